Context: an optimization exercise on an open-source flow, tuned for small area. The choices shown serve that exercise and are no tape-out recipe.
Only simulation tests tie the RTL to the original design; equivalence was not proved.
Runs are listed by start time; runs that overlapped did not see each other's results, and the first one shown may already differ from the original design.
Not every run is shown, and edits may drop behaviour that the tests do not exercise. The clock port is modelled as an ideal driver; clocking choices that lean on that would not hold on a real chip.

==> design/flow/design.v <==
`default_nettype none
package usbAudioPkg;
   typedef enum logic [7:0] {
      SET_CUR           = 8'h01,    
      SET_ADDRESS       = 8'h05,
      GET_DESCRIPTOR    = 8'h06,    
      SET_CONFIGURATION = 8'h09,
      SET_INTERFACE     = 8'h0B,
      GET_CUR           = 8'h81,    
      GET_MIN           = 8'h82,
      GET_MAX           = 8'h83,
      GET_RES           = 8'h84
   } requestCodeT;
   typedef enum logic [3:0] {
      idle,
      getRequest, getValueLow, getValueHigh,    
      getIndexLow, getIndexHigh,
      getLengthLow, getLengthHigh,
      getEoP,
      setAddress, setConfiguration, setInterface,
      setControl, getControl, sendControl
   } controlStateT;
   localparam logic [7:0]  MUTE_CONTROL        = 8'h01;
   localparam logic [7:0]  VOLUME_CONTROL      = 8'h02;
   localparam logic [15:0] FEATURE_UNIT_TARGET = 16'h0002;    
   localparam logic [15:0] STREAM_INTERFACE    = 16'd1;
   localparam logic [15:0] VOLUME_RESET = 16'h1400;    
   localparam logic [15:0] VOLUME_MIN   = 16'h0000;
   localparam logic [15:0] VOLUME_MAX   = 16'h7FFF;
   localparam logic [15:0] VOLUME_RES   = 16'h0001;
   localparam int FIFO_ADDR_BITS = 10;
   localparam logic [FIFO_ADDR_BITS-1:0] FIFO_PREFILL = 10'd384;    
   localparam logic [9:0]  SAMPLE_PERIOD    = 10'd1000;            
   localparam logic [9:0]  SAMPLE_PHASE     = 10'd501;             
   localparam logic [9:0]  PWM_MIDPOINT     = 10'd500;
   localparam logic [3:0]  AUDIO_ENDPOINT   = 4'd1;
endpackage
`default_nettype wire
`default_nettype none
import usbAudioPkg::*;
module setupControl (
   input  wire         USB_Clk,
   input  wire         softReset,
   input  wire  [3:0]  endpoint,
   input  wire         outSetup,
   input  wire         outSoP,
   input  wire         outEoP,
   input  wire  [7:0]  outData,
   input  wire         outValid,
   input  wire         inAck,
   input  wire         error,
   input  wire         inWaitRequest,
   input  wire  [15:0] getValue,
   input  wire         getValid,
   input  wire         lastByte,
   output logic [6:0]  address,
   output logic        stall,
   output logic        inReady,
   output logic        writeMute,
   output logic        writeVolumeLeft,
   output logic        writeVolumeRight,
   output logic        writeAltSetting,
   output logic [15:0] writeValue,
   output logic        loadResponse,
   output logic [15:0] responseValue,
   output logic [1:0]  responseSize,
   output logic [7:0]  requestCode,
   output logic [7:0]  controlSelect,
   output logic [7:0]  channelSelect,
   output logic [15:0] target
);
   usbAudioPkg::controlStateT state;
   usbAudioPkg::controlStateT dispatchState;
   logic [1:0]   requestType;      
   logic [15:0]  value;            
   logic [15:0]  index;            
   logic [15:0]  dataWord;         
   logic         dataStageDone;
   logic         muteSel;
   logic         leftSel;
   logic         rightSel;
   logic         setState;
   logic         commit;
   assign controlSelect = value[15:8];
   assign channelSelect = value[7:0];
   assign target        = index;
   assign muteSel  = (target == FEATURE_UNIT_TARGET) && (controlSelect == MUTE_CONTROL)
                     && (channelSelect == 8'd0);
   assign leftSel  = (target == FEATURE_UNIT_TARGET) && (controlSelect == VOLUME_CONTROL)
                     && (channelSelect == 8'd1);
   assign rightSel = (target == FEATURE_UNIT_TARGET) && (controlSelect == VOLUME_CONTROL)
                     && (channelSelect == 8'd2);
   assign commit           = (state == setControl) && dataStageDone && inAck;
   assign writeMute        = commit && muteSel;
   assign writeVolumeLeft  = commit && leftSel;
   assign writeVolumeRight = commit && rightSel;
   assign writeAltSetting  = (state == setInterface) && inAck && (index == STREAM_INTERFACE);
   assign writeValue       = (state == setInterface) ? value : dataWord;
   assign setState = (state == setAddress) || (state == setConfiguration)
                     || (state == setInterface) || (state == setControl);
   assign loadResponse  = (setState && !inReady) || ((state == getControl) && getValid);
   assign responseValue = getValue;
   assign responseSize  = (state != getControl)          ? 2'd0 :
                          (controlSelect == MUTE_CONTROL) ? 2'd1 : 2'd2;
   always_comb begin
      dispatchState = idle;    
      if (requestType == 2'b00) begin    
         case (requestCode)
            SET_ADDRESS:       dispatchState = setAddress;
            SET_CONFIGURATION: dispatchState = setConfiguration;
            SET_INTERFACE:     dispatchState = setInterface;
            GET_DESCRIPTOR:    dispatchState = idle;    
            default:           dispatchState = idle;
         endcase
      end else if (requestType == 2'b01) begin    
         case (requestCode)
            SET_CUR:                            dispatchState = setControl;
            GET_CUR, GET_MIN, GET_MAX, GET_RES: dispatchState = getControl;
            default:                            dispatchState = idle;
         endcase
      end
   end
   always_ff @(posedge USB_Clk) begin
      if (softReset) begin
         state         <= idle;
         address       <= '0;
         stall         <= 1'b0;
         inReady       <= 1'b0;
         dataStageDone <= 1'b0;
      end else if (outValid && outSoP && outSetup) begin    
         requestType   <= outData[6:5];
         stall         <= 1'b0;
         inReady       <= 1'b0;
         dataStageDone <= 1'b0;
         state         <= getRequest;
      end else if (endpoint == 4'd0) begin
         case (state)
            getRequest: if (outValid) begin
               requestCode <= outData;
               state       <= getValueLow;
            end
            getValueLow: if (outValid) begin
               value[7:0] <= outData;
               state      <= getValueHigh;
            end
            getValueHigh: if (outValid) begin
               value[15:8] <= outData;
               state       <= getIndexLow;
            end
            getIndexLow: if (outValid) begin
               index[7:0] <= outData;
               state      <= getIndexHigh;
            end
            getIndexHigh: if (outValid) begin
               index[15:8] <= outData;
               state       <= getLengthLow;
            end
            getLengthLow:  if (outValid) state <= getLengthHigh;
            getLengthHigh: if (outValid) state <= getEoP;
            getEoP: if (outValid && outEoP) begin
               state <= dispatchState;
               if (dispatchState == idle) stall <= 1'b1;
            end
            setAddress, setConfiguration, setInterface: begin
               if (inAck) begin
                  inReady <= 1'b0;
                  state   <= idle;
                  if (state == setAddress) address <= value[6:0];
               end else begin
                  inReady <= 1'b1;    
               end
            end
            setControl: begin
               if (inAck) begin
                  inReady <= 1'b0;
                  state   <= idle;
               end else begin
                  inReady <= 1'b1;
                  if (outValid && outEoP) begin
                     dataStageDone <= 1'b1;
                     if (!(muteSel || leftSel || rightSel)) begin    
                        stall   <= 1'b1;
                        inReady <= 1'b0;
                        state   <= idle;
                     end
                  end else if (outValid) begin
                     dataWord <= {outData, dataWord[15:8]};    
                  end
               end
            end
            getControl: begin
               dataStageDone <= 1'b0;
               if (getValid) begin
                  inReady <= 1'b1;
                  state   <= sendControl;
               end else begin
                  stall <= 1'b1;
                  state <= idle;
               end
            end
            sendControl: begin
               if (outValid && outEoP) begin    
                  inReady <= 1'b0;
                  state   <= idle;
               end else if (inReady) begin
                  if (!inWaitRequest && lastByte) inReady <= 1'b0;
               end else if (inAck) begin
                  dataStageDone <= 1'b1;
               end else if (error && !dataStageDone) begin
                  state <= getControl;    
               end
            end
            default: state <= idle;
         endcase
      end
   end
endmodule
`default_nettype wire
`default_nettype none
import usbAudioPkg::*;
module featureUnitRegs (
   input  wire         USB_Clk,
   input  wire         softReset,
   input  wire         writeMute,
   input  wire         writeVolumeLeft,
   input  wire         writeVolumeRight,
   input  wire         writeAltSetting,
   input  wire  [15:0] writeValue,
   input  wire  [7:0]  requestCode,
   input  wire  [7:0]  controlSelect,
   input  wire  [7:0]  channelSelect,
   input  wire  [15:0] target,
   output logic        mute,
   output logic        altSetting,
   output logic [15:0] getValue,
   output logic        getValid
);
   logic [15:0] volumeLeft;     
   logic [15:0] volumeRight;
   always_ff @(posedge USB_Clk) begin
      if (softReset) begin
         mute        <= 1'b0;
         altSetting  <= 1'b0;    
         volumeLeft  <= VOLUME_RESET;
         volumeRight <= VOLUME_RESET;
      end else begin
         if (writeMute)        mute        <= writeValue[8];    
         if (writeVolumeLeft)  volumeLeft  <= writeValue;
         if (writeVolumeRight) volumeRight <= writeValue;
         if (writeAltSetting)  altSetting  <= writeValue[0];
      end
   end
   always_comb begin
      getValue = 16'h0000;
      getValid = 1'b0;
      if (target == FEATURE_UNIT_TARGET) begin
         if ((controlSelect == MUTE_CONTROL) && (channelSelect == 8'd0)
             && (requestCode == GET_CUR)) begin
            getValue = {15'd0, mute};
            getValid = 1'b1;
         end else if ((controlSelect == VOLUME_CONTROL)
                      && ((channelSelect == 8'd1) || (channelSelect == 8'd2))) begin
            getValid = 1'b1;
            case (requestCode)
               GET_CUR: getValue = (channelSelect == 8'd1) ? volumeLeft : volumeRight;
               GET_MIN: getValue = VOLUME_MIN;
               GET_MAX: getValue = VOLUME_MAX;
               GET_RES: getValue = VOLUME_RES;
               default: getValid = 1'b0;
            endcase
         end
      end
   end
endmodule
`default_nettype wire
`default_nettype none
module inResponder (
   input  wire         USB_Clk,
   input  wire         softReset,
   input  wire         loadResponse,
   input  wire  [15:0] responseValue,
   input  wire  [1:0]  responseSize,
   input  wire         inReady,
   input  wire         inWaitRequest,
   input  wire         inAck,
   output logic [7:0]  inData,
   output logic        inZeroLength,
   output logic        inSequence,
   output logic        lastByte
);
   logic [15:0] shiftReg;
   logic [1:0]  size;
   logic [1:0]  count;     
   logic        take;
   assign take         = inReady && !inWaitRequest;
   assign inData       = shiftReg[7:0];    
   assign inZeroLength = (size == 2'd0);   
   assign lastByte     = (count + 2'd1 == size);
   always_ff @(posedge USB_Clk) begin
      if (softReset) begin
         size       <= 2'd0;
         count      <= 2'd0;
         inSequence <= 1'b0;
      end else begin
         if (inAck) inSequence <= !inSequence;
         if (loadResponse) begin
            size       <= responseSize;
            count      <= 2'd0;
            inSequence <= 1'b1;    
         end else if (take) begin
            count <= count + 2'd1;
         end
      end
   end
   always_ff @(posedge USB_Clk) begin
      if (loadResponse) shiftReg <= responseValue;
      else if (take)    shiftReg <= {8'h00, shiftReg[15:8]};
   end
endmodule
`default_nettype wire
`default_nettype none
import usbAudioPkg::*;
module sampleFifo (
   input  wire         USB_Clk,
   input  wire         softReset,
   input  wire         altSetting,
   input  wire  [3:0]  endpoint,
   input  wire         outValid,
   input  wire         outEoP,
   input  wire  [7:0]  outData,
   input  wire         sampleStrobe,
   output logic [31:0] sampleWord         
);
   logic [31:0] mem [0:(2**FIFO_ADDR_BITS)/4-1];
   logic [FIFO_ADDR_BITS-1:0] writeAddr;     
   logic [FIFO_ADDR_BITS-3:0] readAddr;      
   logic [7:0]  writeByte;
   logic        writePending;
   logic        eopPending;
   logic        audioPacket;
   logic        clear;
   logic        playing;
   assign audioPacket = altSetting && (endpoint == AUDIO_ENDPOINT) && outValid;
   assign clear       = softReset || !altSetting;
   always_ff @(posedge USB_Clk) begin
      writeByte <= outData;
      if (clear) begin
         writePending <= 1'b0;
         eopPending   <= 1'b0;
      end else begin
         writePending <= audioPacket && !outEoP;
         eopPending   <= audioPacket && outEoP;
      end
   end
   always_ff @(posedge USB_Clk) begin
      if (writePending)
         mem[writeAddr[FIFO_ADDR_BITS-1:2]][{writeAddr[1:0], 3'b000} +: 8] <= writeByte;
   end
   always_ff @(posedge USB_Clk) begin
      if (clear) begin
         writeAddr  <= '0;
         readAddr   <= '0;
         playing    <= 1'b0;
         sampleWord <= '0;    
      end else begin
         if (writePending)    writeAddr <= writeAddr + 1'b1;
         else if (eopPending) writeAddr[1:0] <= 2'b00;    
         if (writeAddr == FIFO_PREFILL) playing <= 1'b1;
         if (playing && sampleStrobe) begin
            sampleWord <= mem[readAddr];
            readAddr   <= readAddr + 1'b1;
         end
      end
   end
endmodule
`default_nettype wire
`default_nettype none
import usbAudioPkg::*;
module audioPwm (
   input  wire         USB_Clk,
   input  wire         softReset,
   input  wire         mute,
   input  wire  [31:0] sampleWord,
   output logic        sampleStrobe,
   output logic [1:0]  audio
);
   logic [9:0]  phase;       
   logic [9:0]  pwmCount;
   logic [9:0]  leftDuty;
   logic [9:0]  rightDuty;
   logic        leftPwm;
   logic        rightPwm;
   assign sampleStrobe = (phase == SAMPLE_PHASE);
   always_ff @(posedge USB_Clk) begin
      if (softReset) begin
         phase     <= '0;
         pwmCount  <= '0;
         leftDuty  <= '0;
         rightDuty <= '0;
         leftPwm   <= 1'b0;
         rightPwm  <= 1'b0;
      end else begin
         phase    <= (phase == SAMPLE_PERIOD - 10'd1) ? 10'd0 : phase + 10'd1;
         if (sampleStrobe) begin
            leftDuty  <= {sampleWord[15], sampleWord[15:7]} + PWM_MIDPOINT;
            rightDuty <= {sampleWord[31], sampleWord[31:23]} + PWM_MIDPOINT;
            pwmCount  <= '0;
         end else begin
            pwmCount <= pwmCount + 10'd1;
         end
         leftPwm  <= (leftDuty > pwmCount);
         rightPwm <= (rightDuty > pwmCount);
      end
   end
   assign audio = mute ? 2'b00 : {leftPwm, rightPwm};
endmodule
`default_nettype wire
`default_nettype none
import usbAudioPkg::*;
module usbAudioFunction (
   input  wire        USB_Clk,
   input  wire        rst,
   input  wire  [3:0] endpoint,
   input  wire        outSetup,
   input  wire        outSoP,
   input  wire        outEoP,
   input  wire  [7:0] outData,
   input  wire        outValid,
   input  wire        inWaitRequest,
   input  wire        inAck,
   input  wire        error,
   input  wire        resetRequest,
   output logic [6:0] address,
   output logic       stall,
   output logic [7:0] inData,
   output logic       inReady,
   output logic       inZeroLength,
   output logic       inSequence,
   output logic       outWaitRequest,
   output logic [1:0] audio              
);
   logic        softReset;
   logic        writeMute;
   logic        writeVolumeLeft;
   logic        writeVolumeRight;
   logic        writeAltSetting;
   logic [15:0] writeValue;
   logic        loadResponse;
   logic [15:0] responseValue;
   logic [1:0]  responseSize;
   logic [7:0]  requestCode;
   logic [7:0]  controlSelect;
   logic [7:0]  channelSelect;
   logic [15:0] target;
   logic [15:0] getValue;
   logic        getValid;
   logic        lastByte;
   logic        mute;
   logic        altSetting;
   logic        sampleStrobe;
   logic [31:0] sampleWord;
   always_ff @(posedge USB_Clk) begin
      softReset <= rst || resetRequest;
   end
   assign outWaitRequest = (endpoint > AUDIO_ENDPOINT);    
   setupControl    setupControlInst (.*);
   featureUnitRegs featureUnitRegsInst (.*);
   inResponder     inResponderInst (.*);
   sampleFifo      sampleFifoInst (.*);
   audioPwm        audioPwmInst (.*);
endmodule
`default_nettype wire
==> design/flow/run.sh <==
#!/bin/bash
# synth_recipe.tcl (not shown) runs the flow's synth.tcl, then flattens the netlist and writes it again
# the make line also repeats each setting of config.mk as NAME=value (left out here)
make -C /OpenROAD-flow-scripts/flow DESIGN_CONFIG=/design/flow/config.mk WORK_HOME=/design/flow/orfs CLKGATE_MAP_FILE= SYNTH_SCRIPT=/design/flow/synth_recipe.tcl finish
==> design/flow/config.mk <==
export PLATFORM = sky130hd
export DESIGN_NAME = usbAudioFunction
export DESIGN_NICKNAME = usbAudioFunction
export VERILOG_FILES = /design/flow/design.v
export SDC_FILE = /design/flow/constraint.sdc
export NUM_CORES = 4
export LEC_CHECK = 0
export CAP_MARGIN = 20
export CORE_MARGIN = 2
export CORE_UTILIZATION = 45
export PLACE_DENSITY = 0.6
export SLEW_MARGIN = 20
export SYNTH_MEMORY_MAX_BITS = 16384
==> design/flow/constraint.sdc <==
create_clock -name core_clock -period 10.0 [get_ports {USB_Clk}]
set_input_delay 2.0000 -clock core_clock [delete_from_list [all_inputs] [get_ports {USB_Clk}]]
set_output_delay 2.0000 -clock core_clock [all_outputs]
set_load 0.01 [all_outputs]
==> impl_metrics.csv, run 1 <==
group,metric,value,unit
route,first_iter_violations,15900,
global_route,grt_pass1_wl,795,mm
placed_design,dp_slack,4560,ps
final_layout,syn2layout_area_growth,12.2,%
route,drt.antenna.violating_nets,0,
placed_design,io_buffers,43,
logic_synthesis,synthFlopType,"edfxtp_1",
logic_synthesis,ys_warn_count,6,
logic_synthesis,syn_area,190000,um2
route,drc,0,
clock_network,cts_setup_buffers,0,
clock_network,cts_tree,"built",
setup_path,critPathLaunchType,"register",
floorplanning,die_h,654,um
clock_network,clock_sinks,4825,
floorplanning,pin_count,44,
floorplanning,row_count,238,
setup_path,crit_path_end_kind,"register",
timing,tightest_slew,1290,ps
clock_network,postCtsHoldBufs,0,
global_route,grt_pass1_vias,100000,
floorplanning,initial_utilization,45.3,%
global_route,antenna_found_initial,48,
clock_network,htree_levels,5,
logic_synthesis,synth_fp_nets,10000,
clock_network,cts_resized,0,
floorplanning,die_x,654,um
logic_synthesis,yosysUniqueCellTypes,82,
logic_synthesis,ys_async_sr_fraction,0,%
setup_path,cp_max_fo,83,
job,drv_cap,0,
route,vias_per_cell,6.34,
timing,clock_skew,98.9,ps
global_route,grt_usage,26.6,%
setup_path,path_cells,"buf_12, buf_12, mux4_2, a22o_1, a211oi_1, a21oi_1, a21oi_1, o21ai_0, a41o_1",
final_layout,nNetsFinal,10200,
logic_synthesis,ys_ff_latch,4825,
timing,maxSlewHeadroom,14.2,%
floorplanning,fp.dieArea,428000,um2
route,vias,103000,
clock_network,cts-root-buf,"clkbuf_16",
floorplanning,core_area,421000,um2
route,wl_per_cell,35.7,um
timing,maxSlewViolCount,0,
logic_synthesis,avgSynthCellArea,19.1,um2
logic_synthesis,synth-seq-area-share,75.3,%
timing,hold_ws,452,ps
final_layout,nFillCells,33300,
clock_network,clk_pin_slew,60,ps
timing,setup_slack,4460,ps
global_route,grt_overflow_total,0,
setup_path,slowest_delay,880,ps
logic_synthesis,synth-edff-count,4682,
setup_path,cpLargestDelayFamily,"compound AO/OA/AOI/OAI gates",
clock_network,cts.path.max_buffers,4,
status,status,"finished clean",
timing,min_period_over_period,55.4,%
hold_path,worstHoldPathType,"reg2reg",
setup_path,cp_slowest_cell,"a21oi_1",
timing,max_freq,181,MHz
final_layout,drive_above_1_share,21.1,%
logic_synthesis,syn-instance-count,9960,
timing,finalHoldViolCount,0,
global_route,grt_max_degree,224,
setup_path,worstSetupPathType,"reg2reg",
placed_design,gp_congestion,0.945,
timing,setup_viol,0,
clock_network,cts_made_buffers,475,
route,drtPass1Iterations,7,
timing,final.min_clock_period,5540,ps
placed_design,dp_hpwl,363,mm
clock_network,clkLatencyLatePin,1040,ps
setup_path,arrival,6470,ps
setup_path,worstPathRequired,10940,ps
timing,setup_tns,0,ps
route,routed_wl,577,mm
timing,rsz0062_at_grt,"false",
setup_path,crit_buf_inv,2,
-- state kept, by name (all words and copies together) (netlist names), 16 cells and up --
register and count:
sampleFifoInst.mem 4608, sampleFifoInst.sampleWord 18, featureUnitRegsInst.volumeLeft 16, featureUnitRegsInst.volumeRight 16
inResponderInst.shiftReg 16, setupControlInst.dataWord 16, setupControlInst.index 16, setupControlInst.value 16
-- cells in the mapped netlist (27+ instances only) --
master       n  share of area (%)
o22ai_1     69               0.23
a21oi_1    153               0.40
a22oi_1     99               0.39
inv_1       31              0.061
nand3_1     67               0.18
nor2_1    1251                2.5
mux2_2      37               0.22
mux2i_1    401                2.1
mux4_2    1083                 13
clkbuf_1   356               0.70
a211oi_1    71               0.28
buf_1       82               0.16
buf_4       56               0.22
o221ai_1    53               0.24
a22o_1      39               0.18
nand4_1     29              0.095
ha_1        30               0.20
a221oi_1    73               0.34
dfxtp_1    143                1.5
xnor2_1     27               0.12
edfxtp_1  4682                 74
nor3_1      54               0.14
and3_1      32               0.11
nand2_1    416               0.82
nor2b_1     30              0.099
o21ai_0    120               0.32
buf_2      135               0.35
-- placed cells by master (no fill, tap or decap), types with 118 or more instances in the layout --
cell type and n:
dfxtp_1 135, nor2_1 1206, buf_4 227, mux4_2 1083
a21oi_1 153, mux2i_1 401, o21ai_0 118, clkbuf_16 482
nand2_1 411, edfxtp_1 4682
-- metrics by stage --
step | instance area (um2) | util [%] | std cells
after floorplan | 190000 | - | 9960
after global placement | 198000 | 47.0 | 15300
after detailed placement | 198000 | 47.1 | 15300
after CTS | 214000 | 50.7 | 16200
after global routing | 214000 | 50.8 | 16200
final | 214000 | 50.8 | 16200
-- path summary, 6_finish.rpt --
check / slack (ps) / cells after the start / to / start
worst min register to register: 450 / 0 / setupControlInst.dataWord[3]$_DFFE_PP_ / setupControlInst.dataWord[11]$_DFFE_PP_
worst min-delay path: 450 / 0 / setupControlInst.dataWord[3]$_DFFE_PP_ / setupControlInst.dataWord[11]$_DFFE_PP_
worst max register to register: 4460 / 9 / sampleFifoInst.sampleWord[9]$_SDFFE_PP0P_ / sampleFifoInst.readAddr[0]$_SDFFE_PP0P_
worst max-delay path: 4460 / 9 / sampleFifoInst.sampleWord[9]$_SDFFE_PP0P_ / sampleFifoInst.readAddr[0]$_SDFFE_PP0P_
-- final cells by class --
type	instances	area (um2)	share of cell area (%)
flip-flops and latches	4825	143000	67.1
repair buffers	309	2850	1.34
multi-input cells	4469	44700	20.9
inverters	34	139	0.0650
well taps	5640	7060	3.30
clock buffers	586	12600	5.88
diodes	21	52.6	0.0246
clock inverters	293	2890	1.35
-- routing by layer --
layer	vias up	global-route usage [%]	part of all wire, %
met5	-	0.0679	0.031
met4	22	11.2	5.0
met3	1110	5.94	11
met2	6142	41.3	46
met1	54500	36.3	38
li1	40700	-	-
-- logic make-up after synthesis --
logic type / synth area share [%]
fa+ha+maj: 0.197
flops: 75.3
xor+xnor: 0.184
buf+inv: 1.52
compound gates: 3.26
simple gates: 4.35
mux: 15.1
Power of run 1 is not shown: the default activity estimate is doubtful for this run.
==> inputs of run 2 (changes only) <==
--- a/design/flow/design.v
+++ b/design/flow/design.v
@@ -329,9 +329,11 @@
    input  wire         outEoP,
    input  wire  [7:0]  outData,
    input  wire         sampleStrobe,
-   output logic [31:0] sampleWord         
+   output logic [17:0] sampleWord         
 );
-   logic [31:0] mem [0:(2**FIFO_ADDR_BITS)/4-1];
+   localparam int WORDS = 256;
+   localparam int W     = 18;
+   localparam int TAPS  = 32;
    logic [FIFO_ADDR_BITS-1:0] writeAddr;     
    logic [FIFO_ADDR_BITS-3:0] readAddr;      
    logic [7:0]  writeByte;
@@ -352,9 +354,69 @@
          eopPending   <= audioPacket && outEoP;
       end
    end
+   function automatic logic [W-1:0] laneBits(input logic [3:0] lanes);
+      laneBits = {{8{lanes[3]}}, lanes[2], {8{lanes[1]}}, lanes[0]};
+   endfunction
+   logic [W-1:0] byteBits;                   
+   assign byteBits = {writeByte, writeByte[7], writeByte, writeByte[7]};
+   logic [3:0] writeLane;
+   assign writeLane = writePending ? (4'b0001 << writeAddr[1:0]) : 4'b0000;
+   logic [7:0]   turn;                       
+   logic [W-1:0] ring [0:WORDS-1];
+   logic [W-1:0] ringNext [0:WORDS-1];
+   logic [W-1:0] entryData [0:3];
+   logic [3:0]   entryMask [0:3];
+   logic [5:0]   entryWord [0:3];            
+   logic [1:0]   busEntry;
+   logic [7:0]   busPlace;
+   logic         busDue;
+   logic [W-1:0] busData;
+   logic [3:0]   busMask;
+   assign busEntry = ~turn[1:0];
+   assign busPlace = {entryWord[busEntry], busEntry} + turn + 8'd1;
+   assign busDue   = (busPlace[2:0] == 3'd0);
+   assign busData  = entryData[busEntry];
+   assign busMask  = busDue ? entryMask[busEntry] : 4'b0000;
+   always_comb begin
+      for (int p = 0; p < WORDS; p++) begin
+         ringNext[p] = ring[(p + WORDS - 1) % WORDS];
+         if ((p % (WORDS / TAPS)) == 0) begin
+            if (busPlace[7:3] == p / (WORDS / TAPS))
+               ringNext[p] = (busData & laneBits(busMask)) | (ring[(p + WORDS - 1) % WORDS] & ~laneBits(busMask));
+         end
+      end
+   end
    always_ff @(posedge USB_Clk) begin
-      if (writePending)
-         mem[writeAddr[FIFO_ADDR_BITS-1:2]][{writeAddr[1:0], 3'b000} +: 8] <= writeByte;
+      turn <= turn + 8'd1;
+      for (int p = 0; p < WORDS; p++)
+         ring[p] <= ringNext[p];
+   end
+   always_ff @(posedge USB_Clk) begin
+      for (int e = 0; e < 4; e++) begin
+         if (writePending && (writeAddr[3:2] == e[1:0])) begin
+            entryWord[e] <= writeAddr[9:4];
+            entryData[e] <= (entryData[e] & ~laneBits(writeLane)) | (byteBits & laneBits(writeLane));
+         end
+         entryMask[e] <= (entryMask[e] & ~((busEntry == e[1:0]) ? busMask : 4'b0000))
+                         | ((writeAddr[3:2] == e[1:0]) ? writeLane : 4'b0000);
+      end
+   end
+   logic [W-1:0] nextWord;
+   logic [3:0]   have;
+   logic         atTap0;
+   logic [3:0]   snoop;
+   logic [3:0]   load;
+   logic         advance;
+   assign advance = playing && sampleStrobe;
+   assign atTap0  = (readAddr + turn + 8'd1 == 8'd0);
+   assign snoop   = (writeAddr[9:2] == readAddr) ? writeLane : 4'b0000;
+   assign load    = atTap0 ? ~have : 4'b0000;
+   always_ff @(posedge USB_Clk) begin
+      nextWord <= (nextWord & ~laneBits(snoop | load))
+                  | (byteBits & laneBits(snoop))
+                  | (ringNext[0] & laneBits(load & ~snoop));
+      if (clear || advance) have <= 4'b0000;
+      else                  have <= have | snoop | load;
    end
    always_ff @(posedge USB_Clk) begin
       if (clear) begin
@@ -366,8 +428,8 @@
          if (writePending)    writeAddr <= writeAddr + 1'b1;
          else if (eopPending) writeAddr[1:0] <= 2'b00;    
          if (writeAddr == FIFO_PREFILL) playing <= 1'b1;
-         if (playing && sampleStrobe) begin
-            sampleWord <= mem[readAddr];
+         if (advance) begin
+            sampleWord <= nextWord;
             readAddr   <= readAddr + 1'b1;
          end
       end
@@ -380,36 +442,34 @@
    input  wire         USB_Clk,
    input  wire         softReset,
    input  wire         mute,
-   input  wire  [31:0] sampleWord,
+   input  wire  [17:0] sampleWord,
    output logic        sampleStrobe,
    output logic [1:0]  audio
 );
-   logic [9:0]  phase;       
-   logic [9:0]  pwmCount;
-   logic [9:0]  leftDuty;
-   logic [9:0]  rightDuty;
+   logic signed [9:0] count;
+   logic signed [8:0] leftSample;
+   logic signed [8:0] rightSample;
+   logic        dutyValid;
    logic        leftPwm;
    logic        rightPwm;
-   assign sampleStrobe = (phase == SAMPLE_PHASE);
+   assign sampleStrobe = (count == 10'sd499);
    always_ff @(posedge USB_Clk) begin
       if (softReset) begin
-         phase     <= '0;
-         pwmCount  <= '0;
-         leftDuty  <= '0;
-         rightDuty <= '0;
+         count     <= -10'sd2;
+         dutyValid <= 1'b0;
          leftPwm   <= 1'b0;
          rightPwm  <= 1'b0;
       end else begin
-         phase    <= (phase == SAMPLE_PERIOD - 10'd1) ? 10'd0 : phase + 10'd1;
-         if (sampleStrobe) begin
-            leftDuty  <= {sampleWord[15], sampleWord[15:7]} + PWM_MIDPOINT;
-            rightDuty <= {sampleWord[31], sampleWord[31:23]} + PWM_MIDPOINT;
-            pwmCount  <= '0;
-         end else begin
-            pwmCount <= pwmCount + 10'd1;
-         end
-         leftPwm  <= (leftDuty > pwmCount);
-         rightPwm <= (rightDuty > pwmCount);
+         count    <= sampleStrobe ? -10'sd500 : count + 10'sd1;
+         if (sampleStrobe) dutyValid <= 1'b1;
+         leftPwm  <= dutyValid && (leftSample > count);
+         rightPwm <= dutyValid && (rightSample > count);
+      end
+   end
+   always_ff @(posedge USB_Clk) begin
+      if (sampleStrobe) begin
+         leftSample  <= sampleWord[8:0];
+         rightSample <= sampleWord[17:9];
       end
    end
    assign audio = mute ? 2'b00 : {leftPwm, rightPwm};
@@ -458,7 +518,7 @@
    logic        mute;
    logic        altSetting;
    logic        sampleStrobe;
-   logic [31:0] sampleWord;
+   logic [17:0] sampleWord;
    always_ff @(posedge USB_Clk) begin
       softReset <= rst || resetRequest;
    end
==> impl_metrics.csv, run 2 <==
group,metric,value,unit
clock_network,cts_tree,"built",
global_route,grt_overflow_total,0,
placed_design,dpl-instance-area,120000,um2
clock_network,cts_setup_buffers,0,
logic_synthesis,ys_warn_count,11,
placed_design,gp_congestion,0.801,
timing,maxSlewHeadroom,29.0,%
global_route,grt_usage,13.5,%
setup_path,arrival,6090,ps
logic_synthesis,synth-seq-area-share,87.7,%
clock_network,postCtsHoldBufs,0,
logic_synthesis,synth-edff-count,188,
setup_path,worstPathRequired,10820,ps
logic_synthesis,ys_top_cells_by_count,"4768 x dfxtp_1, 566 x mux2_2, 207 x nand2_1",
clock_network,clk_pin_slew,60,ps
floorplanning,die_h,510,um
logic_synthesis,synth_fp_nets,6894,
route,drc,0,
job,drv_cap,0,
final_layout,multi_input_area,13600,um2
setup_path,cp_max_fo,37,
logic_synthesis,syn_area,115000,um2
status,status,"finished clean",
global_route,antenna_found_initial,3,
logic_synthesis,muxShareOfSynthArea,6.23,%
final_layout,nFillCells,20000,
placed_design,dp_hpwl,96.7,mm
final_layout,final-seq-area,101000,um2
logic_synthesis,synthXorXnorAreaFrac,0.355,%
logic_synthesis,synthAdderAreaFrac,0.467,%
route,wl_per_cell,16.1,um
logic_synthesis,ys_async_sr_fraction,0,%
timing,max_freq,190,MHz
logic_synthesis,yosysUniqueCellTypes,79,
final_layout,mostFrequentLayoutCell,"dfxtp_1",
floorplanning,fp.dieArea,260000,um2
floorplanning,pin_count,44,
logic_synthesis,synth_simple_gate_area_share,2.75,%
clock_network,clock_sinks,4956,
final_layout,final_cell_mix,"4767 x dfxtp_1, 566 x mux2_2, 451 x clkbuf_16, 207 x nand2_1, 188 x edfxtp_1",
logic_synthesis,avgSynthCellArea,16.9,um2
route,vias,47300,
final_layout,final_util,53.0,%
final_layout,nNetsFinal,7267,
setup_path,reg2reg_slack,4730,ps
final_layout,largest_reg_flops,4608,
timing,hold_ws,273,ps
global_route,grt_max_degree,64,
final_layout,fin_area,135000,um2
logic_synthesis,syn-instance-count,6829,
logic_synthesis,synthFlopType,"dfxtp_1",
global_route,grt_pass1_vias,47900,
timing,clock_skew,72.1,ps
timing,rsz0062_at_grt,"false",
logic_synthesis,synth_most_common_cell,"dfxtp_1",
logic_synthesis,synthTopCellsByArea,"dfxtp_1 83%, mux2_2 5.5%, edfxtp_1 4.9%, nand2_1 0.67%, mux2i_1 0.61%",
logic_synthesis,ys_ff_latch,4956,
timing,maxSlewViolCount,0,
logic_synthesis,synth_compound_area_share,1.78,%
route,drt.antenna.violating_nets,0,
timing,finalHoldViolCount,0,
clock_network,cts-root-buf,"clkbuf_16",
clock_network,cts_resized,0,
floorplanning,core_area,254000,um2
logic_synthesis,yosysTopAreaCellShare,82.8,%
clock_network,cts_made_buffers,436,
clock_network,clkLatencyLatePin,950,ps
logic_synthesis,synth_top_area_cell,"dfxtp_1",
final_layout,drive_above_1_share,18.6,%
setup_path,crit_path_end_kind,"register",
logic_synthesis,synth_comb_area_leader,"multiplexers",
hold_path,worstHoldPathType,"reg2reg",
global_route,grt_pass1_wl,273,mm
clock_network,htree_levels,5,
timing,setup_viol,0,
floorplanning,row_count,185,
floorplanning,initial_utilization,45.3,%
setup_path,worstSetupPathType,"reg2reg",
timing,min_period_over_period,52.7,%
route,vias_per_cell,4.33,
placed_design,io_buffers,43,
timing,tightest_slew,1060,ps
clock_network,cts.path.max_buffers,4,
floorplanning,die_x,510,um
route,first_iter_violations,2751,
final_layout,syn2layout_area_growth,16.9,%
timing,final.min_clock_period,5270,ps
route,routed_wl,176,mm
timing,setup_tns,0,ps
route,drtPass1Iterations,6,
setup_path,critPathLaunchType,"register",
[run 2: cell count changes after synthesis, sizes merged, moves of 73 or more]
cell	before	now
mux2i	401	70
edfxtp	4682	188
mux4	1083	0
nor2	1252	200
nand2	416	225
mux2	37	576
buf	276	37
dfxtp	143	4768
clkbuf	356	114
a21oi	160	64
o21ai	121	26
a22oi	99	2
a221oi	73	0
[run 2: final timing paths]
kind / start / to / depth (start not counted)
worst max-delay path: sampleFifoInst.turn[1]$_DFF_P_ / sampleFifoInst.ring[8][10]$_DFF_P_ / 10
worst min-delay path: sampleFifoInst.ring[202][3]$_DFF_P_ / sampleFifoInst.ring[203][3]$_DFF_P_ / 0
worst max register to register: sampleFifoInst.turn[1]$_DFF_P_ / sampleFifoInst.ring[8][10]$_DFF_P_ / 10
worst min register to register: sampleFifoInst.ring[202][3]$_DFF_P_ / sampleFifoInst.ring[203][3]$_DFF_P_ / 0
[run 2: worst max-delay path, cell delays in order (launching register included)]
cell and delay, ps:
dfxtp_1 460, ha_4 790, mux2_2 430, ha_1 460, or2_2 400, nor2_1 130
o21ai_0 150, mux2i_1 610, and2_0 680, nand2_1 510, mux2_1 460
[run 2: logic make-up (layout without fill, tap and decap cells)]
| logic type | Yosys count | count (layout) |
|---|---|---|
| buffers and inverters | 216 | 935 |
| adder cells (fa/ha/maj) | 43 | 43 |
| multiplexers | 646 | 646 |
| other | 0 | 3 |
| AND/OR/NAND/NOR | 634 | 634 |
| XOR/XNOR | 45 | 45 |
| flip-flops | 4956 | 4956 |
| AO/OA/AOI/OAI | 289 | 289 |
[run 2: area by class of cell]
cell class,count,share of cell area (%)
Sequential cell,4956,75.0
Multi-Input combinational cell,1657,10.1
Clock buffer,654,9.75
Tap cell,3366,3.13
Clock inverter,130,1.23
Timing Repair Buffer,86,0.559
Inverter,65,0.181
Antenna cell,3,0.00557
[run 2: through the flow]
stage          std cells  worst slack [ps]
3_3_place_gp       10100              4610
3_5_place_dp       10100              4740
4_1_cts            10900              4710
2_1_floorplan       6829              5680
6_report           10900              4730
5_1_grt            10900              4460
[run 2: metal layers]
metal  track usage [%]  part of all wire [%]
met2              19.8                    42
met1              19.7                    51
met4              4.89                   2.7
met3              2.83                   4.2
met5                 0                     0
Power of run 2 is not shown: the default activity estimate is doubtful for this run.
==> inputs of run 3 (changes only) <==
--- a/design/flow/design.v
+++ b/design/flow/design.v
@@ -50,7 +50,6 @@
    input  wire         inAck,
    input  wire         error,
    input  wire         inWaitRequest,
-   input  wire  [15:0] getValue,
    input  wire         getValid,
    input  wire         lastByte,
    output logic [6:0]  address,
@@ -60,63 +59,61 @@
    output logic        writeVolumeLeft,
    output logic        writeVolumeRight,
    output logic        writeAltSetting,
-   output logic [15:0] writeValue,
+   output logic        altValue,
+   output logic [15:0] dataWord,         
    output logic        loadResponse,
-   output logic [15:0] responseValue,
    output logic [1:0]  responseSize,
-   output logic [7:0]  requestCode,
-   output logic [7:0]  controlSelect,
-   output logic [7:0]  channelSelect,
-   output logic [15:0] target
+   output logic [1:0]  getKind,          
+   output logic        muteTarget,       
+   output logic        volumeTarget,     
+   output logic        leftChannel       
 );
    usbAudioPkg::controlStateT state;
-   usbAudioPkg::controlStateT dispatchState;
+   usbAudioPkg::controlStateT dispatch;    
    logic [1:0]   requestType;      
-   logic [15:0]  value;            
-   logic [15:0]  index;            
-   logic [15:0]  dataWord;         
+   logic [7:0]   channelSelect;    
+   logic         csMute;           
+   logic         csVolume;         
+   logic         index1;           
+   logic         index2;           
    logic         dataStageDone;
    logic         muteSel;
    logic         leftSel;
    logic         rightSel;
    logic         setState;
    logic         commit;
-   assign controlSelect = value[15:8];
-   assign channelSelect = value[7:0];
-   assign target        = index;
-   assign muteSel  = (target == FEATURE_UNIT_TARGET) && (controlSelect == MUTE_CONTROL)
-                     && (channelSelect == 8'd0);
-   assign leftSel  = (target == FEATURE_UNIT_TARGET) && (controlSelect == VOLUME_CONTROL)
-                     && (channelSelect == 8'd1);
-   assign rightSel = (target == FEATURE_UNIT_TARGET) && (controlSelect == VOLUME_CONTROL)
-                     && (channelSelect == 8'd2);
+   usbAudioPkg::controlStateT decoded;
+   assign muteSel      = index2 && csMute && (channelSelect == 8'd0);
+   assign leftSel      = index2 && csVolume && (channelSelect == 8'd1);
+   assign rightSel     = index2 && csVolume && (channelSelect == 8'd2);
+   assign muteTarget   = muteSel;
+   assign volumeTarget = leftSel || rightSel;
+   assign leftChannel  = channelSelect[0];
    assign commit           = (state == setControl) && dataStageDone && inAck;
    assign writeMute        = commit && muteSel;
    assign writeVolumeLeft  = commit && leftSel;
    assign writeVolumeRight = commit && rightSel;
-   assign writeAltSetting  = (state == setInterface) && inAck && (index == STREAM_INTERFACE);
-   assign writeValue       = (state == setInterface) ? value : dataWord;
+   assign writeAltSetting  = (state == setInterface) && inAck && index1;
+   assign altValue         = channelSelect[0];
    assign setState = (state == setAddress) || (state == setConfiguration)
                      || (state == setInterface) || (state == setControl);
    assign loadResponse  = (setState && !inReady) || ((state == getControl) && getValid);
-   assign responseValue = getValue;
-   assign responseSize  = (state != getControl)          ? 2'd0 :
-                          (controlSelect == MUTE_CONTROL) ? 2'd1 : 2'd2;
+   assign responseSize  = (state != getControl) ? 2'd0 :
+                          csMute                  ? 2'd1 : 2'd2;
    always_comb begin
-      dispatchState = idle;    
+      decoded = idle;    
       if (requestType == 2'b00) begin    
-         case (requestCode)
-            SET_ADDRESS:       dispatchState = setAddress;
-            SET_CONFIGURATION: dispatchState = setConfiguration;
-            SET_INTERFACE:     dispatchState = setInterface;
-            GET_DESCRIPTOR:    dispatchState = idle;    
-            default:           dispatchState = idle;
+         case (outData)
+            SET_ADDRESS:       decoded = setAddress;
+            SET_CONFIGURATION: decoded = setConfiguration;
+            SET_INTERFACE:     decoded = setInterface;
+            default:           decoded = idle;
          endcase
       end else if (requestType == 2'b01) begin    
-         case (requestCode)
-            SET_CUR:                            dispatchState = setControl;
-            GET_CUR, GET_MIN, GET_MAX, GET_RES: dispatchState = getControl;
-            default:                            dispatchState = idle;
+         case (outData)
+            SET_CUR:                            decoded = setControl;
+            GET_CUR, GET_MIN, GET_MAX, GET_RES: decoded = getControl;
+            default:                            decoded = idle;
          endcase
       end
    end
@@ -136,36 +133,42 @@
       end else if (endpoint == 4'd0) begin
          case (state)
             getRequest: if (outValid) begin
-               requestCode <= outData;
-               state       <= getValueLow;
+               dispatch <= decoded;
+               getKind  <= outData[1:0];
+               state    <= getValueLow;
             end
             getValueLow: if (outValid) begin
-               value[7:0] <= outData;
-               state      <= getValueHigh;
+               channelSelect <= outData;
+               state         <= getValueHigh;
             end
             getValueHigh: if (outValid) begin
-               value[15:8] <= outData;
-               state       <= getIndexLow;
+               csMute   <= (outData == MUTE_CONTROL);
+               csVolume <= (outData == VOLUME_CONTROL);
+               state    <= getIndexLow;
             end
             getIndexLow: if (outValid) begin
-               index[7:0] <= outData;
-               state      <= getIndexHigh;
+               index1 <= (outData == 8'd1);
+               index2 <= (outData == 8'd2);
+               state  <= getIndexHigh;
             end
             getIndexHigh: if (outValid) begin
-               index[15:8] <= outData;
-               state       <= getLengthLow;
+               if (outData != 8'd0) begin
+                  index1 <= 1'b0;
+                  index2 <= 1'b0;
+               end
+               state <= getLengthLow;
             end
             getLengthLow:  if (outValid) state <= getLengthHigh;
             getLengthHigh: if (outValid) state <= getEoP;
             getEoP: if (outValid && outEoP) begin
-               state <= dispatchState;
-               if (dispatchState == idle) stall <= 1'b1;
+               state <= dispatch;
+               if (dispatch == idle) stall <= 1'b1;
             end
             setAddress, setConfiguration, setInterface: begin
                if (inAck) begin
                   inReady <= 1'b0;
                   state   <= idle;
-                  if (state == setAddress) address <= value[6:0];
+                  if (state == setAddress) address <= channelSelect[6:0];
                end else begin
                   inReady <= 1'b1;    
                end
@@ -225,14 +228,15 @@
    input  wire         writeVolumeLeft,
    input  wire         writeVolumeRight,
    input  wire         writeAltSetting,
-   input  wire  [15:0] writeValue,
-   input  wire  [7:0]  requestCode,
-   input  wire  [7:0]  controlSelect,
-   input  wire  [7:0]  channelSelect,
-   input  wire  [15:0] target,
+   input  wire         altValue,
+   input  wire  [15:0] dataWord,
+   input  wire  [1:0]  getKind,         
+   input  wire         muteTarget,
+   input  wire         volumeTarget,
+   input  wire         leftChannel,
    output logic        mute,
    output logic        altSetting,
-   output logic [15:0] getValue,
+   output logic [15:0] getValue,        
    output logic        getValid
 );
    logic [15:0] volumeLeft;     
@@ -244,32 +248,21 @@
          volumeLeft  <= VOLUME_RESET;
          volumeRight <= VOLUME_RESET;
       end else begin
-         if (writeMute)        mute        <= writeValue[8];    
-         if (writeVolumeLeft)  volumeLeft  <= writeValue;
-         if (writeVolumeRight) volumeRight <= writeValue;
-         if (writeAltSetting)  altSetting  <= writeValue[0];
+         if (writeMute)        mute        <= dataWord[8];    
+         if (writeVolumeLeft)  volumeLeft  <= dataWord;
+         if (writeVolumeRight) volumeRight <= dataWord;
+         if (writeAltSetting)  altSetting  <= altValue;
       end
    end
+   assign getValid = (muteTarget && (getKind == 2'b01)) || volumeTarget;
    always_comb begin
-      getValue = 16'h0000;
-      getValid = 1'b0;
-      if (target == FEATURE_UNIT_TARGET) begin
-         if ((controlSelect == MUTE_CONTROL) && (channelSelect == 8'd0)
-             && (requestCode == GET_CUR)) begin
-            getValue = {15'd0, mute};
-            getValid = 1'b1;
-         end else if ((controlSelect == VOLUME_CONTROL)
-                      && ((channelSelect == 8'd1) || (channelSelect == 8'd2))) begin
-            getValid = 1'b1;
-            case (requestCode)
-               GET_CUR: getValue = (channelSelect == 8'd1) ? volumeLeft : volumeRight;
-               GET_MIN: getValue = VOLUME_MIN;
-               GET_MAX: getValue = VOLUME_MAX;
-               GET_RES: getValue = VOLUME_RES;
-               default: getValid = 1'b0;
-            endcase
-         end
-      end
+      case (getKind)
+         2'b01:   getValue = leftChannel ? volumeLeft : volumeRight;
+         2'b10:   getValue = VOLUME_MIN;
+         2'b11:   getValue = VOLUME_MAX;
+         default: getValue = VOLUME_RES;
+      endcase
+      if (muteTarget) getValue = {15'd0, mute};
    end
 endmodule
 `default_nettype wire
@@ -278,7 +271,7 @@
    input  wire         USB_Clk,
    input  wire         softReset,
    input  wire         loadResponse,
-   input  wire  [15:0] responseValue,
+   input  wire  [15:0] getValue,        
    input  wire  [1:0]  responseSize,
    input  wire         inReady,
    input  wire         inWaitRequest,
@@ -288,12 +281,13 @@
    output logic        inSequence,
    output logic        lastByte
 );
-   logic [15:0] shiftReg;
    logic [1:0]  size;
    logic [1:0]  count;     
+   logic        drained;   
    logic        take;
    assign take         = inReady && !inWaitRequest;
-   assign inData       = shiftReg[7:0];    
+   assign inData       = drained  ? 8'h00 :
+                         count[0] ? getValue[15:8] : getValue[7:0];    
    assign inZeroLength = (size == 2'd0);   
    assign lastByte     = (count + 2'd1 == size);
    always_ff @(posedge USB_Clk) begin
@@ -313,8 +307,8 @@
       end
    end
    always_ff @(posedge USB_Clk) begin
-      if (loadResponse) shiftReg <= responseValue;
-      else if (take)    shiftReg <= {8'h00, shiftReg[15:8]};
+      if (loadResponse)                        drained <= 1'b0;
+      else if (take && (count != 2'd0))        drained <= 1'b1;
    end
 endmodule
 `default_nettype wire
@@ -504,14 +498,14 @@
    logic        writeVolumeLeft;
    logic        writeVolumeRight;
    logic        writeAltSetting;
-   logic [15:0] writeValue;
+   logic        altValue;
+   logic [15:0] dataWord;
    logic        loadResponse;
-   logic [15:0] responseValue;
    logic [1:0]  responseSize;
-   logic [7:0]  requestCode;
-   logic [7:0]  controlSelect;
-   logic [7:0]  channelSelect;
-   logic [15:0] target;
+   logic [1:0]  getKind;
+   logic        muteTarget;
+   logic        volumeTarget;
+   logic        leftChannel;
    logic [15:0] getValue;
    logic        getValid;
    logic        lastByte;
--- a/design/flow/config.mk
+++ b/design/flow/config.mk
@@ -7,7 +7,9 @@
 export LEC_CHECK = 0
 export CAP_MARGIN = 20
 export CORE_MARGIN = 2
-export CORE_UTILIZATION = 45
-export PLACE_DENSITY = 0.6
+export CORE_UTILIZATION = 60
+export CTS_CLUSTER_DIAMETER = 100
+export CTS_CLUSTER_SIZE = 25
+export PLACE_DENSITY = 0.7
 export SLEW_MARGIN = 20
 export SYNTH_MEMORY_MAX_BITS = 16384
==> impl_metrics.csv, run 3 <==
group,metric,value,unit
logic_synthesis,synth_simple_gate_area_share,2.64,%
setup_path,arrival,3590,ps
final_layout,nNetsFinal,6924,
final_layout,syn2layout_area_growth,8.20,%
logic_synthesis,synth-seq-area-share,88.1,%
setup_path,worstSetupPathType,"reg2out",
route,wl_per_cell,17.6,um
setup_path,path_cells,"or4b_1, nor4_2, nor4bb_1, nor3b_1, o21a_1, clkdlybuf4s50_1",
job,drv_cap,0,
logic_synthesis,synthTopCellsByArea,"dfxtp_1 84%, mux2_2 5.6%, edfxtp_1 4.0%, nand2_1 0.86%, mux2i_1 0.49%",
final_layout,largest_reg_flops,4608,
final_layout,final_cell_mix,"4768 x dfxtp_1, 560 x mux2_2, 260 x nand2_1, 217 x clkbuf_16, 150 x edfxtp_1",
setup_path,cpLargestDelayFamily,"simple AND/OR/NAND/NOR gates",
timing,clock_skew,36.5,ps
logic_synthesis,ys_top_cells_by_count,"4769 x dfxtp_1, 560 x mux2_2, 260 x nand2_1",
floorplanning,row_count,159,
clock_network,cts_resized,0,
logic_synthesis,synth_fp_nets,6761,
placed_design,dpl-instance-area,117000,um2
logic_synthesis,synth_most_common_cell,"dfxtp_1",
placed_design,dp_slack,4690,ps
route,routed_wl,165,mm
setup_path,crit_buf_inv,1,
floorplanning,die_h,439,um
setup_path,crit_path_end_kind,"output pin",
route,vias,44300,
logic_synthesis,syn-instance-count,6695,
route,vias_per_cell,4.71,
clock_network,clkLatencyLatePin,870,ps
logic_synthesis,synth_comb_area_leader,"multiplexers",
timing,maxSlewViolCount,0,
logic_synthesis,synthXorXnorAreaFrac,0.360,%
route,routed.top_layer,"met4",
clock_network,cts.path.max_buffers,3,
logic_synthesis,synthFlopType,"dfxtp_1",
clock_network,htree_levels,4,
route,drtPass1Iterations,5,
logic_synthesis,ys_warn_count,11,
timing,tightest_slew,1060,ps
logic_synthesis,synth-edff-count,150,
logic_synthesis,synth_compound_area_share,1.35,%
logic_synthesis,synthAdderAreaFrac,0.485,%
global_route,grt_overflow_total,0,
logic_synthesis,yosysUniqueCellTypes,77,
placed_design,dp_hpwl,92.9,mm
route,wl_met3,6.32,mm
setup_path,worstPathRequired,8000,ps
final_layout,mostFrequentLayoutCell,"dfxtp_1",
logic_synthesis,avgSynthCellArea,17.0,um2
placed_design,io_buffers,43,
clock_network,cts_tree,"built",
route,drc,0,
logic_synthesis,ys_async_sr_fraction,0,%
final_layout,fin_area,123000,um2
global_route,grt_usage,17.3,%
setup_path,critPathLaunchType,"register",
route,first_iter_violations,2742,
clock_network,cts_setup_buffers,0,
clock_network,cts-root-buf,"clkbuf_16",
timing,setup_tns,0,ps
clock_network,cts_made_buffers,215,
logic_synthesis,muxShareOfSynthArea,6.44,%
timing,maxSlewHeadroom,29.4,%
setup_path,cp_slowest_cell,"or4b_1",
floorplanning,fp.dieArea,193000,um2
setup_path,cp_max_fo,7,
logic_synthesis,ys_ff_latch,4919,
floorplanning,pin_count,44,
hold_path,worstHoldPathType,"reg2reg",
final_layout,final_util,65.4,%
clock_network,postCtsHoldBufs,0,
timing,max_freq,179,MHz
route,wl_met1,83.9,mm
timing,rsz0062_at_grt,"false",
route,drt.antenna.violating_nets,0,
timing,final.min_clock_period,5590,ps
status,status,"finished clean",
timing,min_period_over_period,55.9,%
clock_network,clk_pin_slew,110,ps
logic_synthesis,synth_top_area_cell,"dfxtp_1",
global_route,grt_max_degree,63,
route,dr_wl_met2,71.8,mm
setup_path,slowest_delay,560,ps
floorplanning,die_x,439,um
logic_synthesis,syn_area,114000,um2
timing,finalHoldViolCount,0,
logic_synthesis,yosysTopAreaCellShare,84.1,%
clock_network,clock_sinks,4919,
timing,setup_viol,0,
floorplanning,initial_utilization,60.5,%
timing,setup_slack,4410,ps
final_layout,drive_above_1_share,13.6,%
global_route,grt_pass1_vias,44800,
global_route,grt_pass1_wl,257,mm
placed_design,gp_congestion,0.818,
floorplanning,core_area,188000,um2
global_route,antenna_found_initial,3,
run 3: area by class of cell:
cell class / count / area (um2)
Fill cell: 12800 / 65000
Inverter: 60 / 225
Sequential cell: 4919 / 100000
Antenna cell: 4 / 10.0
Multi-Input combinational cell: 1581 / 13000
Clock buffer: 238 / 5510
Clock inverter: 15 / 249
Tap cell: 2495 / 3120
Timing Repair Buffer: 81 / 716
run 3: stage by stage:
stage | std cells | hold slack, ps
6_report | 9393 | 310
5_1_grt | 9390 | 313
3_5_place_dp | 9136 | 312
2_1_floorplan | 6695 | 310
3_3_place_gp | 9136 | 309
4_1_cts | 9389 | 302
run 3: path summary, 6_finish.rpt:
| kind | from | end | slack [ps] | depth (start not counted) |
|---|---|---|---|---|
| worst min register to register | sampleFifoInst.ring[180][5]$_DFF_P_ | sampleFifoInst.ring[181][5]$_DFF_P_ | 310 | 0 |
| worst max register to register | sampleFifoInst.turn[0]$_DFF_P_ | sampleFifoInst.ring[208][11]$_DFF_P_ | 5050 | 16 |
| worst max-delay path | setupControlInst.channelSelect[5]$_DFFE_PP_ | inData[1] | 4410 | 6 |
| worst min-delay path | sampleFifoInst.ring[180][5]$_DFF_P_ | sampleFifoInst.ring[181][5]$_DFF_P_ | 310 | 0 |
run 3: metal layers:
metal / vias up / track usage (%)
met5: - / 0
met4: 0 / 4.66
met3: 257 / 2.91
met2: 640 / 26.1
met1: 21500 / 25.8
li1: 21800 / -
run 3: logic make-up (layout without fill, tap and decap cells):
kind of cell | count (synthesis) | in the layout
AOI/OAI and AO/OA | 233 | 233
xor gates and xnor gates | 45 | 45
adders and majority gates | 44 | 44
buffers and inverters | 195 | 394
DFF | 4919 | 4919
muxes | 644 | 644
other | 0 | 4
and+or+nand+nor | 615 | 615
Power of run 3 is not shown: the default activity estimate is doubtful for this run.
==> inputs of run 4 (changes only) <==
--- a/design/flow/design.v
+++ b/design/flow/design.v
@@ -360,15 +360,17 @@
    logic [W-1:0] ringNext [0:WORDS-1];
    logic [W-1:0] entryData [0:3];
    logic [3:0]   entryMask [0:3];
-   logic [5:0]   entryWord [0:3];            
+   logic [7:0]   lastWord;
    logic [1:0]   busEntry;
    logic [7:0]   busPlace;
    logic         busDue;
    logic [W-1:0] busData;
    logic [3:0]   busMask;
    assign busEntry = ~turn[1:0];
-   assign busPlace = {entryWord[busEntry], busEntry} + turn + 8'd1;
-   assign busDue   = (busPlace[2:0] == 3'd0);
+   logic         borrow;
+   assign borrow   = (lastWord[1:0] < busEntry);
+   assign busPlace = {lastWord[7:2] + turn[7:2] + {5'd0, !borrow}, 2'b00};
+   assign busDue   = !busPlace[2];
    assign busData  = entryData[busEntry];
    assign busMask  = busDue ? entryMask[busEntry] : 4'b0000;
    always_comb begin
@@ -376,7 +378,10 @@
          ringNext[p] = ring[(p + WORDS - 1) % WORDS];
          if ((p % (WORDS / TAPS)) == 0) begin
             if (busPlace[7:3] == p / (WORDS / TAPS))
-               ringNext[p] = (busData & laneBits(busMask)) | (ring[(p + WORDS - 1) % WORDS] & ~laneBits(busMask));
+               ringNext[p] = ~((((((p / (WORDS / TAPS)) % 2) == 0) ? ~busData : busData) & laneBits(busMask))
+                               | (ring[(p + WORDS - 1) % WORDS] & ~laneBits(busMask)));
+            else
+               ringNext[p] = ~ring[(p + WORDS - 1) % WORDS];
          end
       end
    end
@@ -386,11 +391,10 @@
          ring[p] <= ringNext[p];
    end
    always_ff @(posedge USB_Clk) begin
+      if (writePending) lastWord <= writeAddr[9:2];
       for (int e = 0; e < 4; e++) begin
-         if (writePending && (writeAddr[3:2] == e[1:0])) begin
-            entryWord[e] <= writeAddr[9:4];
+         if (writePending && (writeAddr[3:2] == e[1:0]))
             entryData[e] <= (entryData[e] & ~laneBits(writeLane)) | (byteBits & laneBits(writeLane));
-         end
          entryMask[e] <= (entryMask[e] & ~((busEntry == e[1:0]) ? busMask : 4'b0000))
                          | ((writeAddr[3:2] == e[1:0]) ? writeLane : 4'b0000);
       end
@@ -402,7 +406,7 @@
    logic [3:0]   load;
    logic         advance;
    assign advance = playing && sampleStrobe;
-   assign atTap0  = (readAddr + turn + 8'd1 == 8'd0);
+   assign atTap0  = (turn == ~readAddr);    
    assign snoop   = (writeAddr[9:2] == readAddr) ? writeLane : 4'b0000;
    assign load    = atTap0 ? ~have : 4'b0000;
    always_ff @(posedge USB_Clk) begin
==> impl_metrics.csv, run 4 <==
group,metric,value,unit
hold_path,worstHoldStart,"sampleFifoInst.ring[221][12]$_DFF_P_",
route,vias,45400,
final_layout,drive_above_1_share,5.75,%
hold_path,min_to,"sampleFifoInst.ring[222][12]$_DFF_P_",
global_route,grt_max_degree,64,
clock_network,cts.path.max_buffers,3,
clock_network,cts_setup_buffers,0,
clock_network,cts-root-buf,"clkbuf_16",
setup_path,crit_path_end_kind,"output pin",
final_layout,mostFrequentLayoutCell,"dfxtp_1",
logic_synthesis,syn-instance-count,6761,
placed_design,io_buffers,43,
hold_path,worstHoldPathType,"reg2reg",
logic_synthesis,avgSynthCellArea,16.5,um2
clock_network,clkLatencyLatePin,870,ps
global_route,grt_pass1_wl,268,mm
logic_synthesis,synth-edff-count,134,
route,first_iter_violations,2902,
setup_path,path_cells,"nor3b_1, nand2_1, nor2_1, nor3b_1, o311a_1, clkdlybuf4s50_1",
floorplanning,die_x,436,um
clock_network,cts_made_buffers,214,
setup_path,cp_max_fo,15,
logic_synthesis,yosysTopAreaCellShare,85.3,%
floorplanning,initial_utilization,60.3,%
logic_synthesis,ys_async_sr_fraction,0,%
global_route,antenna_found_initial,7,
global_route,grt_usage,18.5,%
setup_path,crit_top_cell,"nor3b_1",
route,drc,0,
clock_network,postCtsHoldBufs,0,
global_route,grt_overflow_total,0,
timing,finalHoldViolCount,0,
floorplanning,fp.dieArea,190000,um2
final_layout,final_cell_mix,"4768 x dfxtp_1, 417 x mux2i_1, 272 x nand2_1, 216 x clkbuf_16, 150 x nor2_1",
logic_synthesis,ys_top_cells_by_count,"4769 x dfxtp_1, 429 x mux2i_1, 272 x nand2_1",
logic_synthesis,synth-seq-area-share,88.9,%
setup_path,critPathLaunchType,"register",
timing,maxSlewHeadroom,24.4,%
timing,min_period_over_period,56.9,%
logic_synthesis,ys_ff_latch,4903,
setup_path,crit_buf_inv,1,
timing,rsz0062_at_grt,"false",
logic_synthesis,synth_fp_nets,6821,
clock_network,cts_tree,"built",
setup_path,cp_slowest_cell,"edfxtp_1",
placed_design,dp_hpwl,102,mm
setup_path,worstSetupPathType,"reg2out",
timing,clock_skew,40.1,ps
job,drv_cap,0,
setup_path,arrival,3690,ps
setup_path,worstPathRequired,8000,ps
timing,final.min_clock_period,5690,ps
logic_synthesis,synth_most_common_cell,"dfxtp_1",
logic_synthesis,synthTopCellsByArea,"dfxtp_1 85%, mux2i_1 3.8%, edfxtp_1 3.6%, nand2_1 0.91%, o22ai_1 0.81%",
final_layout,syn2layout_area_growth,8.24,%
floorplanning,pin_count,44,
route,wl_per_cell,18.8,um
setup_path,slowest_delay,870,ps
clock_network,htree_levels,4,
placed_design,gp_congestion,0.819,
clock_network,clk_pin_slew,100,ps
status,status,"finished clean",
logic_synthesis,synthFlopType,"dfxtp_1",
setup_path,reg2reg_slack,5420,ps
floorplanning,core_area,185000,um2
logic_synthesis,syn_area,112000,um2
setup_path,r2r_cells,11,
setup_path,rr_endpoint,"sampleFifoInst.ring[120][10]$_DFF_P_",
route,drt.antenna.violating_nets,0,
route,routed_wl,177,mm
final_layout,largest_reg_flops,4608,
clock_network,cts_resized,0,
logic_synthesis,ys_warn_count,10,
timing,maxSlewViolCount,0,
timing,setup_viol,0,
setup_path,rr_startpoint,"sampleFifoInst.turn[1]$_DFF_P_",
clock_network,clock_sinks,4903,
global_route,grt_pass1_vias,44900,
timing,setup_tns,0,ps
route,vias_per_cell,4.81,
logic_synthesis,synth_top_area_cell,"dfxtp_1",
timing,hold_ws,309,ps
hold_path,holdPathStages,0,
floorplanning,die_h,436,um
setup_path,cpLargestDelayFamily,"simple AND/OR/NAND/NOR gates",
timing,max_freq,176,MHz
final_layout,nNetsFinal,6986,
floorplanning,row_count,158,
timing,tightest_slew,1130,ps
route,drtPass1Iterations,6,
logic_synthesis,yosysUniqueCellTypes,79,
[run 4: cell types whose count changed after synthesis, sizes merged, moves of 13 or more]
cell	delta
mux2	-569
mux2i	+374
o22ai	+142
nand3	+46
nor2	+46
inv	-27
o21ai	+25
and2	-18
a222oi	-17
edfxtp	-16
or2	+13
[run 4: how the worst max path moves through the flow]
stage | startpoint | endpoint | slack [ps] | cells past startpoint
4_1_cts | setupControlInst.channelSelect[0]$_DFFE_PP_ | inData[7] | 4220 | 6
5_1_grt | setupControlInst.channelSelect[0]$_DFFE_PP_ | inData[7] | 4080 | 6
6_report | setupControlInst.channelSelect[0]$_DFFE_PP_ | inData[7] | 4310 | 6
2_1_floorplan | endpoint[1] | outWaitRequest | 5630 | 2
3_3_place_gp | endpoint[1] | outWaitRequest | 4630 | 4
3_5_place_dp | endpoint[1] | outWaitRequest | 4550 | 4
[run 4: per-stage QoR]
step | utilization [%] | cells | worst slack, ps | cell area, um2
finish | 65.3 | 9441 | 4310 | 121000
global route | 65.3 | 9439 | 4080 | 121000
global placement | 62.2 | 9189 | 4630 | 115000
detailed placement | 62.2 | 9190 | 4550 | 115000
CTS | 65.3 | 9439 | 4220 | 121000
floorplan | - | 6761 | 5630 | 112000
[run 4: cell type report]
type	instances	area (um2)
Fill cell	12700	64300
Timing Repair Buffer	84	746
Sequential cell	4903	99500
Multi-Input combinational cell	1688	11900
Antenna cell	2	5.00
Inverter	35	131
Clock buffer	234	5470
Tap cell	2480	3100
Clock inverter	15	235
[run 4: metal layers]
layer	wire (um)	share of wire, %	track usage, %
met5	0	0	0
met4	3840	2.2	5.13
met3	6680	3.8	2.75
met2	75700	43	27.5
met1	91000	51	28.4
[run 4: cell families (layout without fill, tap and decap cells)]
kind of cell / after synthesis / count (layout) / share of synthesized area, %
compound gates: 427 / 427 / 2.43
xor+xnor: 50 / 50 / 0.391
fa+ha+maj: 38 / 38 / 0.438
buf+inv: 170 / 368 / 0.596
flops: 4903 / 4903 / 88.9
mux: 449 / 449 / 4.10
other cells: 0 / 2 / 0
simple gates: 724 / 724 / 3.11
Power of run 4 is not shown: the default activity estimate is doubtful for this run.
==> inputs of run 5 (changes only) <==
--- a/design/flow/design.v
+++ b/design/flow/design.v
@@ -358,21 +358,23 @@
    logic [7:0]   turn;                       
    logic [W-1:0] ring [0:WORDS-1];
    logic [W-1:0] ringNext [0:WORDS-1];
-   logic [W-1:0] entryData [0:3];
-   logic [3:0]   entryMask [0:3];
+   logic [W-1:0] slotData [0:1];
+   logic [3:0]   slotMask [0:1];
+   logic [3:0]   slotHigh [0:1];
    logic [7:0]   lastWord;
-   logic [1:0]   busEntry;
+   logic [1:0]   busLow;
    logic [7:0]   busPlace;
    logic         busDue;
    logic [W-1:0] busData;
    logic [3:0]   busMask;
-   assign busEntry = ~turn[1:0];
+   assign busLow = ~turn[1:0];
    logic         borrow;
-   assign borrow   = (lastWord[1:0] < busEntry);
+   assign borrow   = (lastWord[1:0] < busLow);
    assign busPlace = {lastWord[7:2] + turn[7:2] + {5'd0, !borrow}, 2'b00};
    assign busDue   = !busPlace[2];
-   assign busData  = entryData[busEntry];
-   assign busMask  = busDue ? entryMask[busEntry] : 4'b0000;
+   assign busData  = slotData[busLow[0]];
+   assign busMask  = busDue ? (slotMask[busLow[0]] & ~(slotHigh[busLow[0]] ^ {4{busLow[1]}}))
+                            : 4'b0000;
    always_comb begin
       for (int p = 0; p < WORDS; p++) begin
          ringNext[p] = ring[(p + WORDS - 1) % WORDS];
@@ -392,11 +394,14 @@
    end
    always_ff @(posedge USB_Clk) begin
       if (writePending) lastWord <= writeAddr[9:2];
-      for (int e = 0; e < 4; e++) begin
-         if (writePending && (writeAddr[3:2] == e[1:0]))
-            entryData[e] <= (entryData[e] & ~laneBits(writeLane)) | (byteBits & laneBits(writeLane));
-         entryMask[e] <= (entryMask[e] & ~((busEntry == e[1:0]) ? busMask : 4'b0000))
-                         | ((writeAddr[3:2] == e[1:0]) ? writeLane : 4'b0000);
+      for (int q = 0; q < 2; q++) begin
+         if (writePending && (writeAddr[2] == q[0])) begin
+            slotData[q] <= (slotData[q] & ~laneBits(writeLane)) | (byteBits & laneBits(writeLane));
+            for (int l = 0; l < 4; l++)
+               if (writeLane[l]) slotHigh[q][l] <= writeAddr[3];
+         end
+         slotMask[q] <= (slotMask[q] & ~((busLow[0] == q[0]) ? busMask : 4'b0000))
+                        | ((writeAddr[2] == q[0]) ? writeLane : 4'b0000);
       end
    end
    logic [W-1:0] nextWord;
==> design/flow/config.mk (replaced) <==
export PLATFORM = sky130hd
export DESIGN_NAME = usbAudioFunction
export DESIGN_NICKNAME = usbAudioFunction
export VERILOG_FILES = /design/flow/design.v
export SDC_FILE = /design/flow/constraint.sdc
export NUM_CORES = 4
export LEC_CHECK = 0
export ABC_AREA = 1
export CAP_MARGIN = 20
export CORE_MARGIN = 2
export CORE_UTILIZATION = 78
export CTS_CLUSTER_DIAMETER = 80
export CTS_CLUSTER_SIZE = 30
export PLACE_DENSITY = 0.86
export SLEW_MARGIN = 20
export SYNTH_MEMORY_MAX_BITS = 16384
==> impl_metrics.csv, run 5 <==
group,metric,value,unit
status,status,"finished clean",
setup_path,cp_max_fo,17,
clock_network,cts.path.max_buffers,3,
setup_path,worstPathRequired,10780,ps
global_route,grt_overflow_total,0,
setup_path,reg2reg_slack,4170,ps
clock_network,clkLatencyLatePin,900,ps
logic_synthesis,synth-seq-area-share,89.7,%
route,drt.antenna.violating_nets,0,
logic_synthesis,muxShareOfSynthArea,0,%
timing,min_period_over_period,58.3,%
logic_synthesis,synthFlopType,"dfxtp_1",
route,drc,0,
floorplanning,fp.dieArea,144000,um2
route,wl_met3,21.2,mm
logic_synthesis,syn-instance-count,7157,
timing,finalHoldViolCount,0,
hold_path,worstHoldPathType,"reg2reg",
setup_path,critPathLaunchType,"register",
clock_network,htree_levels,4,
floorplanning,core_area,140000,um2
global_route,grt_max_degree,49,
placed_design,dp_hpwl,136,mm
route,wl_met1,101,mm
global_route,grt_usage,37.1,%
global_route,grt_pass1_vias,56900,
logic_synthesis,synth_simple_gate_area_share,3.79,%
placed_design,io_buffers,43,
timing,tightest_slew,1180,ps
clock_network,cts_setup_buffers,0,
setup_path,crit_start,"sampleFifoInst.turn[1]$_DFF_P_",
placed_design,dp_cells,8984,
setup_path,r2r_cells,14,
timing,clock_skew,34.2,ps
setup_path,arrival,6610,ps
logic_synthesis,synthXorXnorAreaFrac,0.222,%
setup_path,rr_startpoint,"sampleFifoInst.turn[1]$_DFF_P_",
route,drtPass1Iterations,10,
clock_network,cts-root-buf,"clkbuf_16",
logic_synthesis,syn_area,110000,um2
logic_synthesis,synth_fp_nets,7214,
logic_synthesis,ys_async_sr_fraction,0,%
placed_design,gp_congestion,0.890,
route,routed.top_layer,"met5",
logic_synthesis,ys_ff_latch,4867,
setup_path,worstSetupPathType,"reg2reg",
floorplanning,die_x,379,um
logic_synthesis,synth_comb_area_leader,"compound AO/OA/AOI/OAI gates",
route,vias,54200,
timing,setup_viol,0,
logic_synthesis,ys_warn_count,11,
timing,maxSlewViolCount,0,
logic_synthesis,synth_compound_area_share,4.34,%
job,drv_cap,0,
clock_network,postCtsHoldBufs,0,
floorplanning,die_h,379,um
final_layout,nNetsFinal,7348,
route,first_iter_violations,6551,
final_layout,stdcell_count,9207,
logic_synthesis,synthAdderAreaFrac,0.413,%
logic_synthesis,yosysTopAreaCellShare,86.8,%
final_layout,final_cell_mix,"4761 x dfxtp_1, 427 x nand2_1, 387 x o22ai_1, 321 x nor2_1, 254 x o21ai_0",
route,wl_per_cell,28.6,um
route,dr_wl_met2,125,mm
logic_synthesis,avgSynthCellArea,15.3,um2
final_layout,drive_above_1_share,4.86,%
timing,max_freq,172,MHz
hold_path,worstHoldStart,"sampleFifoInst.ring[14][1]$_DFF_P_",
route,routed_wl,263,mm
timing,final.min_clock_period,5830,ps
logic_synthesis,ys_top_cells_by_count,"4761 x dfxtp_1, 432 x nand2_1, 387 x o22ai_1",
timing,rsz0062_at_grt,"false",
final_layout,syn2layout_area_growth,6.83,%
logic_synthesis,synth_most_common_cell,"dfxtp_1",
clock_network,clk_pin_slew,120,ps
floorplanning,pin_count,44,
timing,maxSlewHeadroom,20.8,%
route,vias_per_cell,5.88,
global_route,antenna_found_initial,16,
logic_synthesis,synthTopCellsByArea,"dfxtp_1 87%, edfxtp_1 2.9%, o22ai_1 2.2%, nand2_1 1.5%, o21ai_0 1.2%",
clock_network,cts_tree,"built",
logic_synthesis,synth_top_area_cell,"dfxtp_1",
final_layout,mostFrequentLayoutCell,"dfxtp_1",
clock_network,cts_resized,0,
clock_network,cts_made_buffers,181,
logic_synthesis,yosysUniqueCellTypes,44,
timing,setup_tns,0,ps
floorplanning,initial_utilization,78.7,%
global_route,grt_pass1_wl,382,mm
final_layout,largest_reg_flops,4608,
logic_synthesis,synth-edff-count,106,
hold_path,holdPathStages,0,
setup_path,crit_path_end_kind,"register",
clock_network,clock_sinks,4867,
floorplanning,row_count,137,
==> run 5: worst paths after layout <==
kind | endpoint
worst min-delay path | sampleFifoInst.ring[15][1]$_DFF_P_
worst min register to register | sampleFifoInst.ring[15][1]$_DFF_P_
worst max-delay path | sampleFifoInst.ring[200][12]$_DFF_P_
worst max register to register | sampleFifoInst.ring[200][12]$_DFF_P_
==> run 5: cell families (layout without fill, tap and decap cells) <==
family | count (synthesis) | in the layout
other | 0 | 6
adder cells (fa/ha/maj) | 35 | 35
XOR/XNOR | 27 | 27
buffers and inverters | 409 | 577
AND/OR/NAND/NOR | 987 | 987
AO/OA/AOI/OAI | 832 | 832
flip-flops | 4867 | 4867
==> run 5: cell type report <==
type	count	area [um2]
Clock buffer	203	4720
Clock inverter	14	179
Multi-Input combinational cell	1881	9680
Inverter	255	957
Sequential cell	4867	98500
Antenna cell	6	15.0
Tap cell	1876	2350
Fill cell	5294	22200
Timing Repair Buffer	105	896
==> run 5: worst max-delay path, cell delays in order (launching register included) <==
cell and delay [ps]:
dfxtp_1 650, ha_1 340, o21ai_0 100, nand2_1 120, fa_1 580, fa_1 520, nand3_1 150, nand2_1 150
xor2_1 380, nand2_1 280, nor2_1 750, nand2_2 660, nor2_2 660, nor2_1 130, a21oi_1 200
==> run 5: per-layer routing <==
layer	track usage, %	vias to the layer above
met3	7.34	1133
met1	47.8	26600
met4	19.0	16
li1	-	23100
met2	60.3	3366
met5	0	-
==> run 5: through the flow <==
step           setup WS, ps  instance area [um2]  hold WS [ps]  utilization, %
2_1_floorplan          5810               110000           310               -
3_3_place_gp           4810               112000           310            80.5
3_5_place_dp           4840               112000           312            80.5
4_1_cts                4530               117000           302            84.0
5_1_grt                4200               117000           319            84.0
6_report               4170               117000           314            84.1
Power of run 5 is not shown: the default activity estimate is doubtful for this run.
==> inputs of run 6 (changes only) <==
--- a/design/flow/design.v
+++ b/design/flow/design.v
@@ -405,21 +405,15 @@
       end
    end
    logic [W-1:0] nextWord;
-   logic [3:0]   have;
    logic         atTap0;
    logic [3:0]   snoop;
-   logic [3:0]   load;
    logic         advance;
    assign advance = playing && sampleStrobe;
    assign atTap0  = (turn == ~readAddr);    
    assign snoop   = (writeAddr[9:2] == readAddr) ? writeLane : 4'b0000;
-   assign load    = atTap0 ? ~have : 4'b0000;
    always_ff @(posedge USB_Clk) begin
-      nextWord <= (nextWord & ~laneBits(snoop | load))
-                  | (byteBits & laneBits(snoop))
-                  | (ringNext[0] & laneBits(load & ~snoop));
-      if (clear || advance) have <= 4'b0000;
-      else                  have <= have | snoop | load;
+      nextWord <= (byteBits & laneBits(snoop))
+                  | ((atTap0 ? ringNext[0] : nextWord) & ~laneBits(snoop));
    end
    always_ff @(posedge USB_Clk) begin
       if (clear) begin
--- a/design/flow/config.mk
+++ b/design/flow/config.mk
@@ -8,9 +8,9 @@
 export ABC_AREA = 1
 export CAP_MARGIN = 20
 export CORE_MARGIN = 2
-export CORE_UTILIZATION = 78
+export CORE_UTILIZATION = 70
 export CTS_CLUSTER_DIAMETER = 80
 export CTS_CLUSTER_SIZE = 30
-export PLACE_DENSITY = 0.86
+export PLACE_DENSITY = 0.78
 export SLEW_MARGIN = 20
 export SYNTH_MEMORY_MAX_BITS = 16384
==> impl_metrics.csv, run 6 <==
group,metric,value,unit
clock_network,cts_resized,0,
clock_network,cts_tree,"built",
floorplanning,row_count,145,
floorplanning,pin_count,44,
final_layout,nFillCells,8538,
final_layout,drive_above_1_share,5.03,%
global_route,antenna_found_initial,8,
final_layout,final_cell_mix,"4739 x dfxtp_1, 411 x o22ai_1, 342 x nand2_1, 336 x nor2_1, 227 x inv_1",
placed_design,io_buffers,43,
timing,max_freq,173,MHz
logic_synthesis,synth_most_common_cell,"dfxtp_1",
placed_design,gp_congestion,0.824,
setup_path,crit_path_end_kind,"output pin",
floorplanning,fp.dieArea,160000,um2
timing,final.min_clock_period,5770,ps
global_route,use_met2,39.4,%
route,drt.antenna.violating_nets,0,
logic_synthesis,syn-instance-count,7047,
global_route,top_usage_layer,"met2",
route,vias_per_cell,5.19,
final_layout,mostFrequentLayoutCell,"dfxtp_1",
route,drc,0,
route,first_iter_violations,3780,
logic_synthesis,synth-edff-count,124,
clock_network,cts.path.max_buffers,3,
global_route,grt_use_met3,3.54,%
global_route,grt_usage,24.6,%
timing,setup_tns,0,ps
route,drtPass1Iterations,6,
clock_network,clock_sinks,4863,
logic_synthesis,ys_warn_count,11,
clock_network,clk_pin_slew,120,ps
setup_path,arrival,3770,ps
setup_path,cp_slowest_cell,"edfxtp_1",
logic_synthesis,ys_async_sr_fraction,0,%
floorplanning,initial_utilization,70.4,%
logic_synthesis,ys_top_cells_by_count,"4739 x dfxtp_1, 411 x o22ai_1, 355 x nand2_1",
global_route,grt_pass1_wl,293,mm
timing,maxSlewHeadroom,19.7,%
clock_network,cts_setup_buffers,0,
final_layout,largest_reg_flops,4608,
hold_path,worstHoldPathType,"reg2reg",
global_route,grt_pass1_vias,48600,
clock_network,cts_made_buffers,181,
setup_path,worstSetupPathType,"reg2out",
logic_synthesis,synthFlopType,"dfxtp_1",
logic_synthesis,synth_top_area_cell,"dfxtp_1",
timing,finalHoldViolCount,0,
global_route,use_met1,35.7,%
logic_synthesis,synthTopCellsByArea,"dfxtp_1 86%, edfxtp_1 3.4%, o22ai_1 2.3%, nand2_1 1.2%, nor2_1 1.1%",
route,vias,48100,
logic_synthesis,ys_ff_latch,4863,
setup_path,critPathLaunchType,"register",
logic_synthesis,yosysUniqueCellTypes,46,
route,routed_wl,196,mm
floorplanning,core_area,156000,um2
setup_path,cpLargestDelayFamily,"buffers and inverters",
clock_network,clkLatencyLatePin,860,ps
timing,rsz0062_at_grt,"false",
job,drv_cap,0,
setup_path,crit_buf_inv,2,
timing,setup_viol,0,
floorplanning,die_x,400,um
setup_path,cp_max_fo,20,
setup_path,slowest_delay,760,ps
timing,maxSlewViolCount,0,
timing,min_period_over_period,57.7,%
setup_path,path_cells,"inv_1, nand3_1, nor2_1, nor2_1, nand2_1, a221oi_1, clkdlybuf4s50_1",
logic_synthesis,avgSynthCellArea,15.6,um2
status,status,"finished clean",
logic_synthesis,syn_area,110000,um2
timing,tightest_slew,1200,ps
final_layout,syn2layout_area_growth,6.88,%
logic_synthesis,synth_fp_nets,7104,
timing,clock_skew,27.5,ps
setup_path,worstPathRequired,8000,ps
placed_design,dp_hpwl,108,mm
setup_path,crit_top_cell,"nor2_1",
logic_synthesis,synth-seq-area-share,89.9,%
route,wl_per_cell,21.2,um
global_route,grt_max_degree,36,
logic_synthesis,yosysTopAreaCellShare,86.5,%
clock_network,htree_levels,4,
clock_network,postCtsHoldBufs,0,
floorplanning,die_h,400,um
global_route,grt_overflow_total,0,
final_layout,nNetsFinal,7221,
clock_network,cts-root-buf,"clkbuf_16",
==> run 6: changes by cell type after synthesis, moves of 22 or more <==
cell	before	now
nand3_1	101	78
a211oi_1	7	30
nand2_1	432	355
o22ai_1	387	411
dfxtp_1	4761	4739
o21ai_0	260	216
==> run 6: kinds of logic (layout without fill, tap and decap cells) <==
kind of cell | after synthesis | in the layout | synth area share, %
buf+inv | 386 | 535 | 1.47
compound gates | 829 | 829 | 4.41
xor+xnor | 29 | 29 | 0.238
other cells | 0 | 2 | 0
fa+ha+maj | 35 | 35 | 0.413
simple gates | 902 | 902 | 3.55
mux | 3 | 3 | 0.0274
flops | 4863 | 4863 | 89.9
==> run 6: per-stage QoR <==
stage	setup WS (ps)	instance area [um2]	instances	hold WS (ps)	util, %
3_3_place_gp	4820	112000	9039	310	72.1
2_1_floorplan	5810	110000	7047	310	-
3_5_place_dp	4840	112000	9039	312	72.1
6_report	4230	117000	9256	322	75.2
5_1_grt	4010	117000	9254	329	75.2
4_1_cts	4250	117000	9254	320	75.2
==> run 6: final timing paths <==
| check | from | cells after the start | slack, ps | end |
|---|---|---|---|---|
| worst min-delay path | sampleFifoInst.ring[24][13]$_DFF_P_ | 0 | 320 | sampleFifoInst.ring[25][13]$_DFF_P_ |
| worst min register to register | sampleFifoInst.ring[24][13]$_DFF_P_ | 0 | 320 | sampleFifoInst.ring[25][13]$_DFF_P_ |
| worst max-delay path | setupControlInst.channelSelect[0]$_DFFE_PP_ | 7 | 4230 | inData[1] |
| worst max register to register | sampleFifoInst.turn[1]$_DFF_P_ | 14 | 5020 | register |
==> run 6: final cells by class <==
type | count | area (um2) | share of cell area (%)
Sequential cell | 4863 | 98600 | 84.1
Tap cell | 2058 | 2570 | 2.20
Clock inverter | 22 | 297 | 0.253
Timing Repair Buffer | 83 | 731 | 0.623
Inverter | 237 | 890 | 0.759
Antenna cell | 2 | 5.00 | 0.00427
Clock buffer | 193 | 4600 | 3.92
Multi-Input combinational cell | 1798 | 9550 | 8.15
==> run 6: layer usage <==
| layer | wire (um) | up-vias |
|---|---|---|
| met3 | 9500 | 271 |
| li1 | - | 22800 |
| met1 | 90900 | 23800 |
| met4 | 3930 | 0 |
| met5 | 0 | - |
| met2 | 91700 | 1171 |
Power of run 6 is not shown: the default activity estimate is doubtful for this run.
==> inputs of run 7 (changes only) <==
--- a/design/flow/config.mk
+++ b/design/flow/config.mk
@@ -8,9 +8,9 @@
 export ABC_AREA = 1
 export CAP_MARGIN = 20
 export CORE_MARGIN = 2
-export CORE_UTILIZATION = 70
+export CORE_UTILIZATION = 75
 export CTS_CLUSTER_DIAMETER = 80
 export CTS_CLUSTER_SIZE = 30
-export PLACE_DENSITY = 0.78
+export PLACE_DENSITY = 0.8
 export SLEW_MARGIN = 20
 export SYNTH_MEMORY_MAX_BITS = 16384
==> impl_metrics.csv, run 7 <==
group,metric,value,unit
logic_synthesis,ys_ff_latch,4863,
global_route,grt_max_degree,36,
floorplanning,initial_utilization,75.4,%
setup_path,cp_max_fo,20,
setup_path,worstPathRequired,8000,ps
hold_path,min_to,"sampleFifoInst.ring[26][0]$_DFF_P_",
logic_synthesis,synth_comb_area_leader,"compound AO/OA/AOI/OAI gates",
global_route,grt_usage,28.6,%
global_route,top_usage_layer,"met2",
logic_synthesis,synthTopCellsByArea,"dfxtp_1 86%, edfxtp_1 3.4%, o22ai_1 2.3%, nand2_1 1.2%, nor2_1 1.1%",
route,routed_wl,213,mm
clock_network,clock_sinks,4863,
floorplanning,die_x,386,um
global_route,grt_pass1_wl,318,mm
floorplanning,die_h,386,um
status,status,"finished clean",
setup_path,r2r_cells,14,
setup_path,rr_startpoint,"sampleFifoInst.turn[1]$_DFF_P_",
logic_synthesis,synthAdderAreaFrac,0.413,%
hold_path,worstHoldStart,"sampleFifoInst.ring[25][0]$_DFF_P_",
route,wl_per_cell,23.4,um
route,vias_per_cell,5.41,
clock_network,clkLatencyLatePin,870,ps
final_layout,mostFrequentLayoutCell,"dfxtp_1",
logic_synthesis,synth_fp_nets,7104,
timing,maxSlewViolCount,0,
hold_path,worstHoldPathType,"reg2reg",
logic_synthesis,syn_area,110000,um2
logic_synthesis,synth-edff-count,124,
floorplanning,pin_count,44,
clock_network,cts-root-buf,"clkbuf_16",
logic_synthesis,synthFlopType,"dfxtp_1",
setup_path,arrival,3770,ps
logic_synthesis,ys_warn_count,11,
setup_path,crit_path_end_kind,"output pin",
placed_design,io_buffers,43,
timing,rsz0062_at_grt,"false",
timing,final.min_clock_period,5770,ps
logic_synthesis,synth_compound_area_share,4.41,%
clock_network,cts_made_buffers,180,
global_route,use_met1,39.8,%
timing,maxSlewHeadroom,17.8,%
global_route,antenna_found_initial,13,
logic_synthesis,synth-seq-area-share,89.9,%
global_route,grt_use_met3,4.34,%
route,first_iter_violations,3735,
final_layout,syn2layout_area_growth,6.73,%
logic_synthesis,synth_most_common_cell,"dfxtp_1",
route,vias,49300,
placed_design,dp_hpwl,113,mm
global_route,grt_overflow_total,0,
timing,clock_skew,37.9,ps
final_layout,largest_reg_flops,4608,
logic_synthesis,synthXorXnorAreaFrac,0.238,%
job,drv_cap,0,
logic_synthesis,syn-instance-count,7047,
timing,tightest_slew,1230,ps
placed_design,gp_congestion,0.824,
logic_synthesis,synth_top_area_cell,"dfxtp_1",
setup_path,reg2reg_slack,4990,ps
clock_network,cts_setup_buffers,0,
global_route,use_met2,47.0,%
clock_network,cts.path.max_buffers,3,
clock_network,htree_levels,4,
timing,finalHoldViolCount,0,
logic_synthesis,muxShareOfSynthArea,0.0274,%
logic_synthesis,yosysTopAreaCellShare,86.5,%
logic_synthesis,ys_top_cells_by_count,"4739 x dfxtp_1, 411 x o22ai_1, 355 x nand2_1",
route,drc,0,
setup_path,critPathLaunchType,"register",
global_route,grt_pass1_vias,51300,
logic_synthesis,synth_simple_gate_area_share,3.55,%
timing,min_period_over_period,57.7,%
floorplanning,row_count,140,
route,drtPass1Iterations,5,
route,drt.antenna.violating_nets,0,
floorplanning,core_area,145000,um2
timing,setup_viol,0,
final_layout,nFillCells,7001,
logic_synthesis,ys_async_sr_fraction,0,%
final_layout,final_cell_mix,"4739 x dfxtp_1, 411 x o22ai_1, 342 x nand2_1, 336 x nor2_1, 227 x inv_1",
clock_network,postCtsHoldBufs,0,
floorplanning,fp.dieArea,149000,um2
timing,setup_tns,0,ps
final_layout,drive_above_1_share,5.00,%
logic_synthesis,avgSynthCellArea,15.6,um2
clock_network,cts_tree,"built",
clock_network,cts_resized,0,
hold_path,holdPathStages,0,
final_layout,nNetsFinal,7226,
setup_path,worstSetupPathType,"reg2out",
timing,max_freq,173,MHz
clock_network,clk_pin_slew,120,ps
logic_synthesis,yosysUniqueCellTypes,46,
[run 7: logic make-up (layout without fill, tap and decap cells)]
family                   count (synthesis)  count (layout)
AO/OA/AOI/OAI                          829             829
buffers and inverters                  386             536
flip-flops                            4863            4863
adder cells (fa/ha/maj)                 35              35
XOR/XNOR                                29              29
AND/OR/NAND/NOR                        902             902
multiplexers                             3               3
other                                    0               2
[run 7: area by class of cell]
type,instances,area [um2],share of cell area (%)
antenna,2,5.00,0.00428
clock buffer,199,4700,4.02
sequential,4863,98600,84.2
inverter,237,890,0.760
timing repair buffer,89,783,0.669
multi-input combinational,1798,9540,8.15
clock inverter,11,151,0.129
tap,1917,2400,2.05
[run 7: metal layers]
metal / vias up / share of wire (%) / routed length [um]
met2: 1428 / 48 / 103000
met3: 403 / 5.1 / 10800
met5: - / 0.018 / 38
met4: 6 / 2.9 / 6110
met1: 24600 / 44 / 93700
li1: 22800 / - / -
[run 7: per-stage QoR]
step	cell area [um2]	setup slack, ps	utilization (%)	hold slack [ps]	instances
detailed placement	112000	4840	77.2	312	8903
global route	117000	4010	80.5	327	9114
finish	117000	4230	80.5	311	9116
global placement	112000	4820	77.2	309	8903
CTS	117000	4260	80.5	305	9113
floorplan	110000	5810	-	310	7047
[run 7: worst max path at each step]
stage                                                      from        endpoint  slack (ps)  cells past startpoint
finish              setupControlInst.channelSelect[0]$_DFFE_PP_       inData[7]        4230                      5
detailed placement                                  endpoint[3]  outWaitRequest        4840                      4
global placement                                    endpoint[1]  outWaitRequest        4820                      4
CTS                 setupControlInst.channelSelect[0]$_DFFE_PP_       inData[7]        4260                      5
floorplan                                           endpoint[3]  outWaitRequest        5810                      2
global route        setupControlInst.channelSelect[0]$_DFFE_PP_       inData[6]        4010                      7
[run 7: critical path, stage by stage, from the launching register on]
cell and delay [ps]:
edfxtp_1 760, inv_1 470, nand3_1 240, nor2_1 120, a2111oi_0 620, clkdlybuf4s50_1 670
Power of run 7 is not shown: the default activity estimate is doubtful for this run.
==> inputs of run 8 (changes only) <==
==> design/flow/flow/run.sh (new file) <==
#!/bin/bash
# The standard layout, with clock tree synthesis told not to add dummy loads.
set -euo pipefail
export CTS_ARGS="-sink_clustering_enable -repair_clock_nets -sink_clustering_size 30 -sink_clustering_max_diameter 80 -dont_use_dummy_load"
bash standard.sh finish > flow_make.log 2>&1
==> design/flow/standard.sh (new file) <==
#!/bin/bash
# synth_recipe.tcl (not shown) runs the flow's synth.tcl, then flattens the netlist and writes it again
# the make line also repeats each setting of config.mk as NAME=value (left out here)
make -C /OpenROAD-flow-scripts/flow DESIGN_CONFIG=/design/flow/config.mk WORK_HOME=/design/flow/orfs CLKGATE_MAP_FILE= SYNTH_SCRIPT=/design/flow/synth_recipe.tcl "${@:-finish}"
--- a/design/flow/config.mk
+++ b/design/flow/config.mk
@@ -8,9 +8,9 @@
 export ABC_AREA = 1
 export CAP_MARGIN = 20
 export CORE_MARGIN = 2
-export CORE_UTILIZATION = 75
+export CORE_UTILIZATION = 70
 export CTS_CLUSTER_DIAMETER = 80
 export CTS_CLUSTER_SIZE = 30
-export PLACE_DENSITY = 0.8
+export PLACE_DENSITY = 0.78
 export SLEW_MARGIN = 20
 export SYNTH_MEMORY_MAX_BITS = 16384
removed: design/flow/run.sh
==> impl_metrics.csv, run 8 <==
group,metric,value,unit
global_route,grt_pass1_wl,291,mm
clock_network,cts_setup_buffers,0,
status,status,"finished clean",
floorplanning,core_area,156000,um2
clock_network,cts_made_buffers,181,
hold_path,holdPathStages,0,
final_layout,largest_reg_flops,4608,
floorplanning,die_x,400,um
timing,maxSlewViolCount,0,
logic_synthesis,syn-instance-count,7047,
timing,maxSlewHeadroom,19.3,%
placed_design,gp_congestion,0.824,
timing,setup_viol,0,
global_route,grt_overflow_total,0,
timing,final.min_clock_period,5740,ps
placed_design,dp_cells,9039,
final_layout,syn2layout_area_growth,6.56,%
setup_path,crit_path_end_kind,"output pin",
final_layout,final-seq-area,98600,um2
job,drv_cap,0,
logic_synthesis,yosysTopAreaCellShare,86.5,%
setup_path,arrival,3740,ps
final_layout,final_util,75.0,%
logic_synthesis,ys_warn_count,11,
logic_synthesis,ys_top_cells_by_count,"4739 x dfxtp_1, 411 x o22ai_1, 355 x nand2_1",
timing,max_freq,174,MHz
final_layout,final_cell_mix,"4739 x dfxtp_1, 411 x o22ai_1, 343 x nand2_1, 336 x nor2_1, 227 x inv_1",
clock_network,postCtsHoldBufs,0,
route,vias,47800,
logic_synthesis,avgSynthCellArea,15.6,um2
final_layout,mostFrequentLayoutCell,"dfxtp_1",
logic_synthesis,synthTopCellsByArea,"dfxtp_1 86%, edfxtp_1 3.4%, o22ai_1 2.3%, nand2_1 1.2%, nor2_1 1.1%",
logic_synthesis,ys_ff_latch,4863,
logic_synthesis,synth_top_area_cell,"dfxtp_1",
final_layout,nFillCells,8633,
clock_network,clkLatencyLatePin,850,ps
setup_path,worstPathRequired,8000,ps
timing,finalHoldViolCount,0,
logic_synthesis,ys_async_sr_fraction,0,%
route,drtPass1Iterations,6,
hold_path,worstHoldPathType,"reg2reg",
route,drc,0,
logic_synthesis,synth_most_common_cell,"dfxtp_1",
logic_synthesis,syn_area,110000,um2
clock_network,cts-root-buf,"clkbuf_16",
timing,rsz0062_at_grt,"false",
floorplanning,pin_count,44,
clock_network,clk_pin_slew,110,ps
logic_synthesis,synth-edff-count,124,
global_route,grt_usage,24.4,%
clock_network,cts.path.max_buffers,3,
route,first_iter_violations,3428,
global_route,grt_max_degree,36,
route,drt.antenna.violating_nets,0,
clock_network,htree_levels,4,
global_route,grt_pass1_vias,48400,
final_layout,stdcell_count,9222,
placed_design,dp_hpwl,108,mm
logic_synthesis,synthFlopType,"dfxtp_1",
clock_network,clock_sinks,4863,
route,routed_wl,195,mm
placed_design,io_buffers,43,
clock_network,cts_resized,0,
final_layout,multi_input_area,9560,um2
route,wl_per_cell,21.1,um
setup_path,cp_max_fo,20,
timing,min_period_over_period,57.4,%
final_layout,drive_above_1_share,4.73,%
timing,tightest_slew,1210,ps
floorplanning,die_h,400,um
logic_synthesis,synth_fp_nets,7104,
setup_path,worstSetupPathType,"reg2out",
setup_path,r2r_cells,14,
floorplanning,row_count,145,
global_route,antenna_found_initial,11,
logic_synthesis,synth-seq-area-share,89.9,%
setup_path,critPathLaunchType,"register",
clock_network,cts_tree,"built",
floorplanning,fp.dieArea,160000,um2
final_layout,nNetsFinal,7221,
timing,setup_tns,0,ps
logic_synthesis,yosysUniqueCellTypes,46,
route,vias_per_cell,5.18,
timing,clock_skew,82.2,ps
floorplanning,initial_utilization,70.4,%
-- run 8: cell count changes in the layout (fill, tap and decap cells not counted), sizes merged --
cell    change
buf         -6
clkinv      -4
clkbuf     -18
inv         -7
-- run 8: cells by family (layout without fill, tap and decap cells) --
group	after synthesis	after routing	synth area share, %
compound gates	829	829	4.41
xor+xnor	29	29	0.238
fa+ha+maj	35	35	0.413
buf+inv	386	501	1.47
flops	4863	4863	89.9
mux	3	3	0.0274
other cells	0	2	0
simple gates	902	902	3.55
-- run 8: layer usage --
metal / share of wire, % / wire length, um / GRT usage [%]
met1: 46 / 90400 / 35.6
met2: 46 / 90400 / 39.1
met3: 5.0 / 9700 / 3.60
met4: 2.1 / 4150 / 5.94
met5: 0 / 0 / 0
-- run 8: through the flow --
stage / instance area [um2] / setup slack, ps / hold slack, ps
after floorplan: 110000 / 5810 / 310
after global placement: 112000 / 4820 / 310
after detailed placement: 112000 / 4840 / 312
after CTS: 117000 / 4290 / 290
after global routing: 117000 / 4040 / 299
final: 117000 / 4260 / 301
-- run 8: area by class of cell --
cell class	instances	share of cell area, %
flip-flops and latches	4863	84.4
multi-input cells	1798	8.18
clock buffers	181	3.88
well taps	2058	2.20
inverters	237	0.761
repair buffers	83	0.625
diodes	2	0.00428
-- run 8: final timing paths --
kind                                        end  slack (ps)                                   startpoint
min          sampleFifoInst.ring[31][3]$_DFF_P_         300           sampleFifoInst.ring[30][3]$_DFF_P_
min reg2reg  sampleFifoInst.ring[31][3]$_DFF_P_         300           sampleFifoInst.ring[30][3]$_DFF_P_
max                                   inData[1]        4260  setupControlInst.channelSelect[0]$_DFFE_PP_
max reg2reg                            register        5020               sampleFifoInst.turn[1]$_DFF_P_
-- run 8: critical path: stages (launching register included) --
cell and delay, ps:
edfxtp_1 760, inv_1 490, nand3_1 230, nor2_1 120
nor2_1 180, nand2_1 180, a221oi_1 330, clkdlybuf4s50_1 610
Power of run 8 is not shown: the default activity estimate is doubtful for this run.
==> inputs of run 9 (changes only) <==
==> design/flow/flow/run.sh (replaced) <==
#!/bin/bash
# The standard layout, with clock tree synthesis told not to add dummy loads.
set -euo pipefail
export CTS_ARGS="-sink_clustering_enable -repair_clock_nets -sink_clustering_size 33 -sink_clustering_max_diameter 80 -dont_use_dummy_load"
bash standard.sh finish > flow_make.log 2>&1
==> impl_metrics.csv, run 9 <==
group,metric,value,unit
clock_network,cts_resized,0,
final_layout,nFillCells,8717,
floorplanning,row_count,145,
setup_path,worstPathRequired,8000,ps
floorplanning,core_area,156000,um2
clock_network,cts_tree,"built",
timing,maxSlewViolCount,0,
route,drtPass1Iterations,5,
clock_network,cts_setup_buffers,0,
route,wl_per_cell,20.8,um
timing,max_freq,175,MHz
setup_path,critPathLaunchType,"register",
logic_synthesis,syn-instance-count,7047,
timing,clock_skew,89.8,ps
setup_path,r2r_cells,14,
global_route,grt_max_degree,36,
route,vias_per_cell,5.15,
final_layout,nNetsFinal,7209,
logic_synthesis,avgSynthCellArea,15.6,um2
setup_path,arrival,3710,ps
route,routed_wl,192,mm
placed_design,io_buffers,43,
floorplanning,initial_utilization,70.4,%
timing,finalHoldViolCount,0,
clock_network,postCtsHoldBufs,0,
final_layout,final_cell_mix,"4739 x dfxtp_1, 411 x o22ai_1, 344 x nand2_1, 336 x nor2_1, 227 x inv_1",
placed_design,gp_congestion,0.824,
setup_path,worstSetupPathType,"reg2out",
global_route,grt_pass1_wl,287,mm
hold_path,worstHoldPathType,"reg2reg",
clock_network,clk_pin_slew,110,ps
logic_synthesis,synth-edff-count,124,
route,first_iter_violations,3816,
floorplanning,pin_count,44,
timing,tightest_slew,1240,ps
logic_synthesis,ys_warn_count,11,
route,drt.antenna.violating_nets,0,
timing,setup_tns,0,ps
global_route,antenna_found_initial,11,
final_layout,drive_above_1_share,4.55,%
global_route,grt_usage,24.1,%
timing,rsz0062_at_grt,"false",
final_layout,largest_reg_flops,4608,
job,drv_cap,0,
logic_synthesis,synthFlopType,"dfxtp_1",
floorplanning,die_x,400,um
logic_synthesis,ys_ff_latch,4863,
timing,min_period_over_period,57.1,%
clock_network,clkLatencyLatePin,850,ps
timing,setup_viol,0,
logic_synthesis,synth_most_common_cell,"dfxtp_1",
logic_synthesis,ys_async_sr_fraction,0,%
setup_path,reg2reg_slack,5080,ps
global_route,grt_pass1_vias,47700,
logic_synthesis,yosysUniqueCellTypes,46,
logic_synthesis,syn_area,110000,um2
final_layout,mostFrequentLayoutCell,"dfxtp_1",
final_layout,final_util,74.8,%
logic_synthesis,synth_top_area_cell,"dfxtp_1",
route,vias,47500,
timing,final.min_clock_period,5710,ps
clock_network,cts-root-buf,"clkbuf_16",
setup_path,cp_max_fo,20,
floorplanning,fp.dieArea,160000,um2
setup_path,crit_path_end_kind,"output pin",
setup_path,rr_startpoint,"sampleFifoInst.turn[1]$_DFF_P_",
logic_synthesis,yosysTopAreaCellShare,86.5,%
clock_network,clock_sinks,4863,
logic_synthesis,ys_top_cells_by_count,"4739 x dfxtp_1, 411 x o22ai_1, 355 x nand2_1",
final_layout,syn2layout_area_growth,6.27,%
hold_path,holdPathStages,0,
status,status,"finished clean",
floorplanning,die_h,400,um
route,drc,0,
logic_synthesis,synth-seq-area-share,89.9,%
logic_synthesis,synth_fp_nets,7104,
timing,hold_ws,282,ps
clock_network,cts.path.max_buffers,3,
logic_synthesis,synthTopCellsByArea,"dfxtp_1 86%, edfxtp_1 3.4%, o22ai_1 2.3%, nand2_1 1.2%, nor2_1 1.1%",
placed_design,dp_hpwl,108,mm
clock_network,cts_made_buffers,168,
clock_network,htree_levels,4,
timing,maxSlewHeadroom,17.5,%
hold_path,worstHoldStart,"sampleFifoInst.ring[253][0]$_DFF_P_",
hold_path,min_to,"sampleFifoInst.ring[254][0]$_DFF_P_",
global_route,grt_overflow_total,0,
==> run 9: cell counts after synthesis <==
Identical to the previous run, type by type.
==> run 9: through the flow <==
stage	instance area (um2)	worst slack (ps)	cells
floorplan	110000	5810	7047
global placement	112000	4820	9039
detailed placement	112000	4840	9039
CTS	117000	4300	9207
global route	117000	4040	9208
finish	117000	4290	9213
==> run 9: worst max path at each step <==
| stage | end | startpoint |
|---|---|---|
| floorplan | outWaitRequest | endpoint[3] |
| global placement | outWaitRequest | endpoint[1] |
| detailed placement | outWaitRequest | endpoint[1] |
| CTS | inData[1] | setupControlInst.channelSelect[0]$_DFFE_PP_ |
| global route | inData[6] | setupControlInst.channelSelect[0]$_DFFE_PP_ |
| finish | inData[1] | setupControlInst.channelSelect[0]$_DFFE_PP_ |
==> run 9: layout make-up <==
type	instances	area, um2	share of cell area [%]
clock buffers	168	4200	3.61
multi-input cells	1798	9550	8.19
well taps	2058	2570	2.21
repair buffers	84	746	0.640
diodes	5	12.5	0.0107
flip-flops and latches	4863	98600	84.6
inverters	237	890	0.763
==> run 9: critical path: stages, from the launching register on <==
cell,delay (ps)
edfxtp_1,760
inv_1,480
nand3_1,220
nor2_1,120
nor2_1,180
nand2_1,180
a221oi_1,330
clkdlybuf4s50_1,610
==> run 9: cell families (layout without fill, tap and decap cells) <==
family | Yosys count | count (layout) | synth area share (%)
DFF | 4863 | 4863 | 89.9
and+or+nand+nor | 902 | 902 | 3.55
AOI/OAI and AO/OA | 829 | 829 | 4.41
buffers and inverters | 386 | 489 | 1.47
adders and majority gates | 35 | 35 | 0.413
xor gates and xnor gates | 29 | 29 | 0.238
muxes | 3 | 3 | 0.0274
other | 0 | 5 | 0
==> run 9: layer usage <==
metal / vias to the layer above / global-route usage, % / wire length (um)
met4: 2 / 5.40 / 3780
met2: 1062 / 38.4 / 88500
met1: 23400 / 35.7 / 90700
met3: 271 / 3.25 / 8570
met5: - / 0 / 13
li1: 22700 / - / -
Power of run 9 is not shown: the default activity estimate is doubtful for this run.
==> inputs of run 10 (changes only) <==
==> design/flow/flow/run.sh (replaced) <==
#!/bin/bash
# The standard layout, with clock tree synthesis told not to add dummy loads.
set -euo pipefail
export CTS_ARGS="-sink_clustering_enable -repair_clock_nets -sink_clustering_size 35 -sink_clustering_max_diameter 70 -dont_use_dummy_load"
bash standard.sh finish > flow_make.log 2>&1
==> impl_metrics.csv, run 10 <==
group,metric,value,unit
global_route,grt_usage,24.0,%
route,vias,47400,
logic_synthesis,synth-seq-area-share,89.9,%
placed_design,io_buffers,43,
final_layout,final-seq-area,98600,um2
logic_synthesis,yosysUniqueCellTypes,46,
timing,final.min_clock_period,5690,ps
setup_path,worstPathRequired,8000,ps
global_route,grt_overflow_total,0,
route,drtPass1Iterations,6,
logic_synthesis,ys_async_sr_fraction,0,%
route,drt.antenna.violating_nets,0,
clock_network,cts.path.max_buffers,3,
clock_network,htree_levels,4,
global_route,use_met2,38.4,%
floorplanning,die_h,400,um
floorplanning,pin_count,44,
clock_network,cts_made_buffers,162,
final_layout,syn2layout_area_growth,6.11,%
timing,maxSlewHeadroom,19.8,%
setup_path,cp_max_fo,20,
route,drc,0,
logic_synthesis,synth_top_area_cell,"dfxtp_1",
logic_synthesis,synth_most_common_cell,"dfxtp_1",
final_layout,largest_reg_flops,4608,
clock_network,cts-root-buf,"clkbuf_16",
timing,finalHoldViolCount,0,
setup_path,slowest_delay,740,ps
route,vias_per_cell,5.15,
timing,clock_skew,104,ps
setup_path,critPathLaunchType,"register",
logic_synthesis,synth_fp_nets,7104,
final_layout,nFillCells,8741,
clock_network,cts_resized,0,
job,drv_cap,0,
setup_path,crit_buf_inv,2,
timing,maxSlewViolCount,0,
logic_synthesis,syn-instance-count,7047,
setup_path,cp_slowest_cell,"edfxtp_1",
logic_synthesis,syn_area,110000,um2
route,routed_wl,191,mm
clock_network,clkLatencyLatePin,870,ps
logic_synthesis,synthFlopType,"dfxtp_1",
hold_path,worstHoldPathType,"reg2reg",
logic_synthesis,avgSynthCellArea,15.6,um2
logic_synthesis,ys_top_cells_by_count,"4739 x dfxtp_1, 411 x o22ai_1, 355 x nand2_1",
clock_network,clock_sinks,4863,
logic_synthesis,yosysTopAreaCellShare,86.5,%
clock_network,cts_tree,"built",
setup_path,crit_path_end_kind,"output pin",
final_layout,final_cell_mix,"4739 x dfxtp_1, 411 x o22ai_1, 343 x nand2_1, 336 x nor2_1, 227 x inv_1",
logic_synthesis,synth-edff-count,124,
global_route,grt_pass1_wl,287,mm
placed_design,dp_hpwl,108,mm
floorplanning,fp.dieArea,160000,um2
global_route,top_usage_layer,"met2",
final_layout,multi_input_area,9550,um2
floorplanning,core_area,156000,um2
route,first_iter_violations,3379,
global_route,grt_use_met3,3.31,%
floorplanning,initial_utilization,70.4,%
logic_synthesis,synth_compound_area_share,4.41,%
floorplanning,row_count,145,
timing,max_freq,176,MHz
logic_synthesis,muxShareOfSynthArea,0.0274,%
status,status,"finished clean",
setup_path,crit_top_cell,"nor2_1",
global_route,antenna_found_initial,10,
final_layout,nNetsFinal,7202,
timing,setup_viol,0,
global_route,grt_max_degree,36,
floorplanning,die_x,400,um
timing,min_period_over_period,56.9,%
clock_network,postCtsHoldBufs,0,
logic_synthesis,synthAdderAreaFrac,0.413,%
logic_synthesis,synth_comb_area_leader,"compound AO/OA/AOI/OAI gates",
setup_path,worstSetupPathType,"reg2out",
timing,tightest_slew,1200,ps
timing,setup_tns,0,ps
logic_synthesis,ys_ff_latch,4863,
route,wl_per_cell,20.8,um
setup_path,arrival,3690,ps
placed_design,gp_congestion,0.824,
setup_path,path_cells,"inv_1, nand3_1, nor2_1, nor2_1, nand2_1, a221oi_1, clkdlybuf4s50_1",
final_layout,mostFrequentLayoutCell,"dfxtp_1",
setup_path,cpLargestDelayFamily,"buffers and inverters",
clock_network,cts_setup_buffers,0,
logic_synthesis,synthTopCellsByArea,"dfxtp_1 86%, edfxtp_1 3.4%, o22ai_1 2.3%, nand2_1 1.2%, nor2_1 1.1%",
global_route,grt_pass1_vias,47700,
logic_synthesis,ys_warn_count,11,
clock_network,clk_pin_slew,110,ps
logic_synthesis,synth_simple_gate_area_share,3.55,%
global_route,use_met1,35.4,%
final_layout,drive_above_1_share,4.47,%
timing,rsz0062_at_grt,"false",
logic_synthesis,synthXorXnorAreaFrac,0.238,%
-- run 10: final timing paths --
kind,start,slack (ps),cells past startpoint,to
max,setupControlInst.channelSelect[0]$_DFFE_PP_,4310,7,inData[6]
min,sampleFifoInst.ring[50][5]$_DFF_P_,270,0,sampleFifoInst.ring[51][5]$_DFF_P_
max reg2reg,sampleFifoInst.turn[1]$_DFF_P_,5130,14,register
min reg2reg,sampleFifoInst.ring[50][5]$_DFF_P_,270,0,sampleFifoInst.ring[51][5]$_DFF_P_
-- run 10: layout make-up --
cell class | count | share of cell area (%)
well taps | 2058 | 2.21
multi-input cells | 1798 | 8.20
inverters | 237 | 0.764
clock buffers | 162 | 3.48
repair buffers | 83 | 0.628
diodes | 1 | 0.00215
flip-flops and latches | 4863 | 84.7
-- run 10: stage by stage --
| stage | cell area [um2] | std cells | worst slack, ps | hold WS, ps | util, % |
|---|---|---|---|---|---|
| after global placement | 112000 | 9039 | 4820 | 310 | 72.1 |
| final | 116000 | 9202 | 4310 | 268 | 74.7 |
| after floorplan | 110000 | 7047 | 5810 | 310 | - |
| after CTS | 116000 | 9201 | 4320 | 269 | 74.7 |
| after detailed placement | 112000 | 9039 | 4840 | 312 | 72.1 |
| after global routing | 116000 | 9201 | 4090 | 263 | 74.7 |
-- run 10: worst register-to-register path, stage by stage, from the launching register on --
cell and delay (ps):
dfxtp_1 550, ha_1 300, o21ai_0 90, nand2_1 100
fa_1 680, nor3_1 110, nand2_2 70, buf_4 550
inv_1 580, nand2_1 890, o21ai_0 230, nand2_1 140
o21ai_0 170, nand2_1 130, nand2_1 60
-- run 10: kinds of logic (layout without fill, tap and decap cells) --
logic type | count (synthesis) | count (layout)
DFF | 4863 | 4863
and+or+nand+nor | 902 | 902
AOI/OAI and AO/OA | 829 | 829
buffers and inverters | 386 | 482
adders and majority gates | 35 | 35
xor gates and xnor gates | 29 | 29
muxes | 3 | 3
other | 0 | 1
-- run 10: metal layers --
layer,share of wire [%],vias to the layer above
li1,-,22700
met4,1.9,2
met5,0.0094,-
met1,47,23500
met2,46,995
met3,4.3,234
Power of run 10 is not shown: the default activity estimate is doubtful for this run.

-- port drivers added, routing unchanged --
Ports are ideal in the flow. The routed layouts listed here were re-timed in OpenROAD. Step 1: set_driving_cell puts a clkbuf_16 on USB_Clk and a buf_2 on each other input, an assumption about the parent block. Step 2 times the ports against the registers' clock, not the clock port: input delays grow and output delays shrink by t, the midpoint of the rising clock arrivals with the driver on. Slacks: ideal / step 1 / step 2; pairs: ideal / step 1.
| run | t (ns) | setup slack, ns | worst setup path at the end | clock arrival spread, ns | cell pins on the clock port's net |
|---|---|---|---|---|---|
| run 1 | 1.102 | 4.461 / 4.461 / 4.461 | register to register | 0.100 / 0.100 | 1 |
| run 2 | 1.012 | 4.730 / 4.730 / 4.730 | register to register | 0.101 / 0.101 | 1 |
| run 3 | 0.936 | 4.413 / 4.334 / 4.669 | input to output | 0.048 / 0.048 | 1 |
| run 4 | 0.945 | 4.306 / 4.219 / 4.554 | input to output | 0.052 / 0.051 | 1 |
| run 5 | 0.957 | 4.172 / 4.172 / 4.172 | register to register | 0.048 / 0.047 | 1 |
| run 6 | 0.932 | 4.228 / 4.142 / 4.820 | input to output | 0.031 / 0.032 | 1 |
| run 7 | 0.940 | 4.234 / 4.147 / 4.806 | input to output | 0.042 / 0.042 | 1 |
| run 8 | 0.895 | 4.261 / 4.175 / 4.822 | input to output | 0.084 / 0.084 | 1 |
| run 9 | 0.889 | 4.292 / 4.206 / 4.813 | input to output | 0.091 / 0.091 | 1 |
| run 10 | 0.905 | 4.307 / 4.218 / 4.821 | input to output | 0.104 / 0.104 | 1 |
After both steps setup and hold are still met in every run listed.
